What follows belongs to an exercise in optimizing a design on an open flow for small area, a short achievable clock period and few clock cycles per item; a production flow would make more cautious choices.
The RTL was checked by simulation tests, not by an equivalence proof against the original design.
The runs stand in the order in which they began. Some may have run side by side, so a run need not build on the results above it, and the first need not be the original design.
Some runs may be left out. An edit can pass the tests and still lose a function that they never use.
Power is estimated from default activity; no workload was simulated.

### run.sh
#!/bin/bash
# synth_recipe.tcl (not shown) runs the flow's synth.tcl, then flattens the netlist and writes it again
# the make line also repeats each setting of config.mk as NAME=value (left out here)
make -C /OpenROAD-flow-scripts/flow DESIGN_CONFIG=/design/flow/config.mk WORK_HOME=/design/flow/orfs CLKGATE_MAP_FILE= SYNTH_SCRIPT=/design/flow/synth_recipe.tcl finish
### config.mk
export PLATFORM = sky130hd
export DESIGN_NAME = rv_core
export DESIGN_NICKNAME = rv_core
export VERILOG_FILES = /design/flow/design.v
export SDC_FILE = /design/flow/constraint.sdc
export NUM_CORES = 4
export LEC_CHECK = 0
export CAP_MARGIN = 20
export CORE_MARGIN = 2
export CORE_UTILIZATION = 40
export SETUP_SLACK_MARGIN = 1.0
export SLEW_MARGIN = 20
### design.v
`default_nettype none
package rv_pkg;
    typedef logic [31:0] xlen_t;
    typedef logic [4:0]  reg_idx_t;
    typedef logic [31:0] instr_t;
    localparam logic [6:0] OPC_OP     = 7'b0110011;
    localparam logic [6:0] OPC_OP_IMM = 7'b0010011;
    localparam logic [6:0] OPC_LUI    = 7'b0110111;
    localparam logic [1:0] MD_IDLE = 2'd0;
    localparam logic [1:0] MD_MUL  = 2'd1;
    localparam logic [1:0] MD_DPRE = 2'd2;
    localparam logic [1:0] MD_DIV  = 2'd3;
endpackage
`default_nettype wire
`timescale 1ns/1ps
`default_nettype none
module rv_result (
    input  logic             clk,
    input  logic             rst_n,
    input  rv_pkg::reg_idx_t rs1_idx,
    input  rv_pkg::reg_idx_t rs2_idx,
    output rv_pkg::xlen_t    rs1_val,
    output rv_pkg::xlen_t    rs2_val,
    output logic             rs1_nz,
    output logic             rs2_nz,
    input  logic             wr_en,
    input  rv_pkg::reg_idx_t wr_rd,
    input  rv_pkg::xlen_t    wr_data
);
    rv_pkg::xlen_t regs [32];
    logic [31:0]   nz;
    always_ff @(posedge clk) begin
        if (wr_en && wr_rd != '0) begin
            regs[wr_rd] <= wr_data;
        end
    end
    always_ff @(posedge clk) begin
        if (!rst_n) begin
            nz <= '0;
        end else if (wr_en && wr_rd != '0) begin
            nz[wr_rd] <= |wr_data;
        end
    end
    assign rs1_nz  = (rs1_idx != '0) && nz[rs1_idx];
    assign rs2_nz  = (rs2_idx != '0) && nz[rs2_idx];
    assign rs1_val = rs1_nz ? regs[rs1_idx] : '0;
    assign rs2_val = rs2_nz ? regs[rs2_idx] : '0;
endmodule
`default_nettype wire
`timescale 1ns/1ps
`default_nettype none
module rv_core #(
    parameter int NUM_REGS = 32
) (
    input  logic             clk,
    input  logic             rst_n,
    input  logic             instr_valid,
    input  rv_pkg::instr_t   instr,
    output logic             busy,
    output logic             wb_valid,
    output logic             illegal,
    output rv_pkg::reg_idx_t wb_rd,
    output rv_pkg::xlen_t    wb_data
);
    logic          ex_valid;      
    logic          ex_ill;        
    logic [4:0]    ex_rd;
    rv_pkg::xlen_t op_a;
    rv_pkg::xlen_t op_b;          
    logic          op_cin;        
    logic          s_add, s_sll, s_slt, s_xor, s_sr, s_or, s_and;
    logic          slt_u;         
    logic          sr_arith;      
    logic [1:0]    md_state;
    logic [2:0]    md_f3;
    logic [63:0]   acc;
    logic [5:0]    md_cnt;
    logic          md_first;
    logic          md_neg;
    assign busy     = md_state != rv_pkg::MD_IDLE;
    assign wb_valid = ex_valid;
    assign illegal  = ex_ill;
    assign wb_rd    = ex_rd;
    rv_pkg::xlen_t rs1_val, rs2_val;
    logic          rs1_nz, rs2_nz;
    rv_pkg::xlen_t alu_y;
    rv_result rf_i (
        .clk     (clk),
        .rst_n   (rst_n),
        .rs1_idx (instr[19:15]),
        .rs2_idx (instr[24:20]),
        .rs1_val (rs1_val),
        .rs2_val (rs2_val),
        .rs1_nz  (rs1_nz),
        .rs2_nz  (rs2_nz),
        .wr_en   (ex_valid),
        .wr_rd   (ex_rd),
        .wr_data (alu_y)
    );
    logic [6:0] opcode, funct7;
    logic [2:0] funct3;
    logic       is_lui, is_opimm, is_op, is_md, legal;
    logic       accept;
    assign opcode   = instr[6:0];
    assign funct7   = instr[31:25];
    assign funct3   = instr[14:12];
    assign is_lui   = opcode == rv_pkg::OPC_LUI;
    assign is_opimm = opcode == rv_pkg::OPC_OP_IMM;
    assign is_op    = opcode == rv_pkg::OPC_OP;
    assign is_md    = is_op && funct7 == 7'b0000001;
    always_comb begin
        legal = 1'b0;
        if (is_lui) begin
            legal = 1'b1;
        end else if (is_opimm) begin
            if (funct3 == 3'b001)      legal = funct7 == 7'b0;
            else if (funct3 == 3'b101) legal = funct7 == 7'b0 || funct7 == 7'b0100000;
            else                       legal = 1'b1;
        end else if (is_op) begin
            legal = funct7 == 7'b0 || funct7 == 7'b0000001 ||
                    (funct7 == 7'b0100000 && (funct3 == 3'b000 || funct3 == 3'b101));
        end
    end
    assign accept = rst_n && instr_valid && !busy;
    logic is_mul, is_div, start_mul, start_div;
    assign is_mul    = is_md && !funct3[2];
    assign is_div    = is_md && funct3[2];
    assign start_mul = is_mul && rs1_nz && rs2_nz;
    assign start_div = is_div && rs1_nz && rs2_nz;
    logic [2:0]    i_f3;
    logic          i_alt;
    logic          i_use_imm;
    rv_pkg::xlen_t i_imm;
    always_comb begin
        i_f3      = funct3;
        i_alt     = instr[30] && (is_op || funct3 == 3'b101);
        i_use_imm = is_opimm || is_lui;
        i_imm     = is_lui ? {instr[31:12], 12'h000} : {{20{instr[31]}}, instr[31:20]};
        if (is_lui) begin
            i_f3 = 3'b000;
            i_alt = 1'b0;
        end
        if (is_md) begin
            i_alt = 1'b0;
            if (is_div && !rs2_nz && !funct3[1]) begin
                i_f3      = 3'b110;
                i_use_imm = 1'b1;
                i_imm     = '1;
            end else if (is_div && !rs2_nz) begin
                i_f3 = 3'b110;
            end else begin
                i_f3 = 3'b111;
            end
        end
    end
    function automatic rv_pkg::xlen_t bitrev(input rv_pkg::xlen_t x);
        for (int i = 0; i < 32; i++) begin
            bitrev[i] = x[31 - i];
        end
    endfunction
    logic          i_inv;
    rv_pkg::xlen_t i_a, i_b;
    assign i_inv = (i_f3 == 3'b000 && i_alt) || i_f3 == 3'b010 || i_f3 == 3'b011;
    assign i_a   = is_lui ? '0 : (i_f3 == 3'b001 ? bitrev(rs1_val) : rs1_val);
    assign i_b   = (i_use_imm ? i_imm : rs2_val) ^ {32{i_inv}};
    logic [32:0]   sum;
    logic          lt;
    rv_pkg::xlen_t shr;
    assign sum = {1'b0, op_a} + {1'b0, op_b} + {32'b0, op_cin};
    assign lt  = slt_u ? !sum[32] : ((op_a[31] == op_b[31]) ? op_a[31] : !sum[32]);
    assign shr = rv_pkg::xlen_t'($signed({sr_arith & op_a[31], op_a}) >>> op_b[4:0]);
    assign alu_y = ({32{s_add}} & sum[31:0])
                 | ({32{s_sll}} & bitrev(shr))
                 | ({32{s_slt}} & {31'b0, lt})
                 | ({32{s_xor}} & (op_a ^ op_b))
                 | ({32{s_sr }} & shr)
                 | ({32{s_or }} & (op_a | op_b))
                 | ({32{s_and}} & (op_a & op_b));
    assign wb_data = alu_y;
    logic [32:0] m_a, m_b;
    logic [3:0]  m_fit;       
    logic [1:0]  m_top;
    logic [1:0]  m_idx;
    logic [8:0]  m_chunk;
    logic [41:0] m_prod;
    logic [63:0] m_acc;
    assign m_a = {md_f3 != 3'b011 && op_a[31], op_a};
    assign m_b = {(md_f3 == 3'b000 || md_f3 == 3'b001) && op_b[31], op_b};
    assign m_fit[0] = (m_b[32:8]  == '0) || (m_b[32:8]  == '1);
    assign m_fit[1] = (m_b[32:16] == '0) || (m_b[32:16] == '1);
    assign m_fit[2] = (m_b[32:24] == '0) || (m_b[32:24] == '1);
    assign m_fit[3] = 1'b1;
    assign m_top = m_fit[0] ? 2'd0 : m_fit[1] ? 2'd1 : m_fit[2] ? 2'd2 : 2'd3;
    assign m_idx = md_first ? m_top : md_cnt[1:0];
    always_comb begin
        case (m_idx)
            2'd0:    m_chunk = {1'b0, m_b[7:0]};
            2'd1:    m_chunk = {1'b0, m_b[15:8]};
            2'd2:    m_chunk = {1'b0, m_b[23:16]};
            default: m_chunk = {1'b0, m_b[31:24]};
        endcase
        if (md_first) m_chunk[8] = m_b[32];
    end
    assign m_prod = 42'($signed(m_a) * $signed(m_chunk));
    assign m_acc  = (md_first ? 64'b0 : {acc[55:0], 8'b0}) + {{22{m_prod[41]}}, m_prod};
    logic          d_sgn, d_an, d_bn;
    rv_pkg::xlen_t d_amag, d_bmag;
    logic [5:0]    d_la, d_lb;
    logic signed [7:0] d_steps;
    logic [5:0]    d_n;           
    logic [63:0]   d_init;
    function automatic logic [5:0] bitlen(input rv_pkg::xlen_t x);
        bitlen = 6'd0;
        for (int i = 0; i < 32; i++) begin
            if (x[i]) bitlen = 6'(i + 1);
        end
    endfunction
    assign d_sgn   = !md_f3[0];
    assign d_an    = d_sgn && op_a[31];
    assign d_bn    = d_sgn && op_b[31];
    assign d_amag  = d_an ? -op_a : op_a;
    assign d_bmag  = d_bn ? -op_b : op_b;
    assign d_la    = bitlen(d_amag);
    assign d_lb    = bitlen(d_bmag);
    assign d_steps = 8'(d_la) - 8'(d_lb) + 8'sd1;
    assign d_n     = 6'(d_steps + 8'sd1) & 6'b111110;
    assign d_init  = {32'b0, d_amag} << (6'd32 - d_n);
    logic [32:0] d_t1, d_t2;
    logic [31:0] d_r1, d_r2;
    logic [31:0] d_q2;
    assign d_t1 = {acc[63:32], acc[31]} - {1'b0, op_b};
    assign d_r1 = d_t1[32] ? {acc[62:32], acc[31]} : d_t1[31:0];
    assign d_t2 = {d_r1, acc[30]} - {1'b0, op_b};
    assign d_r2 = d_t2[32] ? {d_r1[30:0], acc[30]} : d_t2[31:0];
    assign d_q2 = {acc[29:0], !d_t1[32], !d_t2[32]};
    logic          fin;
    rv_pkg::xlen_t fin_val;
    logic          fin_neg;
    always_comb begin
        fin     = 1'b0;
        fin_val = '0;
        fin_neg = 1'b0;
        case (md_state)
            rv_pkg::MD_MUL: begin
                fin     = md_first ? (m_top == 2'd0) : (md_cnt[1:0] == 2'd0);
                fin_val = (md_f3 == 3'b000) ? m_acc[31:0] : m_acc[63:32];
            end
            rv_pkg::MD_DPRE: begin
                fin     = d_steps <= 8'sd0;
                fin_val = md_f3[1] ? d_amag : '0;
                fin_neg = md_f3[1] ? d_an : 1'b0;
            end
            rv_pkg::MD_DIV: begin
                fin     = md_cnt == 6'd2;
                fin_val = md_f3[1] ? d_r2 : d_q2;
                fin_neg = md_neg;
            end
            default: ;
        endcase
    end
    always_ff @(posedge clk) begin
        if (!rst_n) begin
            ex_valid <= 1'b0;
            ex_ill   <= 1'b0;
            md_state <= rv_pkg::MD_IDLE;
        end else begin
            ex_valid <= (accept && legal && !start_mul && !start_div) || fin;
            ex_ill   <= accept && !legal;
            if (accept && legal && start_mul) begin
                md_state <= rv_pkg::MD_MUL;
            end else if (accept && legal && start_div) begin
                md_state <= rv_pkg::MD_DPRE;
            end else if (fin) begin
                md_state <= rv_pkg::MD_IDLE;
            end else if (md_state == rv_pkg::MD_DPRE) begin
                md_state <= rv_pkg::MD_DIV;
            end
        end
    end
    always_ff @(posedge clk) begin
        if (accept) begin
            ex_rd    <= instr[11:7];
            md_f3    <= funct3;
            md_first <= 1'b1;
            op_a     <= i_a;
            op_b     <= i_b;
            op_cin   <= i_inv;
            s_add    <= i_f3 == 3'b000;
            s_sll    <= i_f3 == 3'b001;
            s_slt    <= i_f3 == 3'b010 || i_f3 == 3'b011;
            s_xor    <= i_f3 == 3'b100;
            s_sr     <= i_f3 == 3'b101;
            s_or     <= i_f3 == 3'b110;
            s_and    <= i_f3 == 3'b111;
            slt_u    <= i_f3[0];
            sr_arith <= i_alt;
        end else if (fin) begin
            op_a     <= '0;
            op_b     <= fin_val ^ {32{fin_neg}};
            op_cin   <= fin_neg;
            s_add    <= 1'b1;
            s_sll    <= 1'b0;
            s_slt    <= 1'b0;
            s_xor    <= 1'b0;
            s_sr     <= 1'b0;
            s_or     <= 1'b0;
            s_and    <= 1'b0;
        end else begin
            case (md_state)
                rv_pkg::MD_MUL: begin
                    md_first <= 1'b0;
                    md_cnt   <= {4'b0, m_idx - 2'd1};
                    acc      <= m_acc;
                end
                rv_pkg::MD_DPRE: begin
                    md_cnt <= d_n;
                    md_neg <= md_f3[1] ? d_an : (d_an ^ d_bn);
                    acc    <= d_init;
                    op_b   <= d_bmag;
                end
                rv_pkg::MD_DIV: begin
                    md_cnt <= md_cnt - 6'd2;
                    acc    <= {d_r2, d_q2};
                end
                default: ;
            endcase
        end
    end
endmodule
`default_nettype wire
### constraint.sdc
create_clock -name core_clock -period 16.0 [get_ports {clk}]
set_input_delay 3.2000 -clock core_clock [delete_from_list [all_inputs] [get_ports {clk}]]
set_output_delay 3.2000 -clock core_clock [all_outputs]
set_load 0.01 [all_outputs]
==> results of run 1 <==
[path summary, 6_finish.rpt]
| kind | end | slack [ns] | cells after the start | start |
|---|---|---|---|---|
| hold reg to reg | rf_i.nz[1]$_SDFFE_PN0P_ | 0.51 | 2 | rf_i.nz[1]$_SDFFE_PN0P_ |
| hold / removal | rf_i.nz[1]$_SDFFE_PN0P_ | 0.51 | 2 | rf_i.nz[1]$_SDFFE_PN0P_ |
| setup / recovery | op_b[22]$_DFFE_PP_ | 1.49 | 43 | op_b[31]$_DFFE_PP_ |
| setup reg to reg | op_b[22]$_DFFE_PP_ | 1.49 | 43 | op_b[31]$_DFFE_PP_ |
[sequential cells by signal, summed over array words and instances (netlist names), 2 cells and up]
name / count
rf_i.regs: 1024
acc: 64
op_a: 32
op_b: 32
rf_i.nz: 31
md_cnt: 6
ex_rd: 5
md_f3: 3
md_state: 2
[power by group through the flow]
stage	clock [mW]	sequential (mW)	combinational (mW)
final	3.12	3.64	5.32
after global routing	3.28	3.64	5.60
after CTS	3.17	3.64	5.20
after detailed placement	0	3.71	5.16
after global placement	0	3.71	5.19
after floorplan	0	3.70	3.17
[metrics by stage]
| stage | setup slack (ns) | std cells | hold slack (ns) |
|---|---|---|---|
| global route | 1.00 | 9662 | 0.536 |
| detailed placement | 1.87 | 9416 | 0.496 |
| CTS | 1.81 | 9661 | 0.504 |
| floorplan | 3.70 | 6767 | 0.451 |
| global placement | 2.03 | 9416 | 0.483 |
| finish | 1.49 | 9667 | 0.509 |
[metal layers]
layer  vias to the layer above  track usage [%]  wire (um)
met2                      3884             45.9     148000
li1                      26199                -          -
met3                       885             5.84      31800
met1                     32565             39.5     126000
met5                         -                0         69
met4                        10             16.8      22600
[critical path: cells and delay by family, from the launching register on]
family          cells  cell delay [ns]
flops               1             0.44
compound gates      7             3.60
mux                 1             0.21
fa+ha+maj           8             3.52
simple gates       14             3.46
xor+xnor            2             0.46
buf+inv            11             2.43
[synthesized netlist by cell type (all sizes together) (61+ instances only)]
library cell | number | share of area (%)
edfxtp | 1177 | 42
mux4 | 691 | 18
nor2 | 552 | 2.4
nand2 | 490 | 2.2
o21ai | 356 | 2.1
clkbuf | 343 | 1.5
a21oi | 326 | 2.0
inv | 295 | 1.3
ha | 290 | 4.3
fa | 244 | 5.8
xnor2 | 197 | 2.0
mux2i | 154 | 1.8
buf | 114 | 0.59
a21o | 105 | 0.93
nand3 | 96 | 0.57
o211ai | 94 | 0.83
xor2 | 89 | 0.92
nor3 | 84 | 0.50
nor2b | 75 | 0.55
a22oi | 63 | 0.56
mux2 | 61 | 0.81
[logic make-up after synthesis]
| kind of cell | count (synthesis) | share of synthesized area (%) |
|---|---|---|
| flip-flops | 1213 | 42.5 |
| XOR/XNOR | 289 | 3.03 |
| multiplexers | 906 | 21.0 |
| adder cells (fa/ha/maj) | 534 | 10.0 |
| AND/OR/NAND/NOR | 1618 | 8.73 |
| AO/OA/AOI/OAI | 1441 | 11.2 |
| buffers and inverters | 766 | 3.48 |
[layout make-up]
| cell class | count | area (um^2) |
|---|---|---|
| Multi-Input combinational cell | 4788 | 46300 |
| Antenna cell | 6 | 15.0 |
| Inverter | 309 | 1160 |
| Clock inverter | 76 | 817 |
| Fill cell | 19176 | 118000 |
| Timing Repair Buffer | 285 | 2340 |
| Sequential cell | 1213 | 36100 |
| Tap cell | 2821 | 3530 |
| Clock buffer | 169 | 3590 |
==> reports/results.ini, run 1 <==
[finish]
final_core_util_pct = 44.4
drive_above_1_share_pct = 18.9
final_common_cell = edfxtp_1
post-route-cell-area_mm2 = 0.0938
nets = 7302
area_growth_pct = 10.6
most-common-layout-cells = 1,177 x edfxtp_1, 683 x mux4_2, 515 x nor2_1, 489 x nand2_1, 327 x o21ai_0

[drt]
first_pass_iters = 9
drc_errors = 0
routed-via-count = 63543
wire_per_inst_um = 33.9
drt-initial-drc-count = 8463
drt_wl_total_um = 328000
avgViaCountPerCell = 6.57
ant_nets = 0

[sta]
slew_headroom_pct = 9.80
fin_crit_sh_pct = 90.7
rsz0062_at_grt = false
max_freq_mhz = 68.9
finalCriticalPeriod_ns = 14.51
slew_viol_final = 0
finClkSkew_ns = 0.0627
tightest_slew_ns = 1.34
finalHoldViolCount = 0
setup_viol_count_final = 0
setup_tns_ns = 0

[clock_network]
cts_hold_buf = 0
numCtsBuffers = 136
htreeDepth = 4
clockBufferDepth = 3
path_clk_slew_ns = 0.06
cts_setup_buffers = 0
cts_resized = 0
cts.sinks = 1213
ctsRootBufferMaster = clkbuf_16
clock_latency_ns = 0.84
cts_tree = built

[critical_path]
max_stage_delay_ns = 1.10
slowest_stage = a211oi_1
worst_ep_arrival_time_ns = 15.00
critical_path_class = flop to flop
setup.worst_path.end_class = flop
worst-endpoint-required_ns = 16.48
crit_path_frequent_cell = inv_1
start_kind = flop
crit_fanout = 25

[power]
leakagePower_nw = 33.0
p_total_mw = 12.1
seqPwrFrac_pct = 30.1
pwr-share-clk_pct = 25.8
netSwitchingPower_mw = 5.01
p_per_area_mw_per_mm2 = 129
peakVddDrop_mv = 0.125
comb_power_share_pct = 44.0
internal-power_mw = 7.08
sw_frac_of_total_pct = 41.4

[yosys]
synth_edf_count = 1177
ys_seq_area_share_pct = 42.5
synth_nets = 7336
post_synth_num_cell_types = 95
syn_avg_cell_area_um2 = 12.5
syn_inst = 6767
synth_ff_type = edfxtp_1
synth_seq_cells = 1213
synth_area_mm2 = 0.0849
yosysWarnings = 2
async_flop_share_pct = 0

[global_route]
track_usage_pct = 29.8
grt_pass1_wl_um = 463000
antenna_found_initial = 9
grt_pass1_vias = 61687
gr-total-overflow = 0
grt_start_max_net_pins = 86

[floorplan]
core_mm2 = 0.211
io_pins = 75
die-area_mm2 = 0.216
dieWidth_um = 465
start_util_pct = 40.1
die_h_um = 465
rows = 169

[place]
hpwl_um = 224000
placed_area_mm2 = 0.0894
gp_congestion = 1.04
io_buffers = 74

[run_status]
status = complete, no violations

[worst_hold_path]
hold_class = flop to flop

[run]
max-cap-violations = 0

Testbench counts, summed over its fixed seeds: cycles 34,853, instrs 24,000.
==> inputs of run 2 (changes only) <==
--- a/design.v
+++ b/design.v
@@ -27,11 +27,13 @@
     input  rv_pkg::reg_idx_t wr_rd,
     input  rv_pkg::xlen_t    wr_data
 );
-    rv_pkg::xlen_t regs [32];
+    rv_pkg::xlen_t regs [1:31];
     logic [31:0]   nz;
     always_ff @(posedge clk) begin
-        if (wr_en && wr_rd != '0) begin
-            regs[wr_rd] <= wr_data;
+        for (int i = 1; i < 32; i++) begin
+            if (wr_en && wr_rd == 5'(i)) begin
+                regs[i] <= wr_data;
+            end
         end
     end
     always_ff @(posedge clk) begin
@@ -43,8 +45,17 @@
     end
     assign rs1_nz  = (rs1_idx != '0) && nz[rs1_idx];
     assign rs2_nz  = (rs2_idx != '0) && nz[rs2_idx];
-    assign rs1_val = rs1_nz ? regs[rs1_idx] : '0;
-    assign rs2_val = rs2_nz ? regs[rs2_idx] : '0;
+    logic [31:1] sel1, sel2;
+    always_comb begin
+        rs1_val = '0;
+        rs2_val = '0;
+        for (int i = 1; i < 32; i++) begin
+            sel1[i] = rs1_idx == 5'(i) && nz[i];
+            sel2[i] = rs2_idx == 5'(i) && nz[i];
+            rs1_val = rs1_val | ({32{sel1[i]}} & regs[i]);
+            rs2_val = rs2_val | ({32{sel2[i]}} & regs[i]);
+        end
+    end
 endmodule
 `default_nettype wire
 `timescale 1ns/1ps
@@ -68,7 +79,9 @@
     rv_pkg::xlen_t op_a;
     rv_pkg::xlen_t op_b;          
     logic          op_cin;        
+    logic [4:0]    op_sh;         
     logic          s_add, s_sll, s_slt, s_xor, s_sr, s_or, s_and;
+    logic          s_mlo, s_mhi;   
     logic          slt_u;         
     logic          sr_arith;      
     logic [1:0]    md_state;
@@ -76,7 +89,6 @@
     logic [63:0]   acc;
     logic [5:0]    md_cnt;
     logic          md_first;
-    logic          md_neg;
     assign busy     = md_state != rv_pkg::MD_IDLE;
     assign wb_valid = ex_valid;
     assign illegal  = ex_ill;
@@ -158,9 +170,18 @@
             bitrev[i] = x[31 - i];
         end
     endfunction
+    logic       i_bsx;
+    logic [2:0] i_fit;
+    logic [1:0] i_top;
+    assign i_bsx = (funct3 == 3'b000 || funct3 == 3'b001) && rs2_val[31];
+    assign i_fit[0] = rs2_val[31:8]  == {24{i_bsx}};
+    assign i_fit[1] = rs2_val[31:16] == {16{i_bsx}};
+    assign i_fit[2] = rs2_val[31:24] == {8{i_bsx}};
+    assign i_top = i_fit[0] ? 2'd0 : i_fit[1] ? 2'd1 : i_fit[2] ? 2'd2 : 2'd3;
     logic          i_inv;
     rv_pkg::xlen_t i_a, i_b;
-    assign i_inv = (i_f3 == 3'b000 && i_alt) || i_f3 == 3'b010 || i_f3 == 3'b011;
+    assign i_inv = (is_op && funct7 == 7'b0100000 && funct3 == 3'b000) ||
+                   ((is_op && funct7 == 7'b0) || is_opimm) && funct3[2:1] == 2'b01;
     assign i_a   = is_lui ? '0 : (i_f3 == 3'b001 ? bitrev(rs1_val) : rs1_val);
     assign i_b   = (i_use_imm ? i_imm : rs2_val) ^ {32{i_inv}};
     logic [32:0]   sum;
@@ -168,30 +189,24 @@
     rv_pkg::xlen_t shr;
     assign sum = {1'b0, op_a} + {1'b0, op_b} + {32'b0, op_cin};
     assign lt  = slt_u ? !sum[32] : ((op_a[31] == op_b[31]) ? op_a[31] : !sum[32]);
-    assign shr = rv_pkg::xlen_t'($signed({sr_arith & op_a[31], op_a}) >>> op_b[4:0]);
+    assign shr = rv_pkg::xlen_t'($signed({sr_arith & op_a[31], op_a}) >>> op_sh);
     assign alu_y = ({32{s_add}} & sum[31:0])
                  | ({32{s_sll}} & bitrev(shr))
                  | ({32{s_slt}} & {31'b0, lt})
                  | ({32{s_xor}} & (op_a ^ op_b))
                  | ({32{s_sr }} & shr)
                  | ({32{s_or }} & (op_a | op_b))
-                 | ({32{s_and}} & (op_a & op_b));
+                 | ({32{s_and}} & (op_a & op_b))
+                 | ({32{s_mlo}} & acc[31:0])
+                 | ({32{s_mhi}} & acc[63:32]);
     assign wb_data = alu_y;
     logic [32:0] m_a, m_b;
-    logic [3:0]  m_fit;       
-    logic [1:0]  m_top;
     logic [1:0]  m_idx;
     logic [8:0]  m_chunk;
-    logic [41:0] m_prod;
     logic [63:0] m_acc;
     assign m_a = {md_f3 != 3'b011 && op_a[31], op_a};
     assign m_b = {(md_f3 == 3'b000 || md_f3 == 3'b001) && op_b[31], op_b};
-    assign m_fit[0] = (m_b[32:8]  == '0) || (m_b[32:8]  == '1);
-    assign m_fit[1] = (m_b[32:16] == '0) || (m_b[32:16] == '1);
-    assign m_fit[2] = (m_b[32:24] == '0) || (m_b[32:24] == '1);
-    assign m_fit[3] = 1'b1;
-    assign m_top = m_fit[0] ? 2'd0 : m_fit[1] ? 2'd1 : m_fit[2] ? 2'd2 : 2'd3;
-    assign m_idx = md_first ? m_top : md_cnt[1:0];
+    assign m_idx = md_cnt[1:0];
     always_comb begin
         case (m_idx)
             2'd0:    m_chunk = {1'b0, m_b[7:0]};
@@ -201,8 +216,7 @@
         endcase
         if (md_first) m_chunk[8] = m_b[32];
     end
-    assign m_prod = 42'($signed(m_a) * $signed(m_chunk));
-    assign m_acc  = (md_first ? 64'b0 : {acc[55:0], 8'b0}) + {{22{m_prod[41]}}, m_prod};
+    assign m_acc  = $signed(md_first ? 64'b0 : {acc[55:0], 8'b0}) + $signed(m_a) * $signed(m_chunk);
     logic          d_sgn, d_an, d_bn;
     rv_pkg::xlen_t d_amag, d_bmag;
     logic [5:0]    d_la, d_lb;
@@ -210,10 +224,21 @@
     logic [5:0]    d_n;           
     logic [63:0]   d_init;
     function automatic logic [5:0] bitlen(input rv_pkg::xlen_t x);
-        bitlen = 6'd0;
-        for (int i = 0; i < 32; i++) begin
-            if (x[i]) bitlen = 6'(i + 1);
-        end
+        logic [15:0] h16;
+        logic [7:0]  h8;
+        logic [3:0]  h4;
+        logic [1:0]  h2;
+        logic [4:0]  lz;
+        lz[4] = x[31:16] == '0;
+        h16   = lz[4] ? x[15:0] : x[31:16];
+        lz[3] = h16[15:8] == '0;
+        h8    = lz[3] ? h16[7:0] : h16[15:8];
+        lz[2] = h8[7:4] == '0;
+        h4    = lz[2] ? h8[3:0] : h8[7:4];
+        lz[1] = h4[3:2] == '0;
+        h2    = lz[1] ? h4[1:0] : h4[3:2];
+        lz[0] = !h2[1];
+        bitlen = (x == '0) ? 6'd0 : 6'd32 - {1'b0, lz};
     endfunction
     assign d_sgn   = !md_f3[0];
     assign d_an    = d_sgn && op_a[31];
@@ -233,29 +258,17 @@
     assign d_t2 = {d_r1, acc[30]} - {1'b0, op_b};
     assign d_r2 = d_t2[32] ? {d_r1[30:0], acc[30]} : d_t2[31:0];
     assign d_q2 = {acc[29:0], !d_t1[32], !d_t2[32]};
-    logic          fin;
-    rv_pkg::xlen_t fin_val;
-    logic          fin_neg;
+    logic fin;
+    logic d_early;                
+    logic d_neg;                  
+    assign d_early = d_steps <= 8'sd0;
+    assign d_neg   = md_f3[1] ? d_an : (d_an ^ d_bn);
     always_comb begin
-        fin     = 1'b0;
-        fin_val = '0;
-        fin_neg = 1'b0;
         case (md_state)
-            rv_pkg::MD_MUL: begin
-                fin     = md_first ? (m_top == 2'd0) : (md_cnt[1:0] == 2'd0);
-                fin_val = (md_f3 == 3'b000) ? m_acc[31:0] : m_acc[63:32];
-            end
-            rv_pkg::MD_DPRE: begin
-                fin     = d_steps <= 8'sd0;
-                fin_val = md_f3[1] ? d_amag : '0;
-                fin_neg = md_f3[1] ? d_an : 1'b0;
-            end
-            rv_pkg::MD_DIV: begin
-                fin     = md_cnt == 6'd2;
-                fin_val = md_f3[1] ? d_r2 : d_q2;
-                fin_neg = md_neg;
-            end
-            default: ;
+            rv_pkg::MD_MUL:  fin = md_cnt[1:0] == 2'd0;
+            rv_pkg::MD_DPRE: fin = d_early;
+            rv_pkg::MD_DIV:  fin = md_cnt == 6'd2;
+            default:         fin = 1'b0;
         endcase
     end
     always_ff @(posedge clk) begin
@@ -278,12 +291,14 @@
         end
     end
     always_ff @(posedge clk) begin
-        if (accept) begin
+        if (!busy) begin
             ex_rd    <= instr[11:7];
             md_f3    <= funct3;
+            md_cnt   <= {4'b0, i_top};
             md_first <= 1'b1;
             op_a     <= i_a;
             op_b     <= i_b;
+            op_sh    <= i_b[4:0];
             op_cin   <= i_inv;
             s_add    <= i_f3 == 3'b000;
             s_sll    <= i_f3 == 3'b001;
@@ -292,35 +307,46 @@
             s_sr     <= i_f3 == 3'b101;
             s_or     <= i_f3 == 3'b110;
             s_and    <= i_f3 == 3'b111;
+            s_mlo    <= 1'b0;
+            s_mhi    <= 1'b0;
             slt_u    <= i_f3[0];
             sr_arith <= i_alt;
-        end else if (fin) begin
-            op_a     <= '0;
-            op_b     <= fin_val ^ {32{fin_neg}};
-            op_cin   <= fin_neg;
-            s_add    <= 1'b1;
-            s_sll    <= 1'b0;
-            s_slt    <= 1'b0;
-            s_xor    <= 1'b0;
-            s_sr     <= 1'b0;
-            s_or     <= 1'b0;
-            s_and    <= 1'b0;
         end else begin
             case (md_state)
                 rv_pkg::MD_MUL: begin
                     md_first <= 1'b0;
                     md_cnt   <= {4'b0, m_idx - 2'd1};
                     acc      <= m_acc;
+                    s_add    <= 1'b0;
+                    s_sll    <= 1'b0;
+                    s_slt    <= 1'b0;
+                    s_xor    <= 1'b0;
+                    s_sr     <= 1'b0;
+                    s_or     <= 1'b0;
+                    s_and    <= 1'b0;
+                    s_mlo    <= md_f3 == 3'b000;
+                    s_mhi    <= md_f3 != 3'b000;
                 end
                 rv_pkg::MD_DPRE: begin
                     md_cnt <= d_n;
-                    md_neg <= md_f3[1] ? d_an : (d_an ^ d_bn);
                     acc    <= d_init;
-                    op_b   <= d_bmag;
+                    op_a   <= '0;
+                    op_b   <= d_early ? ((md_f3[1] ? d_amag : '0) ^ {32{d_neg}}) : d_bmag;
+                    op_cin <= d_neg;
+                    s_add  <= 1'b1;
+                    s_sll  <= 1'b0;
+                    s_slt  <= 1'b0;
+                    s_xor  <= 1'b0;
+                    s_sr   <= 1'b0;
+                    s_or   <= 1'b0;
+                    s_and  <= 1'b0;
                 end
                 rv_pkg::MD_DIV: begin
                     md_cnt <= md_cnt - 6'd2;
                     acc    <= {d_r2, d_q2};
+                    if (fin) begin
+                        op_b <= (md_f3[1] ? d_r2 : d_q2) ^ {32{op_cin}};
+                    end
                 end
                 default: ;
             endcase
--- a/config.mk
+++ b/config.mk
@@ -8,5 +8,5 @@
 export CAP_MARGIN = 20
 export CORE_MARGIN = 2
 export CORE_UTILIZATION = 40
-export SETUP_SLACK_MARGIN = 1.0
+export SETUP_SLACK_MARGIN = 5
 export SLEW_MARGIN = 20
==> run 2 against run 1 <==
  * First-iteration DRC count up 83%
  * Via count up 20%
  * Critical endpoint is now acc[56]$_DFFE_PP_
  * Fmax up 39%
  * Flip-flop and latch count down 25
  * Die area down 3.8%
  * Still clean
==> reports/results.ini, run 2 <==
[sta]
finClkSkew_ns = 0.0797  ; was 0.0627 ns
hold_ws_ns = 0.547  ; was 0.509 ns
setup_viol_count_final = 0  ; unchanged
setup_tns_ns = 0  ; unchanged
finalHoldViolCount = 0  ; unchanged
fin_crit_sh_pct = 65.3  ; was 90.7%
tightest_slew_ns = 1.25  ; was 1.34 ns
slew_headroom_pct = 14.1  ; was 9.80%
rsz0062_at_grt = false  ; unchanged
max_freq_mhz = 95.7  ; was 68.9 MHz
slew_viol_final = 0  ; unchanged
finalCriticalPeriod_ns = 10.45  ; was 14.51 ns

[global_route]
track_usage_pct = 40.6  ; was 29.8%
antenna_found_initial = 40  ; was 9
grt_pass1_vias = 71721  ; was 61,687
gr-total-overflow = 0  ; unchanged
grt_start_max_net_pins = 51  ; was 86
grt_pass1_wl_um = 590000  ; was 463,000 um

[critical_path]
crit_path_frequent_cell = ha_1  ; was inv_1
cp_top_family = simple AND/OR/NAND/NOR gates  ; was compound AO/OA/AOI/OAI gates
r2r_start = op_b[0]$_DFFE_PP_  ; was op_b[31]$_DFFE_PP_
setup.worst_path.end_class = flop  ; unchanged
critical_path_class = flop to flop  ; unchanged
slowest_stage = and4_1  ; was a211oi_1
r2r-end = acc[56]$_DFFE_PP_  ; was op_b[22]$_DFFE_PP_
crit_fanout = 33  ; was 25
path_buf_inv = 7  ; was 11
critPathCapture = acc[56]$_DFFE_PP_  ; was op_b[22]$_DFFE_PP_
worst_ep_arrival_time_ns = 10.97  ; was 15.00 ns
crit_start = op_b[0]$_DFFE_PP_  ; was op_b[31]$_DFFE_PP_
rr_worst_depth = 33  ; was 43
start_kind = flop  ; unchanged
cp.depth = 33  ; was 43
reg2reg_slack_ns = 5.55  ; was 1.49 ns
max_stage_delay_ns = 0.65  ; was 1.10 ns
worst-endpoint-required_ns = 16.52  ; was 16.48 ns

[yosys]
syn_avg_cell_area_um2 = 10.5  ; was 12.5 um^2
syn_inst = 7759  ; was 6,767
async_flop_share_pct = 0  ; unchanged
ys_seq_area_share_pct = 43.2  ; was 42.5%
synth_ff_type = edfxtp_1  ; unchanged
synth_area_leaders = edfxtp_1 42%, fa_1 7.9%, a22oi_1 5.8%, ha_1 4.4%, nand2_1 2.8%  ; was edfxtp_1 42%, mux4_2 18%, fa_1 5.8%, ha_1 4.3%, nor2_1 2.4%
synth_common_cells = 1,145 x edfxtp_1, 630 x a22oi_1, 618 x nand2_1, 514 x clkbuf_1, 510 x nor2_1  ; was 1,177 x edfxtp_1, 683 x mux4_2, 552 x nor2_1, 490 x nand2_1, 343 x clkbuf_1
synth_nets = 8405  ; was 7,336
synth_top_area_share_pct = 42.1  ; was 41.7%
synth_edf_count = 1145  ; was 1,177
synth_area_mm2 = 0.0816  ; was 0.0849 mm^2
yosys.area.top_type = edfxtp_1  ; unchanged
synth_seq_cells = 1188  ; was 1,213
yosysWarnings = 3  ; was 2
post_synth_num_cell_types = 88  ; was 95
yosys.cell_count.top_type = edfxtp_1  ; unchanged

[drt]
avgViaCountPerCell = 7.32  ; was 6.57
routed-via-count = 76450  ; was 63,543
wire_per_inst_um = 41.9  ; was 33.9 um
first_pass_iters = 10  ; was 9
drt-initial-drc-count = 15469  ; was 8,463
ant_nets = 0  ; unchanged
drt_wl_total_um = 438000  ; was 328,000 um
drc_errors = 0  ; unchanged

[floorplan]
start_util_pct = 40.3  ; was 40.1%
io_pins = 75  ; unchanged
die-area_mm2 = 0.208  ; was 0.216 mm^2
die_h_um = 456  ; was 465 um
dieWidth_um = 456  ; was 465 um
rows = 165  ; was 169
core_mm2 = 0.203  ; was 0.211 mm^2

[clock_network]
numCtsBuffers = 121  ; was 136
ctsRootBufferMaster = clkbuf_16  ; unchanged
clock_latency_ns = 0.87  ; was 0.84 ns
cts_resized = 0  ; unchanged
cts_tree = built  ; unchanged
htreeDepth = 3  ; was 4
cts.sinks = 1188  ; was 1,213
clockBufferDepth = 3  ; unchanged
cts_hold_buf = 0  ; unchanged
cts_setup_buffers = 0  ; unchanged
path_clk_slew_ns = 0.06  ; about the same

[finish]
nets = 8284  ; was 7,302
final_common_cell = edfxtp_1  ; unchanged
drive_above_1_share_pct = 9.26  ; was 18.9%
top_register = rf_i.regs  ; unchanged
largest_register_ffs = 992  ; was 1,024
largest_registers = rf_i.regs (992), acc (64)  ; was rf_i.regs (1024), acc (64)
area_growth_pct = 10.4  ; was 10.6%
most-common-layout-cells = 1,145 x edfxtp_1, 630 x a22oi_1, 617 x nand2_1, 478 x nor2_1, 453 x inv_1  ; was 1,177 x edfxtp_1, 683 x mux4_2, 515 x nor2_1, 489 x nand2_1, 327 x o21ai_0

[place]
hpwl_um = 284000  ; was 224,000 um
gp_congestion = 1.03  ; was 1.04
io_buffers = 74  ; unchanged

[run]
max-cap-violations = 0  ; unchanged

[worst_hold_path]
hold_class = flop to flop  ; unchanged

[run_status]
status = complete, no violations  ; unchanged

[run 2: worst register-to-register path, delay by kind of cell, from the launching register on]
family	cells	cell delay (ns)
multiplexers	2	0.76
XOR/XNOR	2	0.53
AND/OR/NAND/NOR	8	2.92
AO/OA/AOI/OAI	9	1.81
flip-flops	1	0.64
adder cells (fa/ha/maj)	5	1.80
buffers and inverters	7	1.72
[run 2: final cells by class]
cell class	instances	area (um^2)
Fill cell	18927	112000
Multi-Input combinational cell	5514	42900
Sequential cell	1188	35200
Tap cell	2672	3340
Clock buffer	146	3180
Timing Repair Buffer	336	2750
Inverter	477	1790
Clock inverter	81	748
Antenna cell	33	82.6
[run 2: per-layer routing]
layer | vias up | track usage [%] | routed length, um
met3 | 2127 | 13.9 | 60700
met2 | 7255 | 59.6 | 183000
met5 | - | 0.115 | 205
met1 | 37525 | 48.1 | 148000
li1 | 29521 | - | -
met4 | 22 | 33.6 | 46300
[run 2: how the worst min path moves through the flow]
stage	start	endpoint	slack, ns	cells after the start
2_1_floorplan	rf_i.nz[0]$_SDFFE_PN0P_	rf_i.nz[0]$_SDFFE_PN0P_	0.50	2
3_3_place_gp	md_cnt[4]$_SDFFE_PP0P_	md_cnt[4]$_SDFFE_PP0P_	0.52	2
3_5_place_dp	md_cnt[4]$_SDFFE_PP0P_	md_cnt[4]$_SDFFE_PP0P_	0.53	2
4_1_cts	md_cnt[4]$_SDFFE_PP0P_	md_cnt[4]$_SDFFE_PP0P_	0.54	2
5_1_grt	md_cnt[3]$_SDFFE_PP0P_	md_cnt[3]$_SDFFE_PP0P_	0.58	2
6_report	md_cnt[4]$_SDFFE_PP0P_	md_cnt[4]$_SDFFE_PP0P_	0.55	2
[run 2: cell families after synthesis]
kind of cell	Yosys count	share of synthesized area (%)
AO/OA/AOI/OAI	2290	20.5
AND/OR/NAND/NOR	2145	12.7
flip-flops	1188	43.2
buffers and inverters	1057	4.91
adder cells (fa/ha/maj)	612	12.3
XOR/XNOR	263	2.87
multiplexers	204	3.49
[run 2: stage by stage]
step           setup WS [ns]  util [%]  area (um^2)  std cells
2_1_floorplan           7.45         -        81600       7759
3_3_place_gp            5.52      42.4        86000      10183
3_5_place_dp            5.57      42.5        86000      10185
4_1_cts                 5.53      44.4        89900      10412
5_1_grt                 5.10      44.4        90000      10416
6_report                5.55      44.5        90100      10447
Testbench counts for the RTL of run 2, summed over its fixed seeds: cycles 34,853, instrs 24,000.
Power of run 2 is not shown: default switching activity piles up to over one toggle a cycle in this logic, so the estimate is an artifact.
==> inputs of run 3 (changes only) <==
==> flow/run.sh (new file) <==
#!/bin/bash
set -euo pipefail
bash standard.sh SETUP_SLACK_MARGIN=9 finish > standard.log 2>&1
==> standard.sh (new file) <==
#!/bin/bash
# synth_recipe.tcl (not shown) runs the flow's synth.tcl, then flattens the netlist and writes it again
# the make line also repeats each setting of config.mk as NAME=value (left out here)
make -C /OpenROAD-flow-scripts/flow DESIGN_CONFIG=/design/flow/config.mk WORK_HOME=/design/flow/orfs CLKGATE_MAP_FILE= SYNTH_SCRIPT=/design/flow/synth_recipe.tcl "${@:-finish}"
removed: run.sh
==> run 3 against run 2 <==
  * Still clean
  * Wire length up 7.8%
  * Fmax up 33%
  * Via count rose by 7.5%
  * Clock skew fell by 0.016 ns
  * Non-clock buffer count rose by 636
  * Highest routed layer unchanged
==> reports/results.ini, run 3 <==
[drt]
wire_per_inst_um = 42.6  ; was 41.9 um
first_pass_iters = 14  ; was 10
drc_errors = 0  ; unchanged
ant_nets = 0  ; unchanged
drt_wl_total_um = 472000  ; was 438,000 um
avgViaCountPerCell = 7.41  ; was 7.32
routed-via-count = 82186  ; was 76,450
drt-initial-drc-count = 16974  ; was 15,469

[yosys]
synth_nets = 8405  ; unchanged
synth_edf_count = 1145  ; unchanged
synth_common_cells = 1,145 x edfxtp_1, 630 x a22oi_1, 618 x nand2_1, 514 x clkbuf_1, 510 x nor2_1  ; unchanged
post_synth_num_cell_types = 88  ; unchanged
yosys.area_share.adder_pct = 12.3  ; unchanged
synth_simple_gate_area_share_pct = 12.7  ; unchanged
synth_seq_cells = 1188  ; unchanged
synthMuxAreaShare_pct = 3.49  ; unchanged
synth_compound_area_share_pct = 20.5  ; unchanged
async_flop_share_pct = 0  ; unchanged
yosys.area.top_type = edfxtp_1  ; unchanged
synth_top_area_share_pct = 42.1  ; unchanged
synth_comb_area_leader = compound AO/OA/AOI/OAI gates  ; unchanged
synth_area_mm2 = 0.0816  ; unchanged
ys_seq_area_share_pct = 43.2  ; unchanged
synth_area_leaders = edfxtp_1 42%, fa_1 7.9%, a22oi_1 5.8%, ha_1 4.4%, nand2_1 2.8%  ; unchanged
yosys.cell_count.top_type = edfxtp_1  ; unchanged
synth_ff_type = edfxtp_1  ; unchanged
syn_avg_cell_area_um2 = 10.5  ; unchanged
syn_inst = 7759  ; unchanged
synth-xor-area-share_pct = 2.87  ; unchanged
yosysWarnings = 3  ; unchanged

[finish]
nets = 8944  ; was 8,284
largest_register_ffs = 992  ; unchanged
largest_registers = rf_i.regs (992), acc (64)  ; unchanged
area_growth_pct = 26.0  ; was 10.4%
final_common_cell = edfxtp_1  ; unchanged
drive_above_1_share_pct = 24.5  ; was 9.26%
top_register = rf_i.regs  ; unchanged
post-route-cell-area_mm2 = 0.103  ; was 0.0901 mm^2
most-common-layout-cells = 1,145 x edfxtp_1, 648 x buf_4, 619 x a22oi_1, 588 x nand2_1, 432 x nor2_1  ; was 1,145 x edfxtp_1, 630 x a22oi_1, 617 x nand2_1, 478 x nor2_1, 453 x inv_1

[floorplan]
rows = 165  ; unchanged
dieWidth_um = 456  ; unchanged
start_util_pct = 40.3  ; unchanged
die_h_um = 456  ; unchanged
core_mm2 = 0.203  ; unchanged
io_pins = 75  ; unchanged
die-area_mm2 = 0.208  ; unchanged

[critical_path]
critical_path_class = flop to flop  ; unchanged
max_stage_delay_ns = 0.64  ; was 0.65 ns
setup.worst_path.end_class = flop  ; unchanged
slowest_stage = a222oi_1  ; was and4_1
crit_fanout = 7  ; was 33
start_kind = flop  ; unchanged
worst_ep_arrival_time_ns = 8.39  ; was 10.97 ns
worst-endpoint-required_ns = 16.56  ; was 16.52 ns

[place]
hpwl_um = 283000  ; was 284,000 um
placed_area_mm2 = 0.0863  ; was 0.0860 mm^2
gp_congestion = 1.07  ; was 1.03
io_buffers = 74  ; unchanged

[sta]
tightest_slew_ns = 1.24  ; was 1.25 ns
max_freq_mhz = 128  ; was 95.7 MHz
finalHoldViolCount = 0  ; unchanged
fin_crit_sh_pct = 48.9  ; was 65.3%
setup_viol_count_final = 0  ; unchanged
finClkSkew_ns = 0.0641  ; was 0.0797 ns
slew_headroom_pct = 16.8  ; was 14.1%
finalCriticalPeriod_ns = 7.83  ; was 10.45 ns
slew_viol_final = 0  ; unchanged
rsz0062_at_grt = true  ; was false
setup_tns_ns = 0  ; unchanged

[run_status]
status = complete, no violations  ; unchanged

[global_route]
grt_pass1_wl_um = 630000  ; was 590,000 um
gr-total-overflow = 0  ; unchanged
grt_start_max_net_pins = 68  ; was 51
antenna_found_initial = 51  ; was 40
grt_pass1_vias = 76479  ; was 71,721
track_usage_pct = 43.4  ; was 40.6%

[clock_network]
path_clk_slew_ns = 0.06  ; about the same
clockBufferDepth = 3  ; unchanged
htreeDepth = 4  ; was 3
numCtsBuffers = 132  ; was 121
cts.sinks = 1188  ; unchanged
clock_latency_ns = 0.85  ; was 0.87 ns
ctsRootBufferMaster = clkbuf_16  ; unchanged
cts_tree = built  ; unchanged

[worst_hold_path]
hold_class = flop to flop  ; unchanged

[run]
max-cap-violations = 0  ; unchanged

==> run 3: cell counts after synthesis <==
Identical to the previous run, type by type.
==> run 3: per-layer routing <==
layer | global-route usage (%) | routed length [um]
met5 | 1.54 | 1180
met3 | 20.9 | 77000
met2 | 61.4 | 188000
met4 | 38.8 | 56700
met1 | 48.2 | 150000
==> run 3: per-stage QoR <==
step	utilization, %	hold slack (ns)	std cells	worst slack [ns]
CTS	49.3	0.541	10890	8.33
global placement	42.6	0.527	10177	5.83
floorplan	-	0.500	7759	8.71
global route	50.7	0.565	11073	8.04
detailed placement	42.6	0.528	10177	5.93
finish	50.8	0.543	11097	8.17
==> run 3: path summary, 6_finish.rpt <==
path	cells after the start	slack [ns]	startpoint	endpoint
max	30	8.17	op_b[7]$_DFFE_PP_	acc[48]$_DFFE_PP_
min	2	0.54	rf_i.nz[0]$_SDFFE_PN0P_	rf_i.nz[0]$_SDFFE_PN0P_
max reg2reg	30	8.17	op_b[7]$_DFFE_PP_	acc[48]$_DFFE_PP_
min reg2reg	2	0.54	rf_i.nz[0]$_SDFFE_PN0P_	rf_i.nz[0]$_SDFFE_PN0P_
==> run 3: timing repair <==
action | CTS | global route
hold endpoints to repair | 0 | 0
hold buffers | 0 | 0
resized for setup | 1131 | 339
setup endpoints to repair | 174 | 181
setup buffers | 432 | 165
cloned | 51 | 11
pin swaps | 241 | 196
==> run 3: cell type report <==
class                      count  area [um^2]
tap                         2672         3340
timing repair inverter         4         32.5
fill                       17806        99700
timing repair buffer         972        10000
clock buffer                 161         3490
antenna                       31         77.6
inverter                     477         2030
multi-input combinational   5523        47800
clock inverter                69          729
sequential                  1188        35200
==> run 3: critical path: cells and delay by family (launching register included) <==
kind | cells | cell delay [ns]
buf+inv | 7 | 1.05
simple gates | 10 | 2.54
flops | 1 | 0.46
compound gates | 6 | 1.53
fa+ha+maj | 3 | 0.88
mux | 2 | 0.66
xor+xnor | 2 | 0.42
==> run 3: cell families (layout without fill, tap and decap cells) <==
logic type	count (synthesis)	after routing
compound gates	2290	2293
other cells	0	31
fa+ha+maj	612	612
simple gates	2145	2146
flops	1188	1188
xor+xnor	263	267
buf+inv	1057	1683
mux	204	205
Power of run 3 is left out for the same reason.
==> inputs of run 4 (changes only) <==
--- a/design.v
+++ b/design.v
@@ -219,37 +219,56 @@
     assign m_acc  = $signed(md_first ? 64'b0 : {acc[55:0], 8'b0}) + $signed(m_a) * $signed(m_chunk);
     logic          d_sgn, d_an, d_bn;
     rv_pkg::xlen_t d_amag, d_bmag;
-    logic [5:0]    d_la, d_lb;
+    logic [4:0]    d_sh;
     logic signed [7:0] d_steps;
     logic [5:0]    d_n;           
     logic [63:0]   d_init;
-    function automatic logic [5:0] bitlen(input rv_pkg::xlen_t x);
-        logic [15:0] h16;
-        logic [7:0]  h8;
-        logic [3:0]  h4;
-        logic [1:0]  h2;
-        logic [4:0]  lz;
-        lz[4] = x[31:16] == '0;
-        h16   = lz[4] ? x[15:0] : x[31:16];
-        lz[3] = h16[15:8] == '0;
-        h8    = lz[3] ? h16[7:0] : h16[15:8];
-        lz[2] = h8[7:4] == '0;
-        h4    = lz[2] ? h8[3:0] : h8[7:4];
-        lz[1] = h4[3:2] == '0;
-        h2    = lz[1] ? h4[1:0] : h4[3:2];
-        lz[0] = !h2[1];
-        bitlen = (x == '0) ? 6'd0 : 6'd32 - {1'b0, lz};
+    function automatic logic [5:0] topbit(input rv_pkg::xlen_t x);
+        logic [15:0] v1;
+        logic [15:0] p1;
+        logic [7:0]  v2;
+        logic [15:0] p2;
+        logic [3:0]  v3;
+        logic [11:0] p3;
+        logic [1:0]  v4;
+        logic [7:0]  p4;
+        logic        v5;
+        logic [4:0]  p5;
+        for (int i = 0; i < 16; i++) begin
+            v1[i] = x[2*i+1] | x[2*i];
+            p1[i] = x[2*i+1];
+        end
+        for (int i = 0; i < 8; i++) begin
+            v2[i]         = v1[2*i+1] | v1[2*i];
+            p2[2*i+:2]    = v1[2*i+1] ? {1'b1, p1[2*i+1]} : {1'b0, p1[2*i]};
+        end
+        for (int i = 0; i < 4; i++) begin
+            v3[i]         = v2[2*i+1] | v2[2*i];
+            p3[3*i+:3]    = v2[2*i+1] ? {1'b1, p2[4*i+2+:2]} : {1'b0, p2[4*i+:2]};
+        end
+        for (int i = 0; i < 2; i++) begin
+            v4[i]         = v3[2*i+1] | v3[2*i];
+            p4[4*i+:4]    = v3[2*i+1] ? {1'b1, p3[6*i+3+:3]} : {1'b0, p3[6*i+:3]};
+        end
+        v5 = v4[1] | v4[0];
+        p5 = v4[1] ? {1'b1, p4[7:4]} : {1'b0, p4[3:0]};
+        topbit = {v5, p5};
     endfunction
     assign d_sgn   = !md_f3[0];
     assign d_an    = d_sgn && op_a[31];
     assign d_bn    = d_sgn && op_b[31];
     assign d_amag  = d_an ? -op_a : op_a;
     assign d_bmag  = d_bn ? -op_b : op_b;
-    assign d_la    = bitlen(d_amag);
-    assign d_lb    = bitlen(d_bmag);
-    assign d_steps = 8'(d_la) - 8'(d_lb) + 8'sd1;
-    assign d_n     = 6'(d_steps + 8'sd1) & 6'b111110;
-    assign d_init  = {32'b0, d_amag} << (6'd32 - d_n);
+    logic [5:0]        d_ta, d_tb;
+    logic signed [7:0] d_t;
+    assign d_ta    = topbit(op_a ^ {32{d_an}});
+    assign d_tb    = topbit(op_b ^ {32{d_bn}});
+    assign d_t     = 8'sd31 - (d_ta[5] ? 8'(d_ta[4:0]) : -8'sd1)
+                            + (d_tb[5] ? 8'(d_tb[4:0]) : -8'sd1) - 8'(d_an);
+    assign d_steps = 8'sd32 - d_t;
+    assign d_sh    = d_t[7] ? 5'd0 : {d_t[4:1], 1'b0};
+    assign d_n     = 6'd32 - 6'(d_sh);
+    assign d_init  = {32'b0, d_amag} << d_sh;
     logic [32:0] d_t1, d_t2;
     logic [31:0] d_r1, d_r2;
     logic [31:0] d_q2;
@@ -261,7 +280,7 @@
     logic fin;
     logic d_early;                
     logic d_neg;                  
-    assign d_early = d_steps <= 8'sd0;
+    assign d_early = !d_t[7] && d_t[5];
     assign d_neg   = md_f3[1] ? d_an : (d_an ^ d_bn);
     always_comb begin
         case (md_state)
--- a/config.mk
+++ b/config.mk
@@ -7,6 +7,6 @@
 export LEC_CHECK = 0
 export CAP_MARGIN = 20
 export CORE_MARGIN = 2
-export CORE_UTILIZATION = 40
+export CORE_UTILIZATION = 30
 export SETUP_SLACK_MARGIN = 5
 export SLEW_MARGIN = 20
==> run 4 against run 3 <==
  * Area after synthesis is essentially flat
  * Die area grew 33%
  * Largest cell class unchanged
  * Final cell count grew 4.9%
  * Setup slack gained 0.12 ns
  * Register-to-register slack gained 0.12 ns
==> reports/results.ini, run 4 <==
[run_status]
status = complete, no violations  ; unchanged

[sta]
setup_viol_count_final = 0  ; unchanged
finClkSkew_ns = 0.0762  ; was 0.0641 ns
tightest_slew_ns = 1.23  ; was 1.24 ns
fin_crit_sh_pct = 48.2  ; was 48.9%
setup_tns_ns = 0  ; unchanged
max_freq_mhz = 130  ; was 128 MHz
slew_viol_final = 0  ; unchanged
slew_headroom_pct = 18.1  ; was 16.8%
finalHoldViolCount = 0  ; unchanged
rsz0062_at_grt = true  ; unchanged
finalCriticalPeriod_ns = 7.71  ; was 7.83 ns

[global_route]
track_usage_pct = 31.5  ; was 43.4%
grt_pass1_vias = 75045  ; was 76,479
gr-total-overflow = 0  ; unchanged
antenna_found_initial = 54  ; was 51
grt_start_max_net_pins = 62  ; was 68
grt_pass1_wl_um = 612000  ; was 630,000 um

[finish]
largest_registers = rf_i.regs (992), acc (64)  ; unchanged
top_register = rf_i.regs  ; unchanged
final_common_cell = edfxtp_1  ; unchanged
area_growth_pct = 22.0  ; was 26.0%
nets = 8591  ; was 8,944
drive_above_1_share_pct = 19.8  ; was 24.5%
largest_register_ffs = 992  ; unchanged
most-common-layout-cells = 1,145 x edfxtp_1, 611 x a22oi_1, 546 x nand2_1, 520 x buf_4, 399 x inv_1  ; was 1,145 x edfxtp_1, 648 x buf_4, 619 x a22oi_1, 588 x nand2_1, 432 x nor2_1

[clock_network]
cts.sinks = 1187  ; was 1,188
htreeDepth = 4  ; unchanged
ctsRootBufferMaster = clkbuf_16  ; unchanged
numCtsBuffers = 132  ; unchanged
path_clk_slew_ns = 0.06  ; about the same
cts_tree = built  ; unchanged
clock_latency_ns = 0.87  ; was 0.85 ns
clockBufferDepth = 3  ; unchanged

[yosys]
synth_nets = 8296  ; was 8,405
synth_edf_count = 1145  ; unchanged
synth-xor-area-share_pct = 2.81  ; was 2.87%
synth_compound_area_share_pct = 20.4  ; was 20.5%
yosys.area.top_type = edfxtp_1  ; unchanged
synth_comb_area_leader = compound AO/OA/AOI/OAI gates  ; unchanged
async_flop_share_pct = 0  ; unchanged
synth_simple_gate_area_share_pct = 12.2  ; was 12.7%
synth_ff_type = edfxtp_1  ; unchanged
synth_top_area_share_pct = 42.1  ; about the same
synth_area_leaders = edfxtp_1 42%, fa_1 7.9%, a22oi_1 5.6%, ha_1 4.6%, nand2_1 2.6%  ; was edfxtp_1 42%, fa_1 7.9%, a22oi_1 5.8%, ha_1 4.4%, nand2_1 2.8%
syn_inst = 7642  ; was 7,759
synth_seq_cells = 1187  ; was 1,188
yosysWarnings = 3  ; unchanged
synthMuxAreaShare_pct = 3.98  ; was 3.49%
synth_common_cells = 1,145 x edfxtp_1, 613 x a22oi_1, 562 x nand2_1, 525 x clkbuf_1, 450 x inv_1  ; was 1,145 x edfxtp_1, 630 x a22oi_1, 618 x nand2_1, 514 x clkbuf_1, 510 x nor2_1
yosys.area_share.adder_pct = 12.5  ; was 12.3%
synth_area_mm2 = 0.0816  ; about the same
ys_seq_area_share_pct = 43.2  ; about the same
syn_avg_cell_area_um2 = 10.7  ; was 10.5 um^2
post_synth_num_cell_types = 90  ; was 88
yosys.cell_count.top_type = edfxtp_1  ; unchanged

[floorplan]
rows = 191  ; was 165
dieWidth_um = 526  ; was 456 um
die_h_um = 526  ; was 456 um
die-area_mm2 = 0.276  ; was 0.208 mm^2
core_mm2 = 0.271  ; was 0.203 mm^2
start_util_pct = 30.1  ; was 40.3%
io_pins = 75  ; unchanged

[critical_path]
crit_path_frequent_cell = fa_1
critical_path_class = flop to flop  ; unchanged
setup.worst_path.end_class = flop  ; unchanged
crit_fanout = 33  ; was 7
max_stage_delay_ns = 0.54  ; was 0.64 ns
cp_top_family = adder cells  ; was simple AND/OR/NAND/NOR gates
slowest_stage = fa_1  ; was a222oi_1
worst-endpoint-required_ns = 16.59  ; was 16.56 ns
start_kind = flop  ; unchanged
reg2reg_slack_ns = 8.29  ; was 8.17 ns
path_buf_inv = 5  ; was 7
worst_ep_arrival_time_ns = 8.29  ; was 8.39 ns

[drt]
wire_per_inst_um = 39.6  ; was 42.6 um
routed-via-count = 79844  ; was 82,186
drt_wl_total_um = 461000  ; was 472,000 um
avgViaCountPerCell = 6.86  ; was 7.41
drt-initial-drc-count = 16256  ; was 16,974
drc_errors = 0  ; unchanged
first_pass_iters = 15  ; was 14
ant_nets = 0  ; unchanged

[place]
io_buffers = 74  ; unchanged
hpwl_um = 275000  ; was 283,000 um
gp_congestion = 1.08  ; was 1.07

[run]
max-cap-violations = 0  ; unchanged

[worst_hold_path]
hold_class = flop to flop  ; unchanged

==> run 4: cell count changes after synthesis, moves of 11 or more <==
cell,previous run,this run
a22oi_1,630,613
clkbuf_1,514,525
nor2_1,510,363
o211ai_1,75,91
nor3_1,123,108
a31oi_1,56,32
a221oi_1,182,205
nand4_1,99,83
clkinv_1,19,8
nand3_1,296,343
nand2_1,618,562
mux2_2,32,63
and2_1,30,121
==> run 4: metrics by stage <==
step,setup WS [ns],util [%],hold WS [ns],instances,cell area [um^2]
global route,8.09,36.7,0.527,11614,99500
finish,8.29,36.8,0.510,11641,99600
floorplan,8.68,-,0.466,7642,81700
CTS,8.42,35.9,0.504,11459,97100
global placement,6.79,32.1,0.480,10929,86900
detailed placement,6.78,32.1,0.491,10929,86900
==> run 4: worst paths after layout <==
path / depth (start not counted) / end / from
hold / removal: 2 / md_cnt[2]$_SDFFE_PP0P_ / md_cnt[2]$_SDFFE_PP0P_
setup / recovery: 26 / acc[57]$_DFFE_PP_ / md_cnt[1]$_DFFE_PP_
setup reg to reg: 26 / acc[57]$_DFFE_PP_ / md_cnt[1]$_DFFE_PP_
hold reg to reg: 2 / md_cnt[2]$_SDFFE_PP0P_ / md_cnt[2]$_SDFFE_PP0P_
==> run 4: worst reg2reg max path, stage by stage, from the launching register on <==
cell and delay (ns):
edfxtp_1 0.37, buf_8 0.18, inv_8 0.07, ha_4 0.21, a222oi_1 0.47, mux2i_2 0.18, buf_12 0.20, and2_1 0.30
fa_1 0.54, inv_1 0.06, fa_1 0.49, fa_1 0.49, fa_1 0.54, inv_1 0.06, fa_1 0.49, ha_4 0.32
nand2_1 0.11, or3_4 0.43, a211o_1 0.33, o2bb2ai_4 0.31, a21o_1 0.27, a41oi_4 0.20, o21ai_4 0.26, o22ai_2 0.15
xnor2_1 0.18, a32oi_1 0.22, o31ai_1 0.11
==> run 4: cell families after synthesis <==
logic type	count (synthesis)
AO/OA/AOI/OAI	2261
XOR/XNOR	262
adder cells (fa/ha/maj)	619
buffers and inverters	1062
flip-flops	1187
multiplexers	237
AND/OR/NAND/NOR	2014
==> run 4: routing by layer <==
layer	vias to the layer above	part of all wire (%)	global-route usage, %
li1	30033	-	-
met1	38810	33	36.1
met2	8270	40	45.0
met3	2677	17	15.7
met4	54	10	23.1
met5	-	0.22	0.970
==> run 4: cell type report <==
type	count	area, um^2
fill	26364	171000
multi-input combinational	5398	45300
sequential	1187	35200
timing repair buffer	754	7890
tap	3570	4470
inverter	460	1920
timing repair inverter	4	27.5
antenna	29	72.6
clock buffer	155	3400
clock inverter	84	1220
==> run 4: repair_timing <==
item	in CTS	in global routing
hold buffers	0	0
gates resized for setup	723	229
cloned	41	15
endpoints found under the setup margin	176	128
setup buffers	250	136
pin swaps	115	103
Testbench counts for the RTL of run 4, summed over its fixed seeds: cycles 34,893, instrs 24,000.
Power of run 4 is not shown: the default activity estimate is doubtful for this run.
==> inputs of run 5 (changes only) <==
--- a/config.mk
+++ b/config.mk
@@ -5,6 +5,7 @@
 export SDC_FILE = /design/flow/constraint.sdc
 export NUM_CORES = 4
 export LEC_CHECK = 0
+export ABC_AREA = 1
 export CAP_MARGIN = 20
 export CORE_MARGIN = 2
 export CORE_UTILIZATION = 30
==> run 5 against run 4 <==
  * Area after synthesis up 4.4%
  * Hold slack worse by 0.024 ns
  * Cell area up 3.9%
  * Clock skew down 0.011 ns
  * Critical path depth down 12
  * Setup slack better by 0.53 ns
  * Synthesized cell count up 35%
  * Final cell count up 26%
  * Highest routed layer unchanged
==> reports/results.ini, run 5 <==
[run_status]
status = complete, no violations  ; unchanged

[yosys]
synth_common_cells = 2,472 x nand2_1, 1,443 x inv_1, 1,145 x edfxtp_1, 931 x nor2_1, 724 x nand3_1  ; was 1,145 x edfxtp_1, 613 x a22oi_1, 562 x nand2_1, 525 x clkbuf_1, 450 x inv_1
synth_nets = 10971  ; was 8,296
synth_seq_cells = 1188  ; was 1,187
syn_avg_cell_area_um2 = 8.26  ; was 10.7 um^2
synth_area_leaders = edfxtp_1 40%, nand2_1 11%, fa_1 7.6%, inv_1 6.4%, ha_1 4.4%  ; was edfxtp_1 42%, fa_1 7.9%, a22oi_1 5.6%, ha_1 4.6%, nand2_1 2.6%
synth_ff_type = edfxtp_1  ; unchanged
synth_top_area_share_pct = 40.4  ; was 42.1%
post_synth_num_cell_types = 71  ; was 90
yosysWarnings = 3  ; unchanged
syn_inst = 10317  ; was 7,642
ys_seq_area_share_pct = 41.4  ; was 43.2%
async_flop_share_pct = 0  ; unchanged
yosys.area.top_type = edfxtp_1  ; unchanged
synth_area_mm2 = 0.0852  ; was 0.0816 mm^2
synth_edf_count = 1145  ; unchanged
yosys.cell_count.top_type = nand2_1  ; was edfxtp_1

[global_route]
gr-total-overflow = 0  ; unchanged
antenna_found_initial = 59  ; was 54
grt_start_max_net_pins = 64  ; was 62
grt_pass1_wl_um = 644000  ; was 612,000 um
grt_pass1_vias = 80731  ; was 75,045
track_usage_pct = 32.1  ; was 31.5%

[drt]
first_pass_iters = 19  ; was 15
drt-initial-drc-count = 16236  ; was 16,256
avgViaCountPerCell = 6.09  ; was 6.86
drt_wl_total_um = 485000  ; was 461,000 um
ant_nets = 0  ; unchanged
wire_per_inst_um = 33.0  ; was 39.6 um
drc_errors = 0  ; unchanged
routed-via-count = 89438  ; was 79,844

[sta]
setup_tns_ns = 0  ; unchanged
finalHoldViolCount = 0  ; unchanged
finalWorstSetupSlack_ns = 8.83  ; was 8.29 ns
setup_viol_count_final = 0  ; unchanged
finalCriticalPeriod_ns = 7.17  ; was 7.71 ns
slew_viol_final = 0  ; unchanged
fin_crit_sh_pct = 44.8  ; was 48.2%
tightest_slew_ns = 1.34  ; was 1.23 ns
slew_headroom_pct = 10.8  ; was 18.1%
rsz0062_at_grt = true  ; unchanged
max_freq_mhz = 139  ; was 130 MHz
finClkSkew_ns = 0.0656  ; was 0.0762 ns

[critical_path]
worst-endpoint-required_ns = 16.58  ; was 16.59 ns
critical_path_class = primary input to flop  ; was flop to flop
max_stage_delay_ns = 0.63  ; was 0.54 ns
critical_path.cell_chain = clkdlybuf4s50_1 -> inv_1 -> nand2_1 -> inv_1 -> nand3_1 -> buf_4 -> inv_2 -> buf_4 -> a221oi_1 -> nand3_1 -> a211oi_1 -> nand4_1 -> nor2_1 -> nor2_1
slowest_stage = clkdlybuf4s50_1  ; was fa_1
setup.worst_path.end_class = flop  ; unchanged
worst_ep_arrival_time_ns = 7.75  ; was 8.29 ns
crit_fanout = 15  ; was 33
start_kind = primary input  ; was flop

[clock_network]
cts_hold_buf = 0  ; unchanged
clock_latency_ns = 0.86  ; was 0.87 ns
htreeDepth = 4  ; unchanged
numCtsBuffers = 137  ; was 132
clockBufferDepth = 3  ; unchanged
path_clk_slew_ns = 0.06  ; about the same
ctsRootBufferMaster = clkbuf_16  ; unchanged
cts.sinks = 1188  ; was 1,187
cts_tree = built  ; unchanged

[finish]
area_growth_pct = 21.4  ; was 22.0%
final_core_util_pct = 36.6  ; was 36.8%
most-common-layout-cells = 2,403 x nand2_1, 1,346 x inv_1, 1,145 x edfxtp_1, 779 x nor2_1, 709 x nand3_1  ; was 1,145 x edfxtp_1, 611 x a22oi_1, 546 x nand2_1, 520 x buf_4, 399 x inv_1
largest_registers = rf_i.regs (992), acc (64)  ; unchanged
largest_register_ffs = 992  ; unchanged
final_common_cell = nand2_1  ; was edfxtp_1
post-route-cell-area_mm2 = 0.103  ; was 0.0996 mm^2
top_register = rf_i.regs  ; unchanged
fillers = 28974  ; was 26,364
nets = 11411  ; was 8,591
drive_above_1_share_pct = 14.2  ; was 19.8%

[floorplan]
io_pins = 75  ; unchanged
core_mm2 = 0.282  ; was 0.271 mm^2
rows = 195  ; was 191
dieWidth_um = 537  ; was 526 um
die_h_um = 537  ; was 526 um
die-area_mm2 = 0.288  ; was 0.276 mm^2
start_util_pct = 30.2  ; was 30.1%

[place]
io_buffers = 74  ; unchanged
gp_congestion = 1.07  ; was 1.08
hpwl_um = 321000  ; was 275,000 um
dp_slack_ns = 7.28  ; was 6.78 ns
placed_area_mm2 = 0.0913  ; was 0.0869 mm^2

[run]
max-cap-violations = 0  ; unchanged

[worst_hold_path]
hold_class = flop to flop  ; unchanged

-- run 5: timing repair --
action | in CTS | in global routing
gates cloned | 16 | 15
setup buffers | 196 | 146
pin swaps | 65 | 153
gates resized for setup | 655 | 459
endpoints found under the setup margin | 198 | 200
-- run 5: critical path, delay by kind of cell --
| kind | cells | cell delay [ns] |
|---|---|---|
| compound gates | 2 | 0.74 |
| simple gates | 6 | 1.45 |
| buf+inv | 6 | 2.31 |
-- run 5: per-layer routing --
layer / vias to the layer above / GRT usage [%] / routed length, um / part of all wire (%)
met2: 8241 / 45.9 / 195000 / 40
met3: 2446 / 13.4 / 74200 / 15
met5: - / 1.33 / 914 / 0.19
met1: 42530 / 37.4 / 164000 / 34
met4: 48 / 26.5 / 50500 / 10
li1: 36173 / - / - / -
-- run 5: worst paths after layout --
kind                                  from                  endpoint  slack, ns  cells after the start
hold reg to reg   rf_i.nz[25]$_SDFFE_PN0P_  rf_i.nz[25]$_SDFFE_PN0P_       0.49                      2
setup / recovery                 instr[16]    op_a[11]$_SDFFCE_PP0P_       8.83                     14
setup reg to reg        op_b[31]$_DFFE_PP_        op_b[19]$_DFFE_PP_       8.97                     33
hold / removal    rf_i.nz[25]$_SDFFE_PN0P_  rf_i.nz[25]$_SDFFE_PN0P_       0.49                      2
-- run 5: kinds of logic (layout without fill, tap and decap cells) --
group / after synthesis / count (layout) / synth area share [%]
AND/OR/NAND/NOR: 4531 / 4531 / 22.2
other: 0 / 68 / 0
AO/OA/AOI/OAI: 1895 / 1895 / 14.2
flip-flops: 1188 / 1188 / 41.4
adder cells (fa/ha/maj): 619 / 619 / 11.9
XOR/XNOR: 147 / 147 / 1.51
buffers and inverters: 1935 / 2483 / 8.76
multiplexers: 2 / 2 / 0.0235
-- run 5: cell type report --
| class | instances | area, um^2 | area share, % |
|---|---|---|---|
| clock buffers | 172 | 3620 | 3.50 |
| inverters | 1516 | 6150 | 5.95 |
| diodes | 68 | 170 | 0.164 |
| repair buffers | 708 | 6990 | 6.76 |
| clock inverters | 75 | 846 | 0.818 |
| multi-input cells | 7194 | 45700 | 44.1 |
| well taps | 3743 | 4680 | 4.53 |
| repair inverters | 12 | 75.1 | 0.0726 |
| flip-flops and latches | 1188 | 35200 | 34.1 |
-- run 5: stage by stage --
stage / std cells / hold WS [ns]
floorplan: 10317 / 0.454
global placement: 13987 / 0.466
detailed placement: 13988 / 0.474
CTS: 14447 / 0.486
global route: 14619 / 0.514
finish: 14676 / 0.486
Power of run 5 is not shown: the default activity estimate is doubtful for this run.
==> inputs of run 6 (changes only) <==
--- a/design.v
+++ b/design.v
@@ -216,7 +216,35 @@
         endcase
         if (md_first) m_chunk[8] = m_b[32];
     end
-    assign m_acc  = $signed(md_first ? 64'b0 : {acc[55:0], 8'b0}) + $signed(m_a) * $signed(m_chunk);
+    localparam logic [63:0] M_K = -(64'h1 << 34) - (64'h1 << 36) - (64'h1 << 38)
+                                  - (64'h1 << 40) - (64'h1 << 42);
+    logic [10:0] m_cb;
+    logic [34:0] m_pp [5];
+    logic [4:0]  m_neg;
+    always_comb begin
+        m_cb = {m_chunk[8], m_chunk, 1'b0};
+        for (int k = 0; k < 5; k++) begin
+            logic b2, b1, b0, one, two;
+            logic [34:0] x;
+            b2 = m_cb[2*k+2];
+            b1 = m_cb[2*k+1];
+            b0 = m_cb[2*k];
+            one = b1 ^ b0;
+            two = (b2 & !b1 & !b0) | (!b2 & b1 & b0);
+            m_neg[k] = b2 & !(b1 & b0);
+            x = two ? {m_a[32], m_a, 1'b0} : (one ? {m_a[32], m_a[32], m_a} : 35'b0);
+            x = x ^ {35{m_neg[k]}};
+            m_pp[k] = {!x[34], x[33:0]};
+        end
+    end
+    assign m_acc = (md_first ? 64'b0 : {acc[55:0], 8'b0})
+                 + 64'(m_pp[0])
+                 + (64'(m_pp[1]) << 2)
+                 + (64'(m_pp[2]) << 4)
+                 + (64'(m_pp[3]) << 6)
+                 + (64'(m_pp[4]) << 8)
+                 + 64'({m_neg[4], 1'b0, m_neg[3], 1'b0, m_neg[2], 1'b0, m_neg[1], 1'b0, m_neg[0]})
+                 + M_K;
     logic          d_sgn, d_an, d_bn;
     rv_pkg::xlen_t d_amag, d_bmag;
     logic [4:0]    d_sh;
==> flow/run.sh (replaced) <==
#!/bin/bash
set -euo pipefail
bash standard.sh SETUP_SLACK_MARGIN=9 "BUFFER_PORTS_ARGS=-buffer_cell sky130_fd_sc_hd__buf_4" finish > standard.log 2>&1
--- a/config.mk
+++ b/config.mk
@@ -5,7 +5,6 @@
 export SDC_FILE = /design/flow/constraint.sdc
 export NUM_CORES = 4
 export LEC_CHECK = 0
-export ABC_AREA = 1
 export CAP_MARGIN = 20
 export CORE_MARGIN = 2
 export CORE_UTILIZATION = 30
==> run 6 against run 5 <==
  * Still clean on timing, DRC and antenna
  * Global-route usage decreased by 1.4 points
  * Non-clock buffer count increased by 82
  * Hold slack improved by 0.045 ns
  * Critical endpoint is now acc[53]$_DFFE_PP_
==> reports/results.ini, run 6 <==
[run_status]
status = complete, no violations  ; unchanged

[worst_hold_path]
hp-start = md_cnt[2]$_SDFFE_PP0P_  ; was rf_i.nz[25]$_SDFFE_PN0P_
hold_class = flop to flop  ; unchanged
hold_path_depth = 2  ; unchanged
min_to = md_cnt[2]$_SDFFE_PP0P_  ; was rf_i.nz[25]$_SDFFE_PN0P_

[global_route]
track_usage_pct = 30.8  ; was 32.1%
gr-total-overflow = 0  ; unchanged
antenna_found_initial = 42  ; was 59
grt_start_max_net_pins = 68  ; was 64
grt_pass1_vias = 73205  ; was 80,731
grt_pass1_wl_um = 587000  ; was 644,000 um

[sta]
max_freq_mhz = 128  ; was 139 MHz
setup_tns_ns = 0  ; unchanged
hold_ws_ns = 0.531  ; was 0.486 ns
finalCriticalPeriod_ns = 7.79  ; was 7.17 ns
finClkSkew_ns = 0.123  ; was 0.0656 ns
fin_crit_sh_pct = 48.7  ; was 44.8%
slew_viol_final = 0  ; unchanged
slew_headroom_pct = 5.11  ; was 10.8%
finalHoldViolCount = 0  ; unchanged
tightest_slew_ns = 1.42  ; was 1.34 ns
setup_viol_count_final = 0  ; unchanged
rsz0062_at_grt = true  ; unchanged

[yosys]
synth_seq_cells = 1188  ; unchanged
post_synth_num_cell_types = 85  ; was 71
ys_seq_area_share_pct = 44.5  ; was 41.4%
yosys.cell_count.top_type = edfxtp_1  ; was nand2_1
synth_common_cells = 1,145 x edfxtp_1, 718 x a22oi_1, 546 x clkbuf_1, 497 x nand2_1, 424 x a21oi_1  ; was 2,472 x nand2_1, 1,443 x inv_1, 1,145 x edfxtp_1, 931 x nor2_1, 724 x nand3_1
synth_area_leaders = edfxtp_1 43%, a22oi_1 6.8%, ha_1 5.5%, xnor2_1 3.5%, fa_1 3.4%  ; was edfxtp_1 40%, nand2_1 11%, fa_1 7.6%, inv_1 6.4%, ha_1 4.4%
syn_inst = 7620  ; was 10,317
async_flop_share_pct = 0  ; unchanged
synth_top_area_share_pct = 43.4  ; was 40.4%
syn_avg_cell_area_um2 = 10.4  ; was 8.26 um^2
synth_ff_type = edfxtp_1  ; unchanged
synth_nets = 8140  ; was 10,971
yosysWarnings = 4  ; was 3
synth_area_mm2 = 0.0793  ; was 0.0852 mm^2
yosys.area.top_type = edfxtp_1  ; unchanged
synth_edf_count = 1145  ; unchanged

[clock_network]
cts.sinks = 1188  ; unchanged
numCtsBuffers = 118  ; was 137
htreeDepth = 3  ; was 4
clock_latency_ns = 0.88  ; was 0.86 ns
cts_hold_buf = 0  ; unchanged
ctsRootBufferMaster = clkbuf_16  ; unchanged
clockBufferDepth = 3  ; unchanged
path_clk_slew_ns = 0.07  ; was 0.06 ns
cts_tree = built  ; unchanged

[drt]
wire_per_inst_um = 38.2  ; was 33.0 um
avgViaCountPerCell = 6.91  ; was 6.09
routed-via-count = 79916  ; was 89,438
first_pass_iters = 22  ; was 19
ant_nets = 0  ; unchanged
drt_wl_total_um = 441000  ; was 485,000 um
drt-initial-drc-count = 15915  ; was 16,236
drc_errors = 0  ; unchanged

[place]
place_inst = 10829  ; was 13,988
gp_congestion = 1.11  ; was 1.07
hpwl_um = 256000  ; was 321,000 um
io_buffers = 74  ; unchanged

[critical_path]
max_stage_delay_ns = 0.57  ; was 0.63 ns
worst-endpoint-required_ns = 16.55  ; was 16.58 ns
setup.worst_path.end_class = flop  ; unchanged
reg2reg_slack_ns = 8.21  ; was 8.97 ns
r2r_start = md_cnt[1]$_DFFE_PP_  ; was op_b[31]$_DFFE_PP_
slowest_stage = buf_4  ; was clkdlybuf4s50_1
worst_ep_arrival_time_ns = 8.34  ; was 7.75 ns
critical_path_class = flop to flop  ; was primary input to flop
r2r-end = acc[53]$_DFFE_PP_  ; was op_b[19]$_DFFE_PP_
rr_worst_depth = 31  ; was 33
crit_path_frequent_cell = buf_4
crit_fanout = 34  ; was 15
start_kind = flop  ; was primary input

[floorplan]
dieWidth_um = 518  ; was 537 um
start_util_pct = 30.2  ; about the same
die-area_mm2 = 0.268  ; was 0.288 mm^2
die_h_um = 518  ; was 537 um
rows = 188  ; was 195
core_mm2 = 0.263  ; was 0.282 mm^2
io_pins = 75  ; unchanged

[finish]
final_common_cell = edfxtp_1  ; was nand2_1
most-common-layout-cells = 1,145 x edfxtp_1, 704 x a22oi_1, 554 x buf_4, 480 x nand2_1, 364 x nor2_1  ; was 2,403 x nand2_1, 1,346 x inv_1, 1,145 x edfxtp_1, 779 x nor2_1, 709 x nand3_1
nets = 8430  ; was 11,411
largest_register_ffs = 992  ; unchanged
drive_above_1_share_pct = 22.8  ; was 14.2%
area_growth_pct = 24.3  ; was 21.4%
instances_no_fill = 11558  ; was 14,676
fillers = 25414  ; was 28,974
largest_registers = rf_i.regs (992), acc (64)  ; unchanged
top_register = rf_i.regs  ; unchanged

[run]
max-cap-violations = 0  ; unchanged

-- run 6: timing repair --
action,4_1_cts,5_1_grt
pin swaps,189,181
resized for setup,804,341
gates cloned,43,12
setup buffers,282,139
endpoints found under the setup margin,163,127
-- run 6: worst max-delay path by stage --
stage | from | endpoint | slack (ns) | depth (start not counted)
after detailed placement | md_cnt[0]$_DFFE_PP_ | acc[57]$_DFFE_PP_ | 6.53 | 27
after global placement | md_cnt[1]$_DFFE_PP_ | acc[57]$_DFFE_PP_ | 6.56 | 27
after global routing | md_cnt[1]$_DFFE_PP_ | acc[53]$_DFFE_PP_ | 8.04 | 31
final | md_cnt[1]$_DFFE_PP_ | acc[53]$_DFFE_PP_ | 8.21 | 31
after floorplan | op_a[5]$_SDFFCE_PP0P_ | wb_data[20] | 8.93 | 10
after CTS | md_cnt[1]$_DFFE_PP_ | acc[61]$_DFFE_PP_ | 8.18 | 31
-- run 6: routing by layer --
metal | wire length [um] | up-vias | GRT usage [%] | part of all wire [%]
li1 | - | 30180 | - | -
met1 | 142000 | 38554 | 34.6 | 32
met2 | 176000 | 8413 | 43.8 | 40
met3 | 78500 | 2709 | 16.2 | 18
met4 | 44100 | 60 | 23.0 | 10
met5 | 945 | - | 1.05 | 0.21
-- run 6: area by class of cell --
type | instances | area [um^2] | area share, %
Inverter | 329 | 1450 | 1.47
Clock buffer | 130 | 3000 | 3.04
Clock inverter | 90 | 1120 | 1.13
Multi-Input combinational cell | 5477 | 44900 | 45.6
Sequential cell | 1188 | 35200 | 35.8
Antenna cell | 33 | 82.6 | 0.0838
Tap cell | 3515 | 4400 | 4.46
Timing Repair inverter | 6 | 35.0 | 0.0355
Timing Repair Buffer | 790 | 8330 | 8.45
-- run 6: metrics by stage --
step,utilization (%),setup WS (ns),area (um^2)
floorplan,-,8.93,79300
global placement,32.1,6.56,84300
detailed placement,32.1,6.53,84300
CTS,36.4,8.18,95600
global route,37.5,8.04,98500
finish,37.6,8.21,98600
-- run 6: cells by family (layout without fill, tap and decap cells) --
logic type	count (synthesis)	in the layout	share of synthesized area (%)
XOR/XNOR	448	448	4.95
AO/OA/AOI/OAI	2433	2435	21.8
multiplexers	186	186	3.30
flip-flops	1188	1188	44.5
other	0	33	0
adder cells (fa/ha/maj)	485	485	8.92
buffers and inverters	958	1345	4.63
AND/OR/NAND/NOR	1922	1923	12.0
-- run 6: critical path: cells and delay by family (launching register included) --
| family | cells | cell delay [ns] |
|---|---|---|
| adders and majority gates | 7 | 2.44 |
| muxes | 1 | 0.33 |
| DFF | 1 | 0.53 |
| AOI/OAI and AO/OA | 9 | 1.98 |
| and+or+nand+nor | 1 | 0.07 |
| buffers and inverters | 11 | 1.75 |
| xor gates and xnor gates | 2 | 0.35 |
Testbench counts for the RTL of run 6, summed over its fixed seeds: cycles 34,893, instrs 24,000.
Power of run 6 is not shown: default switching activity piles up to over one toggle a cycle in this logic, so the estimate is an artifact.
==> inputs of run 7 (changes only) <==
--- a/config.mk
+++ b/config.mk
@@ -5,8 +5,10 @@
 export SDC_FILE = /design/flow/constraint.sdc
 export NUM_CORES = 4
 export LEC_CHECK = 0
+export ABC_AREA = 1
 export CAP_MARGIN = 20
 export CORE_MARGIN = 2
 export CORE_UTILIZATION = 30
 export SETUP_SLACK_MARGIN = 5
 export SLEW_MARGIN = 20
+export TNS_END_PERCENT = 10
==> run 7 against run 6 <==
  * First-iteration DRC count increased by 7.6%
  * Clock-buffer cell count grew 6
  * Global-route usage increased by 2.0 points
  * Register-to-register slack better by 0.69 ns
  * Fmax increased by 5.0%
  * Die area rose by 5.8%
  * Area after synthesis is 5.9% higher
  * Flip-flop and latch count stayed put
  * Synthesized cell count rose by 35%
  * Highest routed layer unchanged
==> reports/results.ini, run 7 <==
[drt]
drt-initial-drc-count = 17130  ; was 15,915
highest_layer = met5  ; unchanged
met1Wirelength_um = 165000  ; was 142,000 um
dr_wl_met3_um = 75200  ; was 78,500 um
dr_wl_met2_um = 195000  ; was 176,000 um
routed-via-count = 88949  ; was 79,916
avgViaCountPerCell = 6.15  ; was 6.91
first_pass_iters = 8  ; was 22
ant_nets = 0  ; unchanged
wire_per_inst_um = 33.9  ; was 38.2 um
drt_wl_total_um = 490000  ; was 441,000 um
drc_errors = 0  ; unchanged

[yosys]
synth_area_leaders = edfxtp_1 41%, nand2_1 11%, inv_1 6.2%, ha_1 5.2%, nand3_1 4.4%  ; was edfxtp_1 43%, a22oi_1 6.8%, ha_1 5.5%, xnor2_1 3.5%, fa_1 3.4%
synth_common_cells = 2,465 x nand2_1, 1,379 x inv_1, 1,145 x edfxtp_1, 818 x nor2_1, 746 x nand3_1  ; was 1,145 x edfxtp_1, 718 x a22oi_1, 546 x clkbuf_1, 497 x nand2_1, 424 x a21oi_1
syn_inst = 10301  ; was 7,620
synth_ff_type = edfxtp_1  ; unchanged
post_synth_num_cell_types = 74  ; was 85
yosysWarnings = 4  ; unchanged
async_flop_share_pct = 0  ; unchanged
synth_top_area_share_pct = 41.0  ; was 43.4%
synth_seq_cells = 1188  ; unchanged
synth_edf_count = 1145  ; unchanged
synth_area_mm2 = 0.0839  ; was 0.0793 mm^2
synth_nets = 10821  ; was 8,140
yosys.area.top_type = edfxtp_1  ; unchanged
syn_avg_cell_area_um2 = 8.15  ; was 10.4 um^2
yosys.cell_count.top_type = nand2_1  ; was edfxtp_1
ys_seq_area_share_pct = 42.0  ; was 44.5%

[sta]
finClkSkew_ns = 0.109  ; was 0.123 ns
hold_ws_ns = 0.493  ; was 0.531 ns
finalHoldViolCount = 0  ; unchanged
setup_viol_count_final = 0  ; unchanged
slew_viol_final = 0  ; unchanged
rsz0062_at_grt = true  ; unchanged
setup_tns_ns = 0  ; unchanged
max_freq_mhz = 135  ; was 128 MHz
slew_headroom_pct = 11.7  ; was 5.11%
finalCriticalPeriod_ns = 7.41  ; was 7.79 ns
fin_crit_sh_pct = 46.3  ; was 48.7%
tightest_slew_ns = 1.32  ; was 1.42 ns

[worst_hold_path]
hold_path_depth = 2  ; unchanged
hp-start = rf_i.nz[3]$_SDFFE_PN0P_  ; was md_cnt[2]$_SDFFE_PP0P_
min_to = rf_i.nz[3]$_SDFFE_PN0P_  ; was md_cnt[2]$_SDFFE_PP0P_
hold_class = flop to flop  ; unchanged

[clock_network]
path_clk_slew_ns = 0.08  ; was 0.07 ns
cts.sinks = 1188  ; unchanged
clockBufferDepth = 3  ; unchanged
cts_tree = built  ; unchanged
numCtsBuffers = 120  ; was 118
htreeDepth = 3  ; unchanged
ctsRootBufferMaster = clkbuf_16  ; unchanged
clock_latency_ns = 0.84  ; was 0.88 ns

[global_route]
grt_start_max_net_pins = 67  ; was 68
grt_pass1_vias = 80099  ; was 73,205
grt_pass1_wl_um = 653000  ; was 587,000 um
antenna_found_initial = 59  ; was 42
gr-total-overflow = 0  ; unchanged
track_usage_pct = 32.8  ; was 30.8%

[floorplan]
dieWidth_um = 533  ; was 518 um
die-area_mm2 = 0.284  ; was 0.268 mm^2
start_util_pct = 30.1  ; was 30.2%
die_h_um = 533  ; was 518 um
rows = 194  ; was 188
core_mm2 = 0.279  ; was 0.263 mm^2
io_pins = 75  ; unchanged

[finish]
final_core_util_pct = 35.2  ; was 37.6%
top_register = rf_i.regs  ; unchanged
drive_above_1_share_pct = 11.9  ; was 22.8%
final_common_cell = nand2_1  ; was edfxtp_1
most-common-layout-cells = 2,447 x nand2_1, 1,304 x inv_1, 1,145 x edfxtp_1, 739 x nand3_1, 716 x nor2_1  ; was 1,145 x edfxtp_1, 704 x a22oi_1, 554 x buf_4, 480 x nand2_1, 364 x nor2_1
largest_register_ffs = 992  ; unchanged
largest_registers = rf_i.regs (992), acc (64)  ; unchanged
nets = 11100  ; was 8,430
area_growth_pct = 17.0  ; was 24.3%

[place]
io_buffers = 74  ; unchanged
hpwl_um = 329000  ; was 256,000 um
gp_congestion = 1.08  ; was 1.11

[critical_path]
r2r-end = op_b[23]$_DFFE_PP_  ; was acc[53]$_DFFE_PP_
reg2reg_slack_ns = 8.90  ; was 8.21 ns
crit_start = instr[24]  ; was md_cnt[1]$_DFFE_PP_
critical_path_class = primary input to flop  ; was flop to flop
start_kind = primary input  ; was flop
setup.worst_path.end_class = flop  ; unchanged
r2r_start = op_b[1]$_DFFE_PP_  ; was md_cnt[1]$_DFFE_PP_
worst-endpoint-required_ns = 16.52  ; was 16.55 ns
rr_worst_depth = 33  ; was 31
worst_ep_arrival_time_ns = 7.93  ; was 8.34 ns
crit_fanout = 16  ; was 34

[run]
max-cap-violations = 0  ; unchanged

[run_status]
status = complete, no violations  ; unchanged

run 7: layout make-up:
type	count	area, um^2
multi-input cells	7248	43100
fillers	28931	181000
inverters	1435	5670
clock inverters	90	1100
repair inverters	15	90.1
clock buffers	136	3170
repair buffers	572	5010
diodes	46	115
flip-flops and latches	1188	35200
well taps	3724	4660
run 7: timing repair:
action / 4_1_cts / 5_1_grt
resized for setup: 295 / 207
setup buffers: 132 / 62
gates cloned: 15 / 5
hold buffers: 0 / 0
pin swaps: 25 / 46
endpoints found under the setup margin: 180 / 166
run 7: worst max path at each step:
| stage | to | slack, ns | cells after the start |
|---|---|---|---|
| finish | op_b[29]$_DFFE_PP_ | 8.59 | 16 |
| global route | wb_data[28] | 8.75 | 19 |
| CTS | wb_data[29] | 8.80 | 18 |
| detailed placement | acc[60]$_DFFE_PP_ | 7.16 | 39 |
| global placement | acc[60]$_DFFE_PP_ | 7.06 | 39 |
| floorplan | acc[44]$_DFFE_PP_ | 9.41 | 34 |
run 7: stage by stage:
| stage | instances | setup slack (ns) | area (um^2) |
|---|---|---|---|
| 5_1_grt | 14413 | 8.75 | 98100 |
| 4_1_cts | 14340 | 8.80 | 96600 |
| 6_report | 14454 | 8.59 | 98200 |
| 2_1_floorplan | 10301 | 9.41 | 83900 |
| 3_5_place_dp | 13967 | 7.16 | 90000 |
| 3_3_place_gp | 13966 | 7.06 | 89900 |
run 7: kinds of logic after synthesis:
logic type | after synthesis | share of synthesized area (%)
adders and majority gates | 485 | 8.43
DFF | 1188 | 42.0
muxes | 3 | 0.0358
xor gates and xnor gates | 284 | 2.96
AOI/OAI and AO/OA | 1991 | 15.3
and+or+nand+nor | 4484 | 22.6
buffers and inverters | 1866 | 8.66
run 7: worst max-delay path, cell delays in order:
cell and delay, ns:
buf_4 0.20, inv_1 0.16, nor2_1 0.17, nand3_2 0.77
inv_1 0.91, buf_4 0.56, nand2_1 0.13, o2111a_1 0.15
nand2_1 0.08, nor2_1 0.05, nand2_1 0.36, inv_1 0.13
nand3_1 0.14, nand3_1 0.09, a21oi_1 0.64, a21oi_1 0.11
run 7: routing by layer:
layer / vias to the layer above / global-route usage (%)
li1: 36194 / -
met1: 41786 / 38.0
met2: 8396 / 46.3
met3: 2513 / 13.9
met4: 60 / 28.2
met5: - / 0.466
Power of run 7 is not shown: the default activity estimate is doubtful for this run.
==> inputs of run 8 (changes only) <==
--- a/config.mk
+++ b/config.mk
@@ -11,4 +11,3 @@
 export CORE_UTILIZATION = 30
 export SETUP_SLACK_MARGIN = 5
 export SLEW_MARGIN = 20
-export TNS_END_PERCENT = 10
==> run 8 against run 7 <==
  * Synthesized cell count did not move
  * Hold slack barely moved
  * Flip-flop and latch count did not move
  * Register-to-register slack improved by 0.20 ns
  * Setup slack improved by 0.11 ns
  * Global-route usage rose by 0.12 points
  * Critical endpoint unchanged
  * Largest cell class unchanged
==> reports/results.ini, run 8 <==
[run_status]
status = complete, no violations  ; unchanged

[sta]
fin_crit_sh_pct = 45.6  ; was 46.3%
rsz0062_at_grt = true  ; unchanged
tightest_slew_ns = 1.34  ; was 1.32 ns
finClkSkew_ns = 0.0975  ; was 0.109 ns
setup_viol_count_final = 0  ; unchanged
finalHoldViolCount = 0  ; unchanged
slew_headroom_pct = 10.0  ; was 11.7%
max_freq_mhz = 137  ; was 135 MHz
setup_tns_ns = 0  ; unchanged
finalCriticalPeriod_ns = 7.30  ; was 7.41 ns
slew_viol_final = 0  ; unchanged

[floorplan]
die_h_um = 533  ; unchanged
dieWidth_um = 533  ; unchanged
io_pins = 75  ; unchanged
rows = 194  ; unchanged
core_mm2 = 0.279  ; unchanged
die-area_mm2 = 0.284  ; unchanged
start_util_pct = 30.1  ; unchanged

[global_route]
antenna_found_initial = 64  ; was 59
track_usage_pct = 32.9  ; was 32.8%
grt_pass1_wl_um = 655000  ; was 653,000 um
gr-total-overflow = 0  ; unchanged
grt_pass1_vias = 80268  ; was 80,099
grt_start_max_net_pins = 67  ; unchanged

[yosys]
synth_common_cells = 2,465 x nand2_1, 1,379 x inv_1, 1,145 x edfxtp_1, 818 x nor2_1, 746 x nand3_1  ; unchanged
synth_area_leaders = edfxtp_1 41%, nand2_1 11%, inv_1 6.2%, ha_1 5.2%, nand3_1 4.4%  ; unchanged
synth_top_area_share_pct = 41.0  ; unchanged
ys_seq_area_share_pct = 42.0  ; unchanged
synth_area_mm2 = 0.0839  ; unchanged
synth_nets = 10821  ; unchanged
synth_ff_type = edfxtp_1  ; unchanged
post_synth_num_cell_types = 74  ; unchanged
syn_inst = 10301  ; unchanged
syn_avg_cell_area_um2 = 8.15  ; unchanged
synth_seq_cells = 1188  ; unchanged
yosysWarnings = 4  ; unchanged
yosys.cell_count.top_type = nand2_1  ; unchanged
async_flop_share_pct = 0  ; unchanged
synth_edf_count = 1145  ; unchanged
yosys.area.top_type = edfxtp_1  ; unchanged

[critical_path]
reg2reg_slack_ns = 9.10  ; was 8.90 ns
slowest_stage = nand3_2  ; was inv_1
start_kind = primary input  ; unchanged
r2r_start = md_cnt[1]$_DFFE_PP_  ; was op_b[1]$_DFFE_PP_
rr_worst_depth = 31  ; was 33
crit_path_frequent_cell = nand2_1
setup.worst_path.end_class = flop  ; unchanged
path_buf_inv = 5  ; unchanged
crit_fanout = 16  ; unchanged
r2r-end = acc[42]$_DFFE_PP_  ; was op_b[23]$_DFFE_PP_
worst-endpoint-required_ns = 16.51  ; was 16.52 ns
cp_top_family = simple AND/OR/NAND/NOR gates  ; was buffers and inverters
worst_ep_arrival_time_ns = 7.81  ; was 7.93 ns
critical_path.cell_chain = buf_4 -> inv_1 -> nor2_1 -> nand3_2 -> clkinvlp_4 -> buf_4 -> nand2_1 -> o2111a_1 -> nand2_1 -> nor2_1 -> nand2_1 -> inv_1 -> nand3_1 -> nand3_1 -> a21oi_1 -> a21oi_1  ; was buf_4 -> inv_1 -> nor2_1 -> nand3_2 -> inv_1 -> buf_4 -> nand2_1 -> o2111a_1 -> nand2_1 -> nor2_1 -> nand2_1 -> inv_1 -> nand3_1 -> nand3_1 -> a21oi_1 -> a21oi_1
critical_path_class = primary input to flop  ; unchanged
max_stage_delay_ns = 0.80  ; was 0.91 ns

[drt]
met1Wirelength_um = 167000  ; was 165,000 um
dr_wl_met3_um = 76400  ; was 75,200 um
drt_wl_total_um = 495000  ; was 490,000 um
highest_layer = met5  ; unchanged
ant_nets = 0  ; unchanged
drt-initial-drc-count = 17173  ; was 17,130
avgViaCountPerCell = 6.15  ; about the same
wire_per_inst_um = 33.9  ; about the same
dr_wl_met2_um = 197000  ; was 195,000 um
drc_errors = 0  ; unchanged
first_pass_iters = 10  ; was 8
routed-via-count = 89868  ; was 88,949

[clock_network]
cts.sinks = 1188  ; unchanged
htreeDepth = 3  ; unchanged
ctsRootBufferMaster = clkbuf_16  ; unchanged
numCtsBuffers = 120  ; unchanged
clockBufferDepth = 3  ; unchanged
cts_hold_buf = 0  ; unchanged
path_clk_slew_ns = 0.08  ; about the same
clock_latency_ns = 0.84  ; about the same
cts_tree = built  ; unchanged

[finish]
ff_latch_area_mm2 = 0.0352  ; unchanged
most-common-layout-cells = 2,425 x nand2_1, 1,279 x inv_1, 1,145 x edfxtp_1, 735 x nand3_1, 701 x nor2_1  ; was 2,447 x nand2_1, 1,304 x inv_1, 1,145 x edfxtp_1, 739 x nand3_1, 716 x nor2_1
multiInputGateArea_mm2 = 0.0438  ; was 0.0431 mm^2
largest_register_ffs = 992  ; unchanged
nets = 11212  ; was 11,100
drive_above_1_share_pct = 13.9  ; was 11.9%
area_growth_pct = 19.5  ; was 17.0%
fillers = 28746  ; was 28,931
largest_registers = rf_i.regs (992), acc (64)  ; unchanged
final_common_cell = nand2_1  ; unchanged
top_register = rf_i.regs  ; unchanged

[worst_hold_path]
min_to = rf_i.nz[9]$_SDFFE_PN0P_  ; was rf_i.nz[3]$_SDFFE_PN0P_
hold_path_depth = 2  ; unchanged
hp-start = rf_i.nz[9]$_SDFFE_PN0P_  ; was rf_i.nz[3]$_SDFFE_PN0P_
hold_class = flop to flop  ; unchanged

[run]
max-cap-violations = 0  ; unchanged

[place]
gp_congestion = 1.08  ; unchanged
io_buffers = 74  ; unchanged
hpwl_um = 329000  ; unchanged

-- run 8: cell counts after synthesis --
No cell type changed its count.
-- run 8: cells by family after synthesis --
logic type | Yosys count | synth area share, %
adders and majority gates | 485 | 8.43
AOI/OAI and AO/OA | 1991 | 15.3
xor gates and xnor gates | 284 | 2.96
and+or+nand+nor | 4484 | 22.6
DFF | 1188 | 42.0
buffers and inverters | 1866 | 8.66
muxes | 3 | 0.0358
-- run 8: how the worst max path moves through the flow --
| stage | from | end | slack (ns) | cells past startpoint |
|---|---|---|---|---|
| 6_report | instr[24] | op_b[29]$_DFFE_PP_ | 8.70 | 16 |
| 4_1_cts | op_a[28]$_SDFFCE_PP0P_ | wb_data[29] | 8.92 | 18 |
| 3_3_place_gp | md_cnt[1]$_DFFE_PP_ | acc[60]$_DFFE_PP_ | 7.06 | 39 |
| 2_1_floorplan | md_cnt[1]$_DFFE_PP_ | acc[44]$_DFFE_PP_ | 9.41 | 34 |
| 5_1_grt | md_cnt[1]$_DFFE_PP_ | acc[55]$_DFFE_PP_ | 8.85 | 38 |
| 3_5_place_dp | md_cnt[1]$_DFFE_PP_ | acc[60]$_DFFE_PP_ | 7.16 | 39 |
-- run 8: worst register-to-register path: cells and delay by family (launching register included) --
kind,cells,cell delay [ns]
buf+inv,11,1.24
compound gates,7,1.75
simple gates,6,0.85
fa+ha+maj,6,2.19
flops,1,0.44
xor+xnor,1,0.22
-- run 8: stage by stage --
stage	utilization [%]	area (um^2)	setup WS, ns	instances	hold WS, ns
after floorplan	-	83900	9.41	10301	0.454
after detailed placement	32.3	90000	7.16	13967	0.477
final	36.0	100000	8.70	14608	0.493
after global routing	35.9	100000	8.85	14524	0.505
after global placement	32.2	89900	7.06	13966	0.467
after CTS	34.9	97300	8.92	14377	0.490
-- run 8: layout make-up --
class / instances / area share, %
Antenna cell: 88 / 0.220
Tap cell: 3724 / 4.65
Clock inverter: 90 / 1.10
Clock buffer: 136 / 3.16
Inverter: 1435 / 5.73
Sequential cell: 1188 / 35.1
Timing Repair inverter: 15 / 0.0898
Timing Repair Buffer: 683 / 6.24
Multi-Input combinational cell: 7249 / 43.7
-- run 8: routing by layer --
layer | vias up | global-route usage (%)
met5 | - | 0.133
met4 | 56 | 28.1
met3 | 2678 | 14.6
met2 | 8576 | 46.4
met1 | 42086 | 37.9
li1 | 36472 | -
-- run 8: repair_timing --
action                                  4_1_cts  5_1_grt
resized for setup                           368      335
endpoints found under the setup margin      180      175
gates cloned                                 16       13
pin swaps                                    36       84
setup buffers                               168      130
Power of run 8 is left out: the tool's default activity adds up to more than one toggle a clock period on the data nets, which glitch-free logic cannot reach.
==> inputs of run 9 (changes only) <==
--- a/design.v
+++ b/design.v
@@ -77,7 +77,8 @@
     logic          ex_ill;        
     logic [4:0]    ex_rd;
     rv_pkg::xlen_t op_a;
-    rv_pkg::xlen_t op_b;          
+    rv_pkg::xlen_t op_b;
+    logic          op_inv;        
     logic          op_cin;        
     logic [4:0]    op_sh;         
     logic          s_add, s_sll, s_slt, s_xor, s_sr, s_or, s_and;
@@ -87,7 +88,8 @@
     logic [1:0]    md_state;
     logic [2:0]    md_f3;
     logic [63:0]   acc;
-    logic [5:0]    md_cnt;
+    logic [5:0]    md_cnt;        
+    logic [1:0]    m_ix;          
     logic          md_first;
     assign busy     = md_state != rv_pkg::MD_IDLE;
     assign wb_valid = ex_valid;
@@ -173,22 +175,22 @@
     logic       i_bsx;
     logic [2:0] i_fit;
     logic [1:0] i_top;
-    assign i_bsx = (funct3 == 3'b000 || funct3 == 3'b001) && rs2_val[31];
-    assign i_fit[0] = rs2_val[31:8]  == {24{i_bsx}};
-    assign i_fit[1] = rs2_val[31:16] == {16{i_bsx}};
-    assign i_fit[2] = rs2_val[31:24] == {8{i_bsx}};
+    assign i_bsx = funct3 == 3'b000 || funct3 == 3'b001;
+    assign i_fit[0] = rs2_val[31:8]  == '0 || (i_bsx && rs2_val[31:8]  == '1);
+    assign i_fit[1] = rs2_val[31:16] == '0 || (i_bsx && rs2_val[31:16] == '1);
+    assign i_fit[2] = rs2_val[31:24] == '0 || (i_bsx && rs2_val[31:24] == '1);
     assign i_top = i_fit[0] ? 2'd0 : i_fit[1] ? 2'd1 : i_fit[2] ? 2'd2 : 2'd3;
     logic          i_inv;
     rv_pkg::xlen_t i_a, i_b;
     assign i_inv = (is_op && funct7 == 7'b0100000 && funct3 == 3'b000) ||
                    ((is_op && funct7 == 7'b0) || is_opimm) && funct3[2:1] == 2'b01;
     assign i_a   = is_lui ? '0 : (i_f3 == 3'b001 ? bitrev(rs1_val) : rs1_val);
-    assign i_b   = (i_use_imm ? i_imm : rs2_val) ^ {32{i_inv}};
+    assign i_b   = i_use_imm ? i_imm : rs2_val;
     logic [32:0]   sum;
     logic          lt;
     rv_pkg::xlen_t shr;
-    assign sum = {1'b0, op_a} + {1'b0, op_b} + {32'b0, op_cin};
-    assign lt  = slt_u ? !sum[32] : ((op_a[31] == op_b[31]) ? op_a[31] : !sum[32]);
+    assign sum = {1'b0, op_a} + {1'b0, op_b ^ {32{op_inv}}} + {32'b0, op_cin};
+    assign lt  = slt_u ? !sum[32] : ((op_a[31] != op_b[31]) ? op_a[31] : !sum[32]);
     assign shr = rv_pkg::xlen_t'($signed({sr_arith & op_a[31], op_a}) >>> op_sh);
     assign alu_y = ({32{s_add}} & sum[31:0])
                  | ({32{s_sll}} & bitrev(shr))
@@ -206,7 +208,7 @@
     logic [63:0] m_acc;
     assign m_a = {md_f3 != 3'b011 && op_a[31], op_a};
     assign m_b = {(md_f3 == 3'b000 || md_f3 == 3'b001) && op_b[31], op_b};
-    assign m_idx = md_cnt[1:0];
+    assign m_idx = m_ix;
     always_comb begin
         case (m_idx)
             2'd0:    m_chunk = {1'b0, m_b[7:0]};
@@ -312,7 +314,7 @@
     assign d_neg   = md_f3[1] ? d_an : (d_an ^ d_bn);
     always_comb begin
         case (md_state)
-            rv_pkg::MD_MUL:  fin = md_cnt[1:0] == 2'd0;
+            rv_pkg::MD_MUL:  fin = m_ix == 2'd0;
             rv_pkg::MD_DPRE: fin = d_early;
             rv_pkg::MD_DIV:  fin = md_cnt == 6'd2;
             default:         fin = 1'b0;
@@ -341,11 +343,12 @@
         if (!busy) begin
             ex_rd    <= instr[11:7];
             md_f3    <= funct3;
-            md_cnt   <= {4'b0, i_top};
+            m_ix     <= i_top;
             md_first <= 1'b1;
             op_a     <= i_a;
             op_b     <= i_b;
             op_sh    <= i_b[4:0];
+            op_inv   <= i_inv;
             op_cin   <= i_inv;
             s_add    <= i_f3 == 3'b000;
             s_sll    <= i_f3 == 3'b001;
@@ -362,7 +365,7 @@
             case (md_state)
                 rv_pkg::MD_MUL: begin
                     md_first <= 1'b0;
-                    md_cnt   <= {4'b0, m_idx - 2'd1};
+                    m_ix     <= m_ix - 2'd1;
                     acc      <= m_acc;
                     s_add    <= 1'b0;
                     s_sll    <= 1'b0;
@@ -378,7 +381,8 @@
                     md_cnt <= d_n;
                     acc    <= d_init;
                     op_a   <= '0;
-                    op_b   <= d_early ? ((md_f3[1] ? d_amag : '0) ^ {32{d_neg}}) : d_bmag;
+                    op_b   <= d_early ? (md_f3[1] ? d_amag : '0) : d_bmag;
+                    op_inv <= d_neg;
                     op_cin <= d_neg;
                     s_add  <= 1'b1;
                     s_sll  <= 1'b0;
@@ -392,7 +396,7 @@
                     md_cnt <= md_cnt - 6'd2;
                     acc    <= {d_r2, d_q2};
                     if (fin) begin
-                        op_b <= (md_f3[1] ? d_r2 : d_q2) ^ {32{op_cin}};
+                        op_b <= md_f3[1] ? d_r2 : d_q2;
                     end
                 end
                 default: ;
--- a/config.mk
+++ b/config.mk
@@ -8,6 +8,7 @@
 export ABC_AREA = 1
 export CAP_MARGIN = 20
 export CORE_MARGIN = 2
-export CORE_UTILIZATION = 30
+export CORE_UTILIZATION = 40
+export PLACE_DENSITY = 0.75
 export SETUP_SLACK_MARGIN = 5
 export SLEW_MARGIN = 20
==> run 9 against run 8 <==
  * Wire length decreased by 10%
  * Die area decreased by 26%
  * Flip-flop and latch count increased by 1
  * Non-clock buffer count decreased by 150
  * Clock-buffer cell count increased by 5
  * Hold slack got worse by 0.014 ns
  * Critical path type unchanged
  * Setup slack improved by 0.014 ns
  * Critical path depth unchanged
  * Register-to-register slack got worse by 0.21 ns
==> reports/results.ini, run 9 <==
[floorplan]
dieWidth_um = 459  ; was 533 um
core_mm2 = 0.206  ; was 0.279 mm^2
rows = 167  ; was 194
io_pins = 75  ; unchanged
die-area_mm2 = 0.211  ; was 0.284 mm^2
die_h_um = 459  ; was 533 um
start_util_pct = 40.1  ; was 30.1%

[yosys]
synth_area_mm2 = 0.0828  ; was 0.0839 mm^2
ys_seq_area_share_pct = 42.6  ; was 42.0%
synth_area_leaders = edfxtp_1 42%, nand2_1 9.9%, ha_1 5.8%, inv_1 5.7%, nand3_1 3.7%  ; was edfxtp_1 41%, nand2_1 11%, inv_1 6.2%, ha_1 5.2%, nand3_1 4.4%
async_flop_share_pct = 0  ; unchanged
syn_inst = 9881  ; was 10,301
synth_common_cells = 2,194 x nand2_1, 1,264 x inv_1, 1,150 x edfxtp_1, 721 x nor2_1, 612 x nand3_1  ; was 2,465 x nand2_1, 1,379 x inv_1, 1,145 x edfxtp_1, 818 x nor2_1, 746 x nand3_1
post_synth_num_cell_types = 78  ; was 74
yosysWarnings = 4  ; unchanged
yosys.cell_count.top_type = nand2_1  ; unchanged
yosys.area.top_type = edfxtp_1  ; unchanged
synth_edf_count = 1150  ; was 1,145
synth_top_area_share_pct = 41.7  ; was 41.0%
synth_nets = 10432  ; was 10,821
syn_avg_cell_area_um2 = 8.38  ; was 8.15 um^2
synth_ff_type = edfxtp_1  ; unchanged
synth_seq_cells = 1189  ; was 1,188

[global_route]
grtUsageMet3_pct = 18.9  ; was 14.6%
top_usage_layer = met2  ; unchanged
grt_start_max_net_pins = 77  ; was 67
grt_pass1_vias = 77823  ; was 80,268
gr-usage-met2_pct = 54.8  ; was 46.4%
gr-total-overflow = 0  ; unchanged
track_usage_pct = 39.8  ; was 32.9%
grt_pass1_wl_um = 591000  ; was 655,000 um
antenna_found_initial = 48  ; was 64
grt.met1_usage_pct = 45.1  ; was 37.9%

[drt]
routed-via-count = 87167  ; was 89,868
drt_wl_total_um = 443000  ; was 495,000 um
first_pass_iters = 17  ; was 10
drt-initial-drc-count = 17880  ; was 17,173
drc_errors = 0  ; unchanged
wire_per_inst_um = 34.1  ; was 33.9 um
avgViaCountPerCell = 6.71  ; was 6.15
ant_nets = 0  ; unchanged

[finish]
ff_latch_area_mm2 = 0.0353  ; was 0.0352 mm^2
most-common-layout-cells = 2,143 x nand2_1, 1,216 x inv_1, 1,150 x edfxtp_1, 617 x nor2_1, 590 x nand3_1  ; was 2,425 x nand2_1, 1,279 x inv_1, 1,145 x edfxtp_1, 735 x nand3_1, 701 x nor2_1
post-route-cell-area_mm2 = 0.0963  ; was 0.100 mm^2
largest_register_ffs = 992  ; unchanged
top_register = rf_i.regs  ; unchanged
area_growth_pct = 16.4  ; was 19.5%
final_common_cell = nand2_1  ; unchanged
multiInputGateArea_mm2 = 0.0434  ; was 0.0438 mm^2
nets = 10671  ; was 11,212
drive_above_1_share_pct = 13.4  ; was 13.9%
fillers = 19786  ; was 28,746
largest_registers = rf_i.regs (992), acc (64)  ; unchanged

[critical_path]
path_buf_inv = 5  ; unchanged
worst-endpoint-required_ns = 16.51  ; about the same
max_stage_delay_ns = 0.65  ; was 0.80 ns
crit_fanout = 13  ; was 16
start_kind = primary input  ; unchanged
critical_path_class = primary input to flop  ; unchanged
setup.worst_path.end_class = flop  ; unchanged
critical_path.cell_chain = buf_4 -> inv_2 -> nand2_4 -> nor2_1 -> nand2_1 -> buf_4 -> inv_2 -> buf_4 -> nand2_1 -> o211ai_1 -> nor4_1 -> nand4_1 -> nor3_2 -> o221ai_1 -> nor2_1 -> a21oi_1  ; was buf_4 -> inv_1 -> nor2_1 -> nand3_2 -> clkinvlp_4 -> buf_4 -> nand2_1 -> o2111a_1 -> nand2_1 -> nor2_1 -> nand2_1 -> inv_1 -> nand3_1 -> nand3_1 -> a21oi_1 -> a21oi_1
crit_path_frequent_cell = buf_4  ; was nand2_1
slowest_stage = nor4_1  ; was nand3_2
cp_top_family = simple AND/OR/NAND/NOR gates  ; unchanged
worst_ep_arrival_time_ns = 7.80  ; was 7.81 ns

[sta]
finalHoldViolCount = 0  ; unchanged
finClkSkew_ns = 0.0835  ; was 0.0975 ns
setup_tns_ns = 0  ; unchanged
max_freq_mhz = 137  ; about the same
fin_crit_sh_pct = 45.6  ; about the same
finalCriticalPeriod_ns = 7.29  ; was 7.30 ns
slew_viol_final = 0  ; unchanged
rsz0062_at_grt = true  ; unchanged
slew_headroom_pct = 14.2  ; was 10.0%
setup_viol_count_final = 0  ; unchanged
tightest_slew_ns = 1.28  ; was 1.34 ns

[place]
io_buffers = 74  ; unchanged
placed_area_mm2 = 0.0872  ; was 0.0900 mm^2
gp_congestion = 1.13  ; was 1.08
hpwl_um = 294000  ; was 329,000 um

[run]
max-cap-violations = 0  ; unchanged

[clock_network]
cts_tree = built  ; unchanged
htreeDepth = 3  ; unchanged
numCtsBuffers = 119  ; was 120
clockBufferDepth = 3  ; unchanged
ctsRootBufferMaster = clkbuf_16  ; unchanged
clock_latency_ns = 0.83  ; was 0.84 ns
cts.sinks = 1189  ; was 1,188
path_clk_slew_ns = 0.06  ; was 0.08 ns

[run_status]
status = complete, no violations  ; unchanged

[worst_hold_path]
hold_class = flop to flop  ; unchanged

## run 9: cell count changes after synthesis, moves of 34 or more
cell / before / now
a21oi_1: 429 / 536
a221oi_1: 205 / 171
nand3_1: 746 / 612
o21ai_0: 514 / 604
xor2_1: 262 / 225
inv_1: 1379 / 1264
nand2_1: 2465 / 2194
xnor2_1: 22 / 63
nor2_1: 818 / 721
## run 9: final cells by class
cell class / count / share of cell area [%]
timing repair buffer: 533 / 5.05
tap: 2704 / 3.51
clock inverter: 84 / 0.988
sequential: 1189 / 36.7
timing repair inverter: 9 / 0.0701
clock buffer: 141 / 3.20
inverter: 1328 / 5.34
multi-input combinational: 6940 / 45.0
antenna: 58 / 0.151
## run 9: cell families (layout without fill, tap and decap cells)
logic type | count (synthesis) | after routing | synth area share (%)
XOR/XNOR | 288 | 288 | 3.05
buffers and inverters | 1754 | 2095 | 8.36
other | 0 | 58 | 0
AND/OR/NAND/NOR | 4012 | 4014 | 20.8
flip-flops | 1189 | 1189 | 42.6
AO/OA/AOI/OAI | 2119 | 2119 | 16.1
adder cells (fa/ha/maj) | 516 | 516 | 9.00
multiplexers | 3 | 3 | 0.0363
## run 9: stage by stage
| step | setup slack [ns] | hold slack, ns | cells | util (%) |
|---|---|---|---|---|
| after floorplan | 9.20 | 0.454 | 9881 | - |
| after global placement | 7.01 | 0.463 | 12500 | 42.3 |
| after detailed placement | 7.14 | 0.469 | 12502 | 42.3 |
| after CTS | 8.92 | 0.477 | 12801 | 44.9 |
| after global routing | 8.72 | 0.494 | 12937 | 46.6 |
| final | 8.71 | 0.479 | 12986 | 46.7 |
## run 9: tightest hold or removal path: cells and delay by family, from the launching register on
family,cells,cell delay (ns)
flops,1,0.31
compound gates,2,0.12
## run 9: repair_timing
item,4_1_cts,5_1_grt
resized for setup,202,518
setup endpoints to repair,165,169
cloned,6,20
hold buffers,0,0
pin swaps,16,100
hold endpoints to repair,0,0
setup buffers,68,106
## run 9: layer usage
metal	share of wire (%)	routed length, um
met5	0.31	1380
met4	12	55000
met3	17	76200
met2	39	171000
met1	31	139000
## run 9: final timing paths
path | from | end | slack [ns] | cells after the start
worst max-delay path | instr[20] | op_b[3]$_DFFE_PP_ | 8.71 | 16
worst min-delay path | rf_i.nz[3]$_SDFFE_PN0P_ | rf_i.nz[3]$_SDFFE_PN0P_ | 0.48 | 2
worst max register to register | m_ix[1]$_DFFE_PP_ | acc[61]$_DFFE_PP_ | 8.89 | 34
worst min register to register | rf_i.nz[3]$_SDFFE_PN0P_ | rf_i.nz[3]$_SDFFE_PN0P_ | 0.48 | 2
Testbench counts for the RTL of run 9, summed over its fixed seeds: cycles 34,893, instrs 24,000.
Power of run 9 is left out for the same reason.
==> inputs of run 10 (changes only) <==
--- a/config.mk
+++ b/config.mk
@@ -8,7 +8,6 @@
 export ABC_AREA = 1
 export CAP_MARGIN = 20
 export CORE_MARGIN = 2
-export CORE_UTILIZATION = 40
-export PLACE_DENSITY = 0.75
+export CORE_UTILIZATION = 30
 export SETUP_SLACK_MARGIN = 5
 export SLEW_MARGIN = 20
==> run 10 against run 9 <==
  * Still clean
  * Wire length up 7.6%
  * Setup slack better by 0.034 ns
  * Via count decreased by 2.0%
  * Critical path type unchanged
  * Highest routed layer unchanged
==> reports/results.ini, run 10 <==
[yosys]
yosysWarnings = 4  ; unchanged
synth_area_leaders = edfxtp_1 42%, nand2_1 9.9%, ha_1 5.8%, inv_1 5.7%, nand3_1 3.7%  ; unchanged
async_flop_share_pct = 0  ; unchanged
synth_ff_type = edfxtp_1  ; unchanged
synth_edf_count = 1150  ; unchanged
syn_avg_cell_area_um2 = 8.38  ; unchanged
syn_inst = 9881  ; unchanged
synth_nets = 10432  ; unchanged
synth_area_mm2 = 0.0828  ; unchanged
yosys.cell_count.top_type = nand2_1  ; unchanged
ys_seq_area_share_pct = 42.6  ; unchanged
synth_common_cells = 2,194 x nand2_1, 1,264 x inv_1, 1,150 x edfxtp_1, 721 x nor2_1, 612 x nand3_1  ; unchanged
yosys.area.top_type = edfxtp_1  ; unchanged
synth_seq_cells = 1189  ; unchanged
synth_top_area_share_pct = 41.7  ; unchanged
post_synth_num_cell_types = 78  ; unchanged

[floorplan]
io_pins = 75  ; unchanged
start_util_pct = 30.2  ; was 40.1%
dieWidth_um = 529  ; was 459 um
rows = 192  ; was 167
die-area_mm2 = 0.280  ; was 0.211 mm^2
core_mm2 = 0.274  ; was 0.206 mm^2
die_h_um = 529  ; was 459 um

[drt]
wire_per_inst_um = 33.9  ; was 34.1 um
drt-initial-drc-count = 14681  ; was 17,880
ant_nets = 0  ; unchanged
drt_wl_total_um = 477000  ; was 443,000 um
first_pass_iters = 11  ; was 17
routed-via-count = 85407  ; was 87,167
avgViaCountPerCell = 6.08  ; was 6.71
drc_errors = 0  ; unchanged

[clock_network]
cts.sinks = 1189  ; unchanged
ctsRootBufferMaster = clkbuf_16  ; unchanged
cts_tree = built  ; unchanged
clock_latency_ns = 0.86  ; was 0.83 ns
htreeDepth = 4  ; was 3
path_clk_slew_ns = 0.06  ; about the same
clockBufferDepth = 3  ; unchanged
cts_hold_buf = 0  ; unchanged
numCtsBuffers = 137  ; was 119

[sta]
finClkSkew_ns = 0.0739  ; was 0.0835 ns
finalCriticalPeriod_ns = 7.25  ; was 7.29 ns
max_freq_mhz = 138  ; was 137 MHz
hold_ws_ns = 0.481  ; was 0.479 ns
rsz0062_at_grt = true  ; unchanged
slew_headroom_pct = 15.8  ; was 14.2%
setup_tns_ns = 0  ; unchanged
tightest_slew_ns = 1.26  ; was 1.28 ns
finalHoldViolCount = 0  ; unchanged
setup_viol_count_final = 0  ; unchanged
slew_viol_final = 0  ; unchanged
finalWorstSetupSlack_ns = 8.75  ; was 8.71 ns
fin_crit_sh_pct = 45.3  ; was 45.6%

[worst_hold_path]
hold_class = flop to flop  ; unchanged

[place]
dp_slack_ns = 7.24  ; was 7.14 ns
io_buffers = 74  ; unchanged
place_inst = 13496  ; was 12,502
hpwl_um = 317000  ; was 294,000 um
gp_congestion = 1.04  ; was 1.13

[finish]
instances_no_fill = 14043  ; was 12,986
drive_above_1_share_pct = 14.2  ; was 13.4%
most-common-layout-cells = 2,124 x nand2_1, 1,213 x inv_1, 1,150 x edfxtp_1, 608 x nor2_1, 581 x nand3_1  ; was 2,143 x nand2_1, 1,216 x inv_1, 1,150 x edfxtp_1, 617 x nor2_1, 590 x nand3_1
nets = 10745  ; was 10,671
largest_register_ffs = 992  ; unchanged
final_common_cell = nand2_1  ; unchanged
area_growth_pct = 19.4  ; was 16.4%
fillers = 28323  ; was 19,786
ff_latch_area_mm2 = 0.0353  ; unchanged
largest_registers = rf_i.regs (992), acc (64)  ; unchanged
multiInputGateArea_mm2 = 0.0434  ; about the same
top_register = rf_i.regs  ; unchanged

[global_route]
track_usage_pct = 32.3  ; was 39.8%
antenna_found_initial = 56  ; was 48
gr-total-overflow = 0  ; unchanged
grt.met1_usage_pct = 37.5  ; was 45.1%
gr-usage-met2_pct = 47.5  ; was 54.8%
grtUsageMet3_pct = 12.1  ; was 18.9%
grt_start_max_net_pins = 65  ; was 77
top_usage_layer = met2  ; unchanged
grt_pass1_wl_um = 627000  ; was 591,000 um
grt_pass1_vias = 77477  ; was 77,823

[critical_path]
crit_fanout = 14  ; was 13
max_stage_delay_ns = 0.61  ; was 0.65 ns
critical_path_class = primary input to flop  ; unchanged
start_kind = primary input  ; unchanged
setup.worst_path.end_class = flop  ; unchanged
slowest_stage = inv_1  ; was nor4_1
critical_path.cell_chain = buf_4 -> inv_1 -> nand2_1 -> nor2_4 -> nand2_1 -> buf_4 -> inv_1 -> buf_4 -> nand2_1 -> o211ai_1 -> nor4_1 -> nand4_1 -> nor3_2 -> o221ai_1 -> nor2_1 -> a21oi_1  ; was buf_4 -> inv_2 -> nand2_4 -> nor2_1 -> nand2_1 -> buf_4 -> inv_2 -> buf_4 -> nand2_1 -> o211ai_1 -> nor4_1 -> nand4_1 -> nor3_2 -> o221ai_1 -> nor2_1 -> a21oi_1
worst-endpoint-required_ns = 16.57  ; was 16.51 ns
worst_ep_arrival_time_ns = 7.82  ; was 7.80 ns

[run_status]
status = complete, no violations  ; unchanged

[run]
max-cap-violations = 0  ; unchanged

run 10: cell counts after synthesis:
No cell type changed its count.
run 10: layer usage:
layer	share of wire (%)	wire [um]	vias to the layer above
li1	-	-	35085
met1	34	162000	40384
met2	41	197000	7575
met3	14	68700	2325
met4	10	48300	38
met5	0.11	523	-
run 10: per-stage QoR:
stage	utilization, %	area (um^2)
detailed placement	32.3	88600
global route	36.0	98700
CTS	35.0	96000
global placement	32.3	88600
floorplan	-	82800
finish	36.1	98800
run 10: timing repair:
item / in CTS / in global routing
gates resized for setup: 367 / 376
pin swaps: 52 / 84
setup endpoints to repair: 165 / 171
cloned: 18 / 19
setup buffers: 104 / 103
run 10: area by class of cell:
cell class	instances	share of cell area [%]
Antenna cell	55	0.139
Clock buffer	168	3.61
Clock inverter	79	1.01
Inverter	1328	5.21
Multi-Input combinational cell	6940	43.9
Sequential cell	1189	35.7
Tap cell	3686	4.67
Timing Repair Buffer	588	5.67
Timing Repair inverter	10	0.0861
run 10: kinds of logic after synthesis:
family                     Yosys count  share of synthesized area (%)
and+or+nand+nor                   4012                           20.8
DFF                               1189                           42.6
muxes                                3                         0.0363
adders and majority gates          516                           9.00
AOI/OAI and AO/OA                 2119                           16.1
buffers and inverters             1754                           8.36
xor gates and xnor gates           288                           3.05
run 10: critical path, delay by kind of cell:
family	cells	cell delay [ns]
simple gates	8	2.10
compound gates	3	0.56
buf+inv	5	1.89
run 10: worst paths after layout:
kind | from | to | slack (ns) | depth (start not counted)
min reg2reg | rf_i.nz[31]$_SDFFE_PN0P_ | rf_i.nz[31]$_SDFFE_PN0P_ | 0.48 | 2
min | rf_i.nz[31]$_SDFFE_PN0P_ | rf_i.nz[31]$_SDFFE_PN0P_ | 0.48 | 2
max reg2reg | m_ix[0]$_DFFE_PP_ | acc[61]$_DFFE_PP_ | 9.04 | 35
max | instr[22] | op_b[3]$_DFFE_PP_ | 8.75 | 16
Power of run 10 is left out for the same reason.

==> port drivers added, routing unchanged <==
No port has a modelled driver above. Below, the same layouts with a new extraction and two added sets of constraints. Step 1, drivers: a clkbuf_16 drives clk and a buf_2 each remaining input, both assumed. Step 2 also shifts input and output timing later by t, the mid clock arrival at the registers, as if the neighbouring blocks saw the same clock. Three values: ideal ports, drivers, drivers and shift; two values: the first two.
run	t, ns	setup slack, ns	worst register clock-pin slew, ns
run 1	0.895	1.487 / 1.487 / 1.487	0.06 / 0.06
run 2	0.918	5.553 / 5.553 / 5.553	0.07 / 0.07
run 3	0.910	8.169 / 8.169 / 7.738	0.07 / 0.07
run 4	0.926	8.293 / 8.293 / 7.962	0.07 / 0.07
run 5	0.925	8.826 / 8.847 / 7.921	0.08 / 0.08
run 6	0.920	8.214 / 8.214 / 7.772	0.10 / 0.10
run 7	0.879	8.587 / 8.617 / 7.775	0.08 / 0.08
run 8	0.882	8.697 / 8.767 / 7.885	0.08 / 0.08
run 9	0.875	8.711 / 8.673 / 7.900	0.09 / 0.09
run 10	0.926	8.746 / 8.761 / 7.895	0.07 / 0.07
After both steps setup and hold are still met in every run listed. The setup slack of run 5, which loses most, moves by +0.021 ns with the drivers and by -0.905 ns with both steps.
